This design comes from an exercise in tuning for small area, a short achievable clock period and few clock cycles per item on the open sky130 flow, not from production work. Only simulation tests tie the RTL to the original design; equivalence was not proved. The runs stand in the order in which they began. Some may have run side by side, so a run need not build on the results above it, and the first need not be the original design. The series may have gaps, and a smaller design here may also do less where the tests do not look.

==> design.v <==
module ka_seq_mult #(
  parameter int N = 131
) (
  input  logic           clk,
  input  logic           rst_n,
  input  logic           in_valid,
  output logic           in_ready,
  input  logic [N-1:0]   a,
  input  logic [N-1:0]   b,
  output logic           out_valid,
  input  logic           out_ready,
  output logic [2*N-2:0] y,
  output logic           busy
);
  localparam int H = (N + 1) / 2;
  localparam int W = 2 * N - 1;
  localparam int PW = 2 * H - 1;
  typedef enum logic [2:0] {IDLE, MUL_LO, MUL_HI, MUL_MID, DONE} state_t;
  state_t state;
  logic [N-1:0] ra, rb;
  logic [2*H-2:0] p0, p1, pm;
  logic [H-1:0] a_lo, a_hi, b_lo, b_hi, mx, mz;
  function automatic logic [2*H-2:0] clmul(input logic [H-1:0] x, input logic [H-1:0] z);
    logic [2*H-2:0] r;
    r = '0;
    for (int i = 0; i < H; i++) if (z[i]) r ^= PW'(x) << i;
    clmul = r;
  endfunction
  assign a_lo = ra[H-1:0];
  assign b_lo = rb[H-1:0];
  assign a_hi = H'(ra >> H);
  assign b_hi = H'(rb >> H);
  assign mx = state == MUL_LO ? a_lo : state == MUL_HI ? a_hi : a_lo ^ a_hi;
  assign mz = state == MUL_LO ? b_lo : state == MUL_HI ? b_hi : b_lo ^ b_hi;
  assign pm = clmul(mx, mz);
  assign in_ready = state == IDLE;
  assign busy = state != IDLE;
  always_ff @(posedge clk or negedge rst_n) begin
    if (!rst_n) begin
      state <= IDLE;
      ra <= '0;
      rb <= '0;
      p0 <= '0;
      p1 <= '0;
      y <= '0;
      out_valid <= 1'b0;
    end else begin
      case (state)
        IDLE: if (in_valid) begin
          ra <= a;
          rb <= b;
          state <= MUL_LO;
        end
        MUL_LO: begin
          p0 <= pm;
          state <= MUL_HI;
        end
        MUL_HI: begin
          p1 <= pm;
          state <= MUL_MID;
        end
        MUL_MID: begin
          y <= W'(p0) ^ (W'(pm ^ p0 ^ p1) << H) ^ (W'(p1) << (2 * H));
          out_valid <= 1'b1;
          state <= DONE;
        end
        DONE: if (out_ready) begin
          out_valid <= 1'b0;
          state <= IDLE;
        end
        default: state <= IDLE;
      endcase
    end
  end
endmodule
==> run.sh <==
#!/bin/bash
# synth_recipe.tcl (not shown) runs the flow's synth.tcl, then flattens the netlist and writes it again
# the make line also repeats each setting of config.mk as NAME=value (left out here)
make -C /OpenROAD-flow-scripts/flow DESIGN_CONFIG=/design/flow/config.mk WORK_HOME=/design/flow/orfs CLKGATE_MAP_FILE= SYNTH_SCRIPT=/design/flow/synth_recipe.tcl finish
==> config.mk <==
export PLATFORM = sky130hd
export DESIGN_NAME = ka_seq_mult
export DESIGN_NICKNAME = ka_seq_mult
export VERILOG_FILES = /design/flow/design.v
export SDC_FILE = /design/flow/constraint.sdc
export NUM_CORES = 4
export LEC_CHECK = 0
export CAP_MARGIN = 20
export CORE_MARGIN = 2
export CORE_UTILIZATION = 25
export PLACE_DENSITY = 0.35
export SLEW_MARGIN = 20
==> constraint.sdc <==
create_clock -name core_clock -period 8.0 [get_ports {clk}]
set_input_delay 1.6000 -clock core_clock [delete_from_list [all_inputs] [get_ports {clk}]]
set_output_delay 1.6000 -clock core_clock [all_outputs]
set_load 0.01 [all_outputs]
==> results of run 1 <==
-- how the worst min path moves through the flow --
| stage | from | endpoint | slack, ns | cells after the start |
|---|---|---|---|---|
| global route | y[69]$_DFFE_PN0P_ | y[69]$_DFFE_PN0P_ | 0.49 | 2 |
| finish | y[187]$_DFFE_PN0P_ | y[187]$_DFFE_PN0P_ | 0.48 | 2 |
| detailed placement | y[166]$_DFFE_PN0P_ | y[166]$_DFFE_PN0P_ | 0.48 | 2 |
| CTS | y[91]$_DFFE_PN0P_ | y[91]$_DFFE_PN0P_ | 0.49 | 2 |
| floorplan | p0[101]$_DFFE_PN0P_ | p0[101]$_DFFE_PN0P_ | 0.47 | 2 |
| global placement | y[69]$_DFFE_PN0P_ | y[69]$_DFFE_PN0P_ | 0.46 | 2 |
-- cell usage after synthesis (all sizes together) --
cell type / count / area share [%]
a211o: 1 / 0.0090
a21oi: 133 / 0.69
and2: 3 / 0.019
and3: 129 / 0.83
buf: 1018 / 6.6
clkbuf: 150 / 0.58
dfrtp: 789 / 20
inv: 1 / 0.0039
mux2: 398 / 4.6
nand2: 394 / 1.5
nand2b: 1 / 0.0064
nand3: 132 / 0.70
nand3b: 2 / 0.015
nor2: 4610 / 18
nor2b: 2 / 0.021
nor3: 130 / 0.67
nor4b: 1 / 0.0090
o211ai: 129 / 1.0
o21a: 3 / 0.023
o21ai: 515 / 2.7
o22a: 2 / 0.018
o31ai: 2 / 0.015
or2: 3 / 0.019
or3: 1 / 0.0064
or3b: 1 / 0.0090
or4b: 1 / 0.010
xnor2: 3272 / 30
xnor3: 124 / 2.9
xor2: 1042 / 9.4
-- sequential cells by signal, summed over array words and instances (netlist names) --
register and flops:
ra 131, state 3, rb 131, p0 131, p1 131, out_valid 1
y 261
-- per-layer routing --
| layer | track usage, % | up-vias | part of all wire (%) |
|---|---|---|---|
| li1 | - | 39500 | - |
| met1 | 36.8 | 43700 | 44 |
| met2 | 44.0 | 4360 | 44 |
| met3 | 4.66 | 1220 | 7.6 |
| met4 | 10.4 | 14 | 4.3 |
| met5 | 0 | - | 0.018 |
-- critical path, stage by stage, from the launching register on --
cell	delay [ns]
dfrtp_4	0.50
buf_4	0.60
buf_4	0.54
and3_1	0.23
o21ai_1	0.10
nand3_4	0.60
buf_4	0.84
nor2_1	0.18
xnor2_1	0.24
xnor2_1	0.16
xnor2_1	0.16
xnor3_1	0.36
xnor3_1	0.81
xnor2_1	0.19
o21ai_1	0.07
-- cells by family after synthesis --
logic type / after synthesis / share of synthesized area, %
XOR/XNOR: 4438 / 41.8
buffers and inverters: 1169 / 7.15
AO/OA/AOI/OAI: 785 / 4.40
AND/OR/NAND/NOR: 5410 / 21.7
multiplexers: 398 / 4.61
flip-flops: 789 / 20.3
-- per-stage QoR --
stage / hold slack, ns / setup WS (ns) / instances / area [um^2] / util, %
finish: 0.480 / 2.06 / 18000 / 111000 / 28.7
global route: 0.493 / 1.93 / 18000 / 111000 / 28.6
CTS: 0.489 / 2.26 / 18000 / 111000 / 28.6
detailed placement: 0.477 / 2.28 / 17800 / 107000 / 27.7
global placement: 0.465 / 2.27 / 17800 / 107000 / 27.7
floorplan: 0.469 / 4.85 / 13000 / 97100 / -
-- area by class of cell --
type | instances | area [um^2]
multi-input combinational | 11000 | 72100
inverter | 1 | 3.75
antenna | 18 | 45.0
clock buffer | 151 | 3130
tap | 5175 | 6470
clock inverter | 38 | 410
timing repair buffer | 833 | 8760
fill | 41500 | 276000
sequential | 789 | 19800
==> metrics.cfg, run 1 <==
[run_status]
status = finished clean

[finish]
final_common_cell = nor2_1
layout_common_cells = nor2_1, xnor2_1, xor2_1
drive_gt1_share_pct = 8.12
nets = 13000
areaGrowthSynthToFinish_pct = 13.9

[routing]
routedWlPerCell_um = 30.9
via_per_inst = 4.93
dr.pass1.iters = 6
dr_total_vias = 88900
antenna_left = 0
drc = 0
totalWireLength_um = 557000
drtIter0Drc = 9660

[clock_tree]
cts_tree = built
postCtsSetupBuffers = 0
cts_buffer_depth = 4
cts_buffers = 107
post_cts_resized = 0
clock_latency_ns = 0.89
clk_pin_slew_ns = 0.05
cts-hold-fix-buffers = 0
clock-sinks = 789
htreeDepth = 3
cts-root-buf = clkbuf_16

[sta]
fmax_mhz = 168
tightest_slew_ns = 1.22
grt_setup_unrepaired = false
period_needed_ns = 5.94
final_max_slew_viol_count = 0
finalHoldViolCount = 0
final.setup_skew_ns = 0.111
min_period_over_period_pct = 74.2
slew_headroom_pct = 18.8
setup_viol = 0
fin_tns_setup_ns = 0

[setup_path]
cp-endpoint = y[115]$_DFFE_PN0P_
crit_type = reg2reg
arrival_ns = 6.62
critPathLaunch = state[1]$_DFFE_PN0P_
required_ns = 8.68
r2r_end = y[115]$_DFFE_PN0P_
reg2reg_depth = 14
rr_startpoint = state[1]$_DFFE_PN0P_
crit_path_start_kind = register
critPathMaxFanout = 77
r2r_slack_ns = 2.06
endpoint_kind = register

[global_routing]
grt_usage_pct = 27.5
grt_pass1_wl_um = 762000
grt_overflow = 0
antenna_found_initial = 27
grt_pass1_vias = 86200
grt_max_degree = 175

[logic_synthesis]
netlist_area_mm2 = 0.0971
ys_types = 40
synthCells = 13000
syn_avg_cell_area_um2 = 7.48
ys_warn_count = 1
synth_nets = 13300
yosysSeqAreaShare_pct = 20.3
ys_ff_latch = 789

[placed_design]
numPortBuffers = 529
finalWeightedCongestion = 0.850
place_hpwl_um = 340000

[die]
rows = 228
die-area_mm2 = 0.394
io_pins = 530
die_w_um = 627
dieHeight_um = 627
start_util_pct = 25.1
coreArea_mm2 = 0.386

[run]
maxCapViolations = 0

[min_path]
hold_path_class = reg2reg

Testbench counts, summed over its fixed seeds: cycles 4,800, items 960.
Power of run 1 is left out: the tool's default activity adds up to more than one toggle a clock period on the data nets, which glitch-free logic cannot reach.
--- run 2: outline of the changes from run 1 ---
design.v: 75 -> 12819 lines; modules unchanged: 0
  ka_seq_mult: edited, 75 -> 12819 lines, shown in part
==> module ka_seq_mult, changes in run 2, first 60 of 12866 lines <==
@@ -12,64 +12,12808 @@
   output logic [2*N-2:0] y,
   output logic           busy
 );
-  localparam int H = (N + 1) / 2;
-  localparam int W = 2 * N - 1;
-  localparam int PW = 2 * H - 1;
-  typedef enum logic [2:0] {IDLE, MUL_LO, MUL_HI, MUL_MID, DONE} state_t;
-  state_t state;
-  logic [N-1:0] ra, rb;
-  logic [2*H-2:0] p0, p1, pm;
-  logic [H-1:0] a_lo, a_hi, b_lo, b_hi, mx, mz;
-  function automatic logic [2*H-2:0] clmul(input logic [H-1:0] x, input logic [H-1:0] z);
-    logic [2*H-2:0] r;
-    r = '0;
-    for (int i = 0; i < H; i++) if (z[i]) r ^= PW'(x) << i;
-    clmul = r;
-  endfunction
-  assign a_lo = ra[H-1:0];
-  assign b_lo = rb[H-1:0];
-  assign a_hi = H'(ra >> H);
-  assign b_hi = H'(rb >> H);
-  assign mx = state == MUL_LO ? a_lo : state == MUL_HI ? a_hi : a_lo ^ a_hi;
-  assign mz = state == MUL_LO ? b_lo : state == MUL_HI ? b_hi : b_lo ^ b_hi;
-  assign pm = clmul(mx, mz);
-  assign in_ready = state == IDLE;
-  assign busy = state != IDLE;
+  logic [261:0] p0;
+  logic [940:0] p1;
+  logic [260:0] p2;
+  logic [2:0] v;   
+  wire adv = !(v[2] && !out_ready);
+  assign in_ready = adv;
+  assign out_valid = v[2];
+  assign busy = |v;
   always_ff @(posedge clk or negedge rst_n) begin
-    if (!rst_n) begin
-      state <= IDLE;
-      ra <= '0;
-      rb <= '0;
-      p0 <= '0;
-      p1 <= '0;
-      y <= '0;
-      out_valid <= 1'b0;
-    end else begin
-      case (state)
-        IDLE: if (in_valid) begin
-          ra <= a;
-          rb <= b;
-          state <= MUL_LO;
-        end
-        MUL_LO: begin
-          p0 <= pm;
-          state <= MUL_HI;
-        end
-        MUL_HI: begin
-          p1 <= pm;
-          state <= MUL_MID;
-        end
-        MUL_MID: begin
==> run 2 against run 1 <==
Against the previous run:
- critical path depth decreased by 11
- sequential cell count increased by 678
- core utilization increased by 1.2 points
- routed wire length increased by 53%
- register-to-register slack improved by 1.2 ns
- clock skew about the same
- sequential share of layout area increased by 8.1 points
- count of clock-buffer cells in the layout increased by 89
- first-iteration DRC count increased by 33%
- fmax increased by 22%
==> metrics.cfg, run 2 <==
[placed_design]
placed_area_mm2 = 0.163
place_hpwl_um = 696000
finalWeightedCongestion = 0.961
numPortBuffers = 529

[logic_synthesis]
synth_nets = 15400
synth-simple-area-share_pct = 12.5
syn_avg_cell_area_um2 = 9.48
synthTopCellsByCount = xnor2_1, nor2_1, edfxtp_1, xor2_1, nand2_1
yosysSeqAreaShare_pct = 30.8
synth_comb_area_leader = XOR/XNOR gates
synthAdderAreaFrac_pct = 0
ys.flop_type = edfxtp_1
synth.top_cell.area_share_pct = 38.9
synthMuxAreaShare_pct = 0.670
ys_types = 43
synth_edf_count = 1464
synth.most_common_cell = xnor2_1
synth_area_leader_cell = xnor2_1
netlist_area_mm2 = 0.143
synth_xor_area_share_pct = 53.2
ys_warn_count = 1
synth-compound-area-share_pct = 1.15
synthCells = 15100
ys_async_sr_fraction_pct = 0.204
synth.area.top_cells = xnor2_1, edfxtp_1, nor2_1, xor2_1, xnor2_2
ys_ff_latch = 1467

[routing]
dr.pass1.iters = 6
via_per_inst = 4.64
antenna_left = 0
drc = 0
dr_total_vias = 111000
drtIter0Drc = 12900
totalWireLength_um = 851000
routedWlPerCell_um = 35.5

[sta]
final.setup_skew_ns = 0.111
grt_setup_unrepaired = false
period_needed_ns = 4.85
tightest_slew_ns = 1.35
holdWs_ns = 0.399
min_period_over_period_pct = 60.6
fmax_mhz = 206
setup_viol = 0
slew_headroom_pct = 9.41
final_max_slew_viol_count = 0
finalHoldViolCount = 0

[setup_path]
arrival_ns = 3.25
critPathMaxFanout = 4
crit_path_start_kind = primary input
r2r_slack_ns = 3.22
crit_type = in2out
required_ns = 6.40
endpoint_kind = primary output

[clock_tree]
cts-root-buf = clkbuf_16
htreeDepth = 4
clock-sinks = 1467
cts_buffers = 207
clk_pin_slew_ns = 0.06
cts_buffer_depth = 4
postCtsSetupBuffers = 0
post_cts_resized = 0
cts_tree = built
cts-hold-fix-buffers = 0
clock_latency_ns = 1.02

[finish]
fillers = 60000
layout_common_cells = xnor2_1, nor2_1, edfxtp_1
final_area_mm2 = 0.170
reg_top3 = p1 x941, p0 x262, p2 x261
final_core_util_pct = 29.8
nets = 16500
largest_reg_flops = 941
areaGrowthSynthToFinish_pct = 18.7
drive_gt1_share_pct = 10.6
top_register = p1
final_common_cell = xnor2_1

[min_path]
hold_path_class = reg2reg

[die]
die_w_um = 761
start_util_pct = 25.1
rows = 277
coreArea_mm2 = 0.569
dieHeight_um = 761
io_pins = 530
die-area_mm2 = 0.578

[global_routing]
grt_pass1_vias = 107000
grt_usage_pct = 28.4
grt_overflow = 0
antenna_found_initial = 50
grt_max_degree = 165
grt_pass1_wl_um = 1090000

[run]
maxCapViolations = 0

[run_status]
status = finished clean

run 2: cell families after synthesis:
logic type / after synthesis
compound gates: 263
xor+xnor: 8225
buf+inv: 442
flops: 1467
mux: 87
simple gates: 4609
run 2: final cells by class:
cell class / count / area [um^2] / area share (%)
Clock inverter: 129 / 1330 / 0.781
Antenna cell: 14 / 35.0 / 0.0206
Inverter: 75 / 282 / 0.166
Tap cell: 7533 / 9430 / 5.55
Timing Repair Buffer: 1339 / 11500 / 6.76
Clock buffer: 240 / 5330 / 3.13
Sequential cell: 1467 / 44000 / 25.9
Multi-Input combinational cell: 13200 / 97900 / 57.7
run 2: stage by stage:
step           instances  setup TNS (ns)  setup WS, ns
6_report           24000               0          3.15
5_1_grt            24000               0          2.99
4_1_cts            24000               0          3.00
3_5_place_dp       23600               0          3.00
3_3_place_gp       23600               0          2.95
2_1_floorplan      15100        -6376.85         -5.09
run 2: worst paths after layout:
path / cells past startpoint / from / to
worst max register to register: 11 / p0[28]$_DFFE_PN_ / p1[840]$_DFFE_PN_
worst min register to register: 0 / p1[7]$_DFFE_PN_ / p2[7]$_DFFE_PN_
worst min-delay path: 0 / p1[7]$_DFFE_PN_ / p2[7]$_DFFE_PN_
worst max-delay path: 3 / out_ready / in_ready
min in group asynchronous: 1 / rst_n / v[0]$_DFFE_PN0N_
max in group asynchronous: 1 / rst_n / v[2]$_DFFE_PN0N_
run 2: critical path: stages:
cell and delay [ns]:
clkdlybuf4s50_1 0.45, nand2b_4 0.26, clkdlybuf4s50_1 0.89
run 2: metal layers:
metal	vias to the layer above	GRT usage, %	wire (um)
met5	-	0	83
met4	12	13.2	48000
met3	998	3.74	51100
met2	4512	44.6	378000
met1	56000	38.5	374000
li1	49700	-	-
Testbench counts for the RTL of run 2, summed over its fixed seeds: cycles 984, items 960.
Power of run 2 is left out for the same reason.
--- run 3: outline of the changes from run 2 ---
design.v: 12819 -> 13817 lines; modules unchanged: 0
  ka_seq_mult: edited, 12819 -> 13817 lines, shown in part
==> module ka_seq_mult, changes in run 3, first 59 of 25916 lines <==
@@ -13,16 +13,25 @@
   output logic           busy
 );
   logic [261:0] p0;
-  logic [940:0] p1;
+  logic [687:0] p1;
   logic [260:0] p2;
   logic [2:0] v;   
   wire adv = !(v[2] && !out_ready);
-  assign in_ready = adv;
   assign out_valid = v[2];
-  assign busy = |v;
+  logic skid_v;
+  logic [2*N-1:0] skid;
+  wire [2*N-1:0] ab = skid_v ? skid : {b, a};
+  wire ab_v = skid_v || in_valid;
+  assign in_ready = !skid_v;
+  assign busy = skid_v || (|v);
+  always_ff @(posedge clk or negedge rst_n) begin
+    if (!rst_n) skid_v <= 1'b0;
+    else skid_v <= !adv && ab_v;
+  end
+  always_ff @(posedge clk) if (!skid_v) skid <= {b, a};
   always_ff @(posedge clk or negedge rst_n) begin
     if (!rst_n) v <= '0;
-    else if (adv) v <= {v[1:0], in_valid};
+    else if (adv) v <= {v[1:0], ab_v};
   end
   always_ff @(posedge clk) begin
     if (adv) begin
@@ -275,12545 +284,13534 @@
   wire n503 = p0[136] ^ p0[145];
   wire n504 = p0[137] ^ p0[146];
   wire n505 = p0[138] ^ p0[147];
-  wire n506 = p0[0] ^ p0[5];
-  wire n507 = p0[1] ^ p0[6];
-  wire n508 = p0[2] ^ p0[7];
-  wire n509 = p0[3] ^ p0[8];
-  wire n510 = p0[131] ^ p0[136];
-  wire n511 = p0[132] ^ p0[137];
-  wire n512 = p0[133] ^ p0[138];
-  wire n513 = p0[134] ^ p0[139];
-  wire n514 = p0[0] & p0[131];
-  wire n515 = p0[0] & p0[132];
-  wire n516 = p0[1] & p0[131];
-  wire n517 = n515 ^ n516;
-  wire n518 = p0[0] & p0[133];
-  wire n519 = p0[1] & p0[132];
-  wire n520 = p0[2] & p0[131];
-  wire n521 = n518 ^ n519;
-  wire n522 = n520 ^ n521;
-  wire n523 = p0[0] & p0[134];
-  wire n524 = p0[1] & p0[133];
-  wire n525 = p0[2] & p0[132];
-  wire n526 = p0[3] & p0[131];
-  wire n527 = n523 ^ n524;
-  wire n528 = n525 ^ n526;
-  wire n529 = n527 ^ n528;
-  wire n530 = p0[0] & p0[135];
--- a/config.mk
+++ b/config.mk
@@ -7,6 +7,6 @@
 export LEC_CHECK = 0
 export CAP_MARGIN = 20
 export CORE_MARGIN = 2
-export CORE_UTILIZATION = 25
-export PLACE_DENSITY = 0.35
+export CORE_UTILIZATION = 50
+export PLACE_DENSITY = 0.6
 export SLEW_MARGIN = 20
==> run 3 against run 2 <==
Against the previous run:
- register-to-register slack gained 0.29 ns
- global-route usage grew 17 points
- fmax grew 8.1%
- highest routed layer unchanged
- first-iteration DRC count grew 44%
- core utilization grew 28 points
- final area shrank 3.9%
- routed wire length shrank 22%
- sequential share of layout area shrank 0.38 points
- critical path type is now reg2reg
- still clean on timing, DRC and antenna
- via count grew 7.4%
- critical path depth grew 4
==> metrics.cfg, run 3 <==
[finish]
areaGrowthSynthToFinish_pct = 14.8
drive_gt1_share_pct = 10.1
reg_top3 = p1 x688, p0 x262, skid x262
final_common_cell = xnor2_1
final_area_mm2 = 0.163
layout_common_cells = xnor2_1, nor2_1, xor2_1
largest_reg_flops = 688
nets = 17300
top_register = p1

[setup_path]
crit_type = reg2reg
endpoint_kind = register
crit_path_start_kind = register
critPathLaunch = p0[124]$_DFFE_PN_
arrival_ns = 5.06
required_ns = 8.57
rr_startpoint = p0[124]$_DFFE_PN_
critPathMaxFanout = 12

[sta]
slew_headroom_pct = 7.37
fmax_mhz = 223
tightest_slew_ns = 1.38
grt_setup_unrepaired = false
final_max_slew_viol_count = 0
min_period_over_period_pct = 56.1
final.setup_skew_ns = 0.0694
setup_viol = 0
finalHoldViolCount = 0
period_needed_ns = 4.49

[min_path]
hold_path_class = reg2reg
min-delay-start = skid[138]$_DFF_P_

[run]
maxCapViolations = 0

[logic_synthesis]
synth.area.top_cells = xnor2_1, edfxtp_1, nor2_1, xor2_1, dfxtp_1
synth_edf_count = 1211
ys_async_sr_fraction_pct = 0.271
synthCells = 16100
syn_avg_cell_area_um2 = 8.82
synth.top_cell.area_share_pct = 39.4
synthTopCellsByCount = xnor2_1, nor2_1, xor2_1, edfxtp_1, nand2_1
ys_types = 32
ys.flop_type = edfxtp_1
synth_nets = 16400
yosysSeqAreaShare_pct = 29.3
netlist_area_mm2 = 0.142
synth_area_leader_cell = xnor2_1
synth.most_common_cell = xnor2_1
ys_ff_latch = 1477
ys_warn_count = 1

[die]
dieHeight_um = 538
start_util_pct = 50.3
die_w_um = 538
die-area_mm2 = 0.289
coreArea_mm2 = 0.283
rows = 195
io_pins = 530

[routing]
routedWlPerCell_um = 31.8
drtIter0Drc = 18600
totalWireLength_um = 668000
antenna_left = 0
via_per_inst = 5.70
dr_total_vias = 120000
dr.pass1.iters = 6
drc = 0

[placed_design]
placed_area_mm2 = 0.157
numPortBuffers = 529
place_hpwl_um = 511000
finalWeightedCongestion = 1.07

[global_routing]
grt_pass1_wl_um = 901000
grt_overflow = 0
antenna_found_initial = 26
grt_usage_pct = 45.0
grt_pass1_vias = 108000
grt_max_degree = 181

[clock_tree]
htreeDepth = 4
clk_pin_slew_ns = 0.06
cts-hold-fix-buffers = 0
cts_tree = built
post_cts_resized = 0
cts-root-buf = clkbuf_16
clock_latency_ns = 0.93
postCtsSetupBuffers = 0
clock-sinks = 1477
cts_buffer_depth = 4
cts_buffers = 173

[run_status]
status = finished clean

-- run 3: cell type report --
type | count | area, um^2
inverter | 39 | 146
timing repair buffer | 1376 | 11800
multi-input combinational | 14000 | 99000
clock inverter | 97 | 1280
antenna | 18 | 45.0
tap | 3743 | 4680
fill | 25700 | 119000
clock buffer | 217 | 4710
sequential | 1477 | 41700
-- run 3: path summary, 6_finish.rpt --
kind                                      to  depth (start not counted)  slack, ns
setup / recovery           p1[336]$_DFFE_PN_                          7       3.51
hold / removal             skid[138]$_DFF_P_                          1       0.47
setup reg to reg           p1[336]$_DFFE_PN_                          7       3.51
hold reg to reg            skid[138]$_DFF_P_                          1       0.47
max in group asynchronous   skid_v$_DFF_PN0_                          1       6.86
min in group asynchronous   v[2]$_DFFE_PN0N_                          1       0.92
-- run 3: worst max-delay path, cell delays in order, from the launching register on --
cell and delay, ns:
edfxtp_1 1.04, nand2_1 0.15, xnor2_1 0.22, xnor2_1 0.11, xnor2_1 0.92, xor2_1 0.62
xor2_1 0.31, xnor2_1 0.80
-- run 3: logic make-up after synthesis --
family                    synth area share, %
xor gates and xnor gates                 51.1
AOI/OAI and AO/OA                       0.118
buffers and inverters                    1.91
muxes                                    2.13
DFF                                      29.3
and+or+nand+nor                          15.4
-- run 3: metal layers --
layer / global-route usage (%) / wire length [um]
met2: 61.6 / 262000
met1: 58.2 / 251000
met4: 33.9 / 61500
met3: 15.1 / 93400
met5: 0 / 99
-- run 3: stage by stage --
| stage | setup slack (ns) | hold slack (ns) | utilization (%) | cells | setup TNS, ns |
|---|---|---|---|---|---|
| final | 3.51 | 0.471 | 57.8 | 21000 | 0 |
| after global routing | 3.67 | 0.484 | 57.7 | 21000 | 0 |
| after CTS | 3.69 | 0.473 | 57.7 | 21000 | 0 |
| after detailed placement | 3.57 | 0.456 | 55.5 | 20600 | 0 |
| after global placement | 3.63 | 0.452 | 55.5 | 20600 | 0 |
| after floorplan | -3.08 | 0.446 | - | 16100 | -3107.51 |
Testbench counts for the RTL of run 3, summed over its fixed seeds: cycles 984, items 960.
Power of run 3 is left out for the same reason.
==> run 4, diff against run 3 <==
--- a/design.v
+++ b/design.v
@@ -18,20 +18,12 @@
   logic [2:0] v;   
   wire adv = !(v[2] && !out_ready);
   assign out_valid = v[2];
-  logic skid_v;
-  logic [2*N-1:0] skid;
-  wire [2*N-1:0] ab = skid_v ? skid : {b, a};
-  wire ab_v = skid_v || in_valid;
-  assign in_ready = !skid_v;
-  assign busy = skid_v || (|v);
-  always_ff @(posedge clk or negedge rst_n) begin
-    if (!rst_n) skid_v <= 1'b0;
-    else skid_v <= !adv && ab_v;
-  end
-  always_ff @(posedge clk) if (!skid_v) skid <= {b, a};
+  wire [2*N-1:0] ab = {b, a};
+  assign in_ready = adv;
+  assign busy = |v;
   always_ff @(posedge clk or negedge rst_n) begin
     if (!rst_n) v <= '0;
-    else if (adv) v <= {v[1:0], ab_v};
+    else if (adv) v <= {v[1:0], in_valid};
   end
   always_ff @(posedge clk) begin
     if (adv) begin
--- a/config.mk
+++ b/config.mk
@@ -9,4 +9,6 @@
 export CORE_MARGIN = 2
 export CORE_UTILIZATION = 50
 export PLACE_DENSITY = 0.6
+export SETUP_SLACK_MARGIN = 4.5
 export SLEW_MARGIN = 20
+export TNS_END_PERCENT = 100
==> run 4 against run 3 <==
Against the previous run:
- core utilization rose by 1.4 points
- die area fell by 5.5%
- synthesized cell count shrank 3.2%
- clock skew rose by 0.018 ns
- final cell count down 3.0%
- first-iteration DRC count grew 2.4%
- global-route usage is 1.2 points higher
- critical path type unchanged
- critical endpoint is now p2[200]$_DFFE_PN_
- highest routed layer unchanged
==> metrics.cfg, run 4 <==
[sta]
setup_viol = 0
slew_headroom_pct = 8.59
final.setup_skew_ns = 0.0874
fmax_mhz = 265
tightest_slew_ns = 1.36
holdWs_ns = 0.482
finalHoldViolCount = 0
grt_setup_unrepaired = true
final_max_slew_viol_count = 0
min_period_over_period_pct = 47.1
fin_tns_setup_ns = 0
period_needed_ns = 3.77

[logic_synthesis]
netlist_area_mm2 = 0.134
ys_async_sr_fraction_pct = 0.247
synth_nets = 15900
yosysSeqAreaShare_pct = 27.1
synth_edf_count = 1211
synth-compound-area-share_pct = 0.126
synth_comb_area_leader = XOR/XNOR gates
ys_ff_latch = 1214
synthCells = 15600
synth_area_leader_cell = xnor2_1
ys.flop_type = edfxtp_1
synthMuxAreaShare_pct = 0.0819
syn_avg_cell_area_um2 = 8.61
synth.area.top_cells = xnor2_1, edfxtp_1, nor2_1, xor2_1, nand2_1
synth.top_cell.area_share_pct = 41.8
synth-simple-area-share_pct = 16.4
ys_types = 32
synth.most_common_cell = xnor2_1
ys_warn_count = 1
synthTopCellsByCount = xnor2_1, nor2_1, xor2_1, edfxtp_1, nand2_1
synthAdderAreaFrac_pct = 0
synth_xor_area_share_pct = 54.3

[setup_path]
endpoint_kind = register
r2r_slack_ns = 4.23
crit_type = reg2reg
crit_path_start_kind = register
rr_startpoint = p1[285]$_DFFE_PN_
arrival_ns = 4.43
r2r_end = p2[200]$_DFFE_PN_
reg2reg_depth = 6
critPathMaxFanout = 2
required_ns = 8.66

[routing]
dr.pass1.iters = 6
totalWireLength_um = 650000
via_per_inst = 5.68
dr_total_vias = 115000
antenna_left = 0
drtIter0Drc = 19000
drc = 0
routedWlPerCell_um = 32.0

[finish]
layout_common_cells = xnor2_1, nor2_1, xor2_1
top_register = p1
instances_no_fill = 20300
reg_top3 = p1 x688, p0 x262, p2 x261
drive_gt1_share_pct = 10.5
nets = 16900
largest_reg_flops = 688
areaGrowthSynthToFinish_pct = 17.9
final_common_cell = xnor2_1
final_area_mm2 = 0.158

[clock_tree]
cts_buffer_depth = 4
clk_pin_slew_ns = 0.06
cts_buffers = 157
clock-sinks = 1214
htreeDepth = 4
cts-hold-fix-buffers = 0
cts-root-buf = clkbuf_16
clock_latency_ns = 0.93
cts_tree = built

[global_routing]
met3_usage_pct = 14.2
grt_max_degree = 144
grt_pass1_vias = 105000
grt_overflow = 0
antenna_found_initial = 27
use_met2_pct = 64.4
grt-busiest-layer = met2
use_met1_pct = 59.4
grt_usage_pct = 46.1
grt_pass1_wl_um = 873000

[die]
start_util_pct = 50.2
die_w_um = 522
rows = 190
die-area_mm2 = 0.273
dieHeight_um = 522
coreArea_mm2 = 0.268
io_pins = 530

[min_path]
whs_endpoint = v[2]$_DFFE_PN0N_
min-delay-start = v[1]$_DFFE_PN0N_
hold_path_class = reg2reg
min_path_cells = 1

[placed_design]
place_hpwl_um = 492000
dp.cells = 19900
placed_area_mm2 = 0.148
numPortBuffers = 529
finalWeightedCongestion = 1.07

[run]
maxCapViolations = 0

[run_status]
status = finished clean

==> run 4: cell types whose count changed in the layout (fill, tap and decap cells not counted), moves of 16 or more <==
cell / before / now
nor2_1: 4482 / 4464
buf_6: 3 / 19
xnor2_2: 296 / 395
xnor2_1: 6291 / 6123
xor2_1: 1270 / 1248
buf_12: 6 / 49
dfxtp_1: 262 / 0
mux2_2: 268 / 8
xnor2_4: 39 / 145
buf_4: 834 / 870
clkbuf_16: 178 / 158
==> run 4: what timing repair did <==
item	CTS	global route
setup endpoints to repair	890	371
resized for setup	163	170
setup buffers	101	56
pin swaps	5	27
cloned	1	2
==> run 4: routing by layer <==
layer,vias up,routed length [um]
met5,-,13
met4,2,61900
met3,1887,89800
met2,8408,260000
met1,55200,239000
li1,49900,-
==> run 4: through the flow <==
stage | setup slack [ns] | utilization, %
finish | 4.23 | 59.2
detailed placement | 2.87 | 55.5
CTS | 4.24 | 58.3
floorplan | -3.40 | -
global route | 4.26 | 59.2
global placement | 2.87 | 55.4
==> run 4: kinds of logic after synthesis <==
logic type | count (synthesis)
multiplexers | 10
AO/OA/AOI/OAI | 30
buffers and inverters | 640
flip-flops | 1214
XOR/XNOR | 7986
AND/OR/NAND/NOR | 5735
==> run 4: how the worst max path moves through the flow <==
stage | startpoint | end | slack (ns) | cells after the start
floorplan | out_ready | in_ready | -3.40 | 1
global placement | out_ready | in_ready | 2.87 | 3
detailed placement | out_ready | in_ready | 2.87 | 3
CTS | out_ready | in_ready | 4.24 | 3
global route | out_ready | in_ready | 4.26 | 3
finish | p1[285]$_DFFE_PN_ | p2[200]$_DFFE_PN_ | 4.23 | 6
==> run 4: final cells by class <==
cell class	instances	area, um^2
diodes	13	32.5
clock buffers	178	4010
clock inverters	106	1330
fillers	24000	109000
inverters	44	165
multi-input cells	13800	98900
flip-flops and latches	1214	36400
well taps	3552	4440
repair buffers	1471	13100
==> run 4: critical path, cell delays in order (launching register included) <==
cell	delay (ns)
edfxtp_1	0.39
xor2_1	0.16
xnor2_1	0.94
xnor2_1	0.60
xnor2_1	0.85
xnor2_1	0.18
xnor2_1	0.41
Testbench counts for the RTL of run 4, summed over its fixed seeds: cycles 984, items 960.
Power of run 4 is left out for the same reason.
==> run 5: too many edits to list; what changed since run 4 <==
design.v: 13809 -> 13828 lines; modules unchanged: 0
  ka_seq_mult: edited, 13809 -> 13828 lines, shown in part
==> module ka_seq_mult, changes in run 5, first 69 of 8292 lines <==
@@ -12,327 +12,347 @@
   output logic [2*N-2:0] y,
   output logic           busy
 );
-  logic [261:0] p0;
-  logic [687:0] p1;
-  logic [260:0] p2;
-  logic [2:0] v;   
-  wire adv = !(v[2] && !out_ready);
-  assign out_valid = v[2];
+  logic [815:0] p0;
+  logic [260:0] p1;
+  logic [0:0] v;   
+  logic vy;           
+  logic vs;           
+  logic rdy_r;        
+  logic busy_r;       
+  logic [2*N-2:0] sk;
   wire [2*N-1:0] ab = {b, a};
-  assign in_ready = adv;
-  assign busy = |v;
+  wire up = !vs;                       
+  wire y_free = !vy || out_ready;      
+  wire mid_v = v[0];             
+  wire vy_n = y_free ? (vs || mid_v) : 1'b1;
+  wire vs_n = vs ? !y_free : (mid_v && !y_free);
+  wire [0:0] v_n = up ? in_valid : v;
+  assign in_ready = rdy_r;
+  assign out_valid = vy;
+  assign busy = busy_r;
   always_ff @(posedge clk or negedge rst_n) begin
-    if (!rst_n) v <= '0;
-    else if (adv) v <= {v[1:0], in_valid};
+    if (!rst_n) begin
+      v <= '0;
+      vy <= 1'b0;
+      vs <= 1'b0;
+      rdy_r <= 1'b1;
+      busy_r <= 1'b0;
+    end else begin
+      v <= v_n;
+      vy <= vy_n;
+      vs <= vs_n;
+      rdy_r <= !vs_n;
+      busy_r <= vs_n || vy_n || (|v_n);
+    end
   end
   always_ff @(posedge clk) begin
-    if (adv) begin
+    if (up) begin
       p0 <= d0;
-      p1 <= d1;
-      p2 <= d2;
     end
+    if (!vs) sk <= d1;
+    if (y_free) p1 <= vs ? sk : d1;
   end
-  wire n262 = p0[0] ^ p0[66];
-  wire n263 = p0[1] ^ p0[67];
-  wire n264 = p0[2] ^ p0[68];
-  wire n265 = p0[3] ^ p0[69];
-  wire n266 = p0[4] ^ p0[70];
-  wire n267 = p0[5] ^ p0[71];
-  wire n268 = p0[6] ^ p0[72];
-  wire n269 = p0[7] ^ p0[73];
-  wire n270 = p0[8] ^ p0[74];
-  wire n271 = p0[9] ^ p0[75];
-  wire n272 = p0[10] ^ p0[76];
-  wire n273 = p0[11] ^ p0[77];
--- a/config.mk
+++ b/config.mk
@@ -7,8 +7,8 @@
 export LEC_CHECK = 0
 export CAP_MARGIN = 20
 export CORE_MARGIN = 2
-export CORE_UTILIZATION = 50
-export PLACE_DENSITY = 0.6
-export SETUP_SLACK_MARGIN = 4.5
+export CORE_UTILIZATION = 45
+export PLACE_DENSITY = 0.55
+export SETUP_SLACK_MARGIN = 4.6
 export SLEW_MARGIN = 20
-export TNS_END_PERCENT = 100
+export TNS_END_PERCENT = 20
==> run 5 against run 4 <==
Against the previous run:
- synthesized area increased by 3.2%
- largest cell class unchanged
- count of clock-buffer cells in the layout is 40 higher
- sequential cell count up 129
- via count up 11%
- critical path depth did not move
- clock skew fell by 0.0017 ns
- worst hold slack worse by 0.039 ns
==> metrics.cfg, run 5 <==
[run_status]
status = finished clean

[sta]
slew_headroom_pct = 9.71
grt_setup_unrepaired = true
final_max_slew_viol_count = 0
finalHoldViolCount = 0
final.setup_skew_ns = 0.0857
period_needed_ns = 3.98
min_period_over_period_pct = 49.8
fin_tns_setup_ns = 0
setup_viol = 0
tightest_slew_ns = 1.35
fmax_mhz = 251

[logic_synthesis]
synth_edf_count = 1077
synthTopCellsByCount = xnor2_1, nor2_1, nand2_1, xor2_1, edfxtp_1
synth_area_leader_cell = xnor2_1
synth_nets = 16300
synthCells = 16000
synth.top_cell.area_share_pct = 39.2
synth.most_common_cell = xnor2_1
ys_async_sr_fraction_pct = 0.372
yosysSeqAreaShare_pct = 27.2
ys_types = 35
ys_ff_latch = 1343
ys.flop_type = edfxtp_1
synth.area.top_cells = xnor2_1, edfxtp_1, nor2_1, xor2_1, dfxtp_1
netlist_area_mm2 = 0.139
syn_avg_cell_area_um2 = 8.66
ys_warn_count = 1

[setup_path]
r2r_slack_ns = 4.02
arrival_ns = 4.65
critPathMaxStageDelay_ns = 0.81
endpoint_kind = register
required_ns = 8.66
crit_type = reg2reg
crit_path_top_delay_cell = edfxtp_1
crit_path_start_kind = register
critPathMaxFanout = 2
cpMostUsedCell = xnor2_1
cp_cell_sequence = xnor2_1, xnor2_1, xnor2_1, xnor2_2, xnor2_1, mux2_2

[min_path]
hold_path_class = reg2reg

[die]
die-area_mm2 = 0.313
die_w_um = 559
start_util_pct = 45.3
rows = 203
io_pins = 530
dieHeight_um = 559
coreArea_mm2 = 0.306

[global_routing]
grt_pass1_vias = 113000
grt_pass1_wl_um = 992000
grt_usage_pct = 46.0
antenna_found_initial = 63
grt_max_degree = 158
grt_overflow = 0

[clock_tree]
clk_pin_slew_ns = 0.07
htreeDepth = 4
clock_latency_ns = 0.94
cts-hold-fix-buffers = 0
cts_buffers = 169
cts_buffer_depth = 4
clock-sinks = 1343
cts-root-buf = clkbuf_16
cts_tree = built

[routing]
via_per_inst = 5.68
antenna_left = 0
dr_total_vias = 128000
drtIter0Drc = 20200
routedWlPerCell_um = 34.3
totalWireLength_um = 774000
drc = 0
dr.pass1.iters = 10

[finish]
areaGrowthSynthToFinish_pct = 35.6
layout_common_cells = xnor2_1, nor2_1, buf_4
largest_reg_flops = 816
final_core_util_pct = 61.4
reg_top3 = p0 x816, p1 x261, sk x261
top_register = p0
final_common_cell = xnor2_1
nets = 18600
drive_gt1_share_pct = 21.4

[placed_design]
place_hpwl_um = 568000
finalWeightedCongestion = 1.10
numPortBuffers = 529

[run]
maxCapViolations = 0

[run 5: cell count changes in the layout (fill, tap and decap cells not counted), moves of 200 or more]
cell	previous run	this run
xnor2_1	6123	5415
buf_4	870	1477
xnor2_4	145	559
buf_12	49	403
nand2_1	1088	1355
dfxtp_1	0	261
clkdlybuf4s50_1	524	300
buf_6	19	219
[run 5: layer usage]
metal	track usage, %	routed length (um)	vias up
met5	0.701	874	-
met4	36.6	83200	55
met3	18.3	117000	2762
met2	63.2	299000	10200
met1	56.7	274000	61300
li1	-	-	54000
[run 5: per-stage QoR]
step	setup WS [ns]	hold WS [ns]	instances	cell area, um^2
6_report	4.02	0.442	22600	188000
5_1_grt	4.33	0.480	22500	188000
4_1_cts	4.27	0.445	21700	176000
3_5_place_dp	2.07	0.431	20800	153000
3_3_place_gp	2.00	0.430	20800	153000
2_1_floorplan	3.95	0.412	16000	139000
[run 5: cells by family (layout without fill, tap and decap cells)]
| group | after synthesis | count (layout) | synth area share (%) |
|---|---|---|---|
| flip-flops | 1343 | 1343 | 27.2 |
| buffers and inverters | 641 | 3056 | 2.17 |
| multiplexers | 146 | 146 | 1.18 |
| other | 0 | 45 | 0 |
| AND/OR/NAND/NOR | 5854 | 5854 | 16.2 |
| AO/OA/AOI/OAI | 138 | 138 | 0.514 |
| XOR/XNOR | 7893 | 7895 | 52.8 |
[run 5: layout make-up]
cell class / instances / area (um^2)
antenna: 45 / 113
clock buffer: 218 / 4610
clock inverter: 88 / 1090
fill: 26100 / 118000
inverter: 9 / 41.3
multi-input combinational: 14000 / 111000
sequential: 1343 / 37700
tap: 4100 / 5130
timing repair buffer: 2741 / 28900
[run 5: what timing repair did]
item                                     CTS  global route
pin swaps                                274           296
gates resized for setup                 1986           792
endpoints found under the setup margin   957           648
hold endpoints to repair                   0             0
setup buffers                            623           728
gates cloned                               5            75
[run 5: worst max-delay path: cells and delay by family (launching register included)]
| family | cells | cell delay [ns] |
|---|---|---|
| XOR/XNOR | 5 | 2.48 |
| flip-flops | 1 | 0.81 |
| multiplexers | 1 | 0.47 |
[run 5: final timing paths]
| kind | from | to | cells after the start |
|---|---|---|---|
| setup reg to reg | p0[416]$_DFFE_PN_ | p1[247]$_DFFE_PN_ | 6 |
| min in group asynchronous | rst_n | v$_DFF_PN0_ | 1 |
| hold reg to reg | sk[152]$_DFF_P_ | sk[152]$_DFF_P_ | 2 |
| max in group asynchronous | rst_n | rdy_r$_DFF_PN1_ | 1 |
| hold / removal | sk[152]$_DFF_P_ | sk[152]$_DFF_P_ | 2 |
| setup / recovery | p0[416]$_DFFE_PN_ | p1[247]$_DFFE_PN_ | 6 |
Testbench counts for the RTL of run 5, summed over its fixed seeds: cycles 976, items 960.
Power of run 5 is left out for the same reason.
==> run 6: too many edits to list; what changed since run 5 <==
design.v: 13828 -> 13831 lines; modules unchanged: 0
  ka_seq_mult: edited, 13828 -> 13831 lines, shown in part
==> module ka_seq_mult, changes in run 6, first 62 of 8273 lines <==
@@ -12,9 +12,10 @@
   output logic [2*N-2:0] y,
   output logic           busy
 );
-  logic [815:0] p0;
-  logic [260:0] p1;
-  logic [0:0] v;   
+  logic [261:0] p0;
+  logic [687:0] p1;
+  logic [260:0] p2;
+  logic [1:0] v;   
   logic vy;           
   logic vs;           
   logic rdy_r;        
@@ -23,10 +24,10 @@
   wire [2*N-1:0] ab = {b, a};
   wire up = !vs;                       
   wire y_free = !vy || out_ready;      
-  wire mid_v = v[0];             
+  wire mid_v = v[1];             
   wire vy_n = y_free ? (vs || mid_v) : 1'b1;
   wire vs_n = vs ? !y_free : (mid_v && !y_free);
-  wire [0:0] v_n = up ? in_valid : v;
+  wire [1:0] v_n = up ? {v[0:0], in_valid} : v;
   assign in_ready = rdy_r;
   assign out_valid = vy;
   assign busy = busy_r;
@@ -48,311 +49,312 @@
   always_ff @(posedge clk) begin
     if (up) begin
       p0 <= d0;
+      p1 <= d1;
     end
-    if (!vs) sk <= d1;
-    if (y_free) p1 <= vs ? sk : d1;
+    if (!vs) sk <= d2;
+    if (y_free) p2 <= vs ? sk : d2;
   end
-  wire n262 = ab[0] ^ ab[66];
-  wire n263 = ab[1] ^ ab[67];
-  wire n264 = ab[2] ^ ab[68];
-  wire n265 = ab[3] ^ ab[69];
-  wire n266 = ab[4] ^ ab[70];
-  wire n267 = ab[5] ^ ab[71];
-  wire n268 = ab[6] ^ ab[72];
-  wire n269 = ab[7] ^ ab[73];
-  wire n270 = ab[8] ^ ab[74];
-  wire n271 = ab[9] ^ ab[75];
-  wire n272 = ab[10] ^ ab[76];
-  wire n273 = ab[11] ^ ab[77];
-  wire n274 = ab[12] ^ ab[78];
-  wire n275 = ab[13] ^ ab[79];
-  wire n276 = ab[14] ^ ab[80];
-  wire n277 = ab[15] ^ ab[81];
-  wire n278 = ab[16] ^ ab[82];
-  wire n279 = ab[17] ^ ab[83];
-  wire n280 = ab[18] ^ ab[84];
-  wire n281 = ab[19] ^ ab[85];
-  wire n282 = ab[20] ^ ab[86];
-  wire n283 = ab[21] ^ ab[87];
-  wire n284 = ab[22] ^ ab[88];
-  wire n285 = ab[23] ^ ab[89];
==> run 6 against run 5 <==
Against the previous run:
- setup slack better by 0.34 ns
- sequential cell count rose by 135
- still clean on timing, DRC and antenna
- first-iteration DRC count is 15% lower
- critical path depth up 2
- core utilization is 7.3 points lower
- synthesized area grew 2.2%
- fmax rose by 9.4%
- count of clock-buffer cells in the layout increased by 16
- clock skew down 0.0083 ns
==> metrics.cfg, run 6 <==
[logic_synthesis]
ys_types = 34
synth_edf_count = 1211
synth.top_cell.area_share_pct = 39.8
ys_warn_count = 1
synthAdderAreaFrac_pct = 0
synth.most_common_cell = xnor2_1
synthTopCellsByCount = xnor2_1, nor2_1, xor2_1, nand2_1, edfxtp_1
synth.area.top_cells = xnor2_1, edfxtp_1, nor2_1, xor2_1, dfxtp_1
ys_ff_latch = 1478
ys.flop_type = edfxtp_1
ys_async_sr_fraction_pct = 0.406
synth_comb_area_leader = XOR/XNOR gates
synthCells = 16300
synth-compound-area-share_pct = 0.584
syn_avg_cell_area_um2 = 8.70
synth-simple-area-share_pct = 15.9
synth_xor_area_share_pct = 51.1
synth_nets = 16600
yosysSeqAreaShare_pct = 29.4
synthMuxAreaShare_pct = 1.09
netlist_area_mm2 = 0.142
synth_area_leader_cell = xnor2_1

[min_path]
hold_path_class = reg2reg

[setup_path]
cp_cell_sequence = buf_4, xnor2_1, nor2_1, xor2_1, xnor2_1, xnor2_1, xor2_1, xnor2_1
required_ns = 8.61
critPathMaxFanout = 13
critPathMaxStageDelay_ns = 0.70
r2r_slack_ns = 4.36
cp_num_buf_inv = 1
cpMostUsedCell = xnor2_1
crit_path_top_delay_cell = xnor2_1
arrival_ns = 4.25
endpoint_kind = register
crit_type = reg2reg
path_delay_family = XOR/XNOR gates
crit_path_start_kind = register

[sta]
grt_setup_unrepaired = true
fin_tns_setup_ns = 0
min_period_over_period_pct = 45.5
tightest_slew_ns = 1.37
fmax_mhz = 275
finalHoldViolCount = 0
final.setup_skew_ns = 0.0774
slew_headroom_pct = 8.34
period_needed_ns = 3.64
setup_viol = 0
final_max_slew_viol_count = 0

[routing]
dr_total_vias = 120000
routedWlPerCell_um = 32.6
drtIter0Drc = 17100
antenna_left = 0
via_per_inst = 5.52
drc = 0
totalWireLength_um = 708000
dr.pass1.iters = 8

[clock_tree]
cts_tree = built
cts_buffers = 184
clk_pin_slew_ns = 0.06
clock_latency_ns = 0.95
cts-hold-fix-buffers = 0
htreeDepth = 4
cts_buffer_depth = 4
clock-sinks = 1478
cts-root-buf = clkbuf_16

[global_routing]
antenna_found_initial = 41
grt_overflow = 0
grt_pass1_wl_um = 948000
grt_usage_pct = 43.2
grt_pass1_vias = 110000
grt_max_degree = 163

[placed_design]
place_hpwl_um = 531000
finalWeightedCongestion = 1.06
placed_area_mm2 = 0.157
numPortBuffers = 529

[finish]
reg_top3 = p1 x688, p0 x262
areaGrowthSynthToFinish_pct = 20.0
largest_reg_flops = 688
drive_gt1_share_pct = 12.2
layout_common_cells = xnor2_1, nor2_1, xor2_1
final_common_cell = xnor2_1
final_area_mm2 = 0.170
nets = 17700
top_register = p1

[die]
coreArea_mm2 = 0.314
die-area_mm2 = 0.320
dieHeight_um = 565
rows = 206
io_pins = 530
die_w_um = 565
start_util_pct = 45.1

[run_status]
status = finished clean

[run]
maxCapViolations = 0

==> run 6: cell types whose count changed in the layout (fill, tap and decap cells not counted), moves of 169 or more <==
| cell | delta |
|---|---|
| buf_12 | -343 |
| buf_4 | -543 |
| clkdlybuf4s50_1 | +222 |
| nor2_1 | +169 |
| xnor2_1 | +584 |
| xnor2_4 | -383 |
==> run 6: logic make-up after synthesis <==
group / count (synthesis)
xor+xnor: 7979
simple gates: 5869
flops: 1478
buf+inv: 666
compound gates: 162
mux: 137
==> run 6: cell type report <==
class	instances	area, um^2
fillers	29100	144000
multi-input cells	14100	103000
flip-flops and latches	1478	41700
repair buffers	1582	14200
well taps	4160	5200
clock buffers	234	5000
clock inverters	107	1320
inverters	32	136
diodes	12	30.0
==> run 6: metal layers <==
layer  wire length (um)  part of all wire, %  GRT usage, %  vias to the layer above
met5                129                0.018             0                        -
met4              59300                  8.4          30.3                       18
met3              94400                   13          14.7                     1731
met2             281000                   40          59.5                     8054
met1             273000                   39          56.3                    57900
li1                   -                    -             -                    52500
==> run 6: path summary, 6_finish.rpt <==
| check | start | depth (start not counted) | endpoint |
|---|---|---|---|
| worst max-delay path | p0[116]$_DFFE_PN_ | 8 | p1[429]$_DFFE_PN_ |
| worst min-delay path | sk[120]$_DFF_P_ | 2 | sk[120]$_DFF_P_ |
| worst max register to register | p0[116]$_DFFE_PN_ | 8 | p1[429]$_DFFE_PN_ |
| worst min register to register | sk[120]$_DFF_P_ | 2 | sk[120]$_DFF_P_ |
| max in group asynchronous | rst_n | 1 | rdy_r$_DFF_PN1_ |
| min in group asynchronous | rst_n | 1 | vs$_DFF_PN0_ |
==> run 6: tightest hold or removal path, delay by kind of cell, from the launching register on <==
family,cells,cell delay (ns)
flops,1,0.31
simple gates,1,0.04
compound gates,1,0.08
==> run 6: repair_timing <==
item / CTS / global route
endpoints found under the setup margin: 526 / 567
gates cloned: 0 / 0
gates resized for setup: 261 / 235
pin swaps: 6 / 50
setup buffers: 106 / 107
==> run 6: stage by stage <==
| step | util, % | cells | hold WS, ns | worst slack (ns) |
|---|---|---|---|---|
| 2_1_floorplan | - | 16300 | 0.412 | 3.91 |
| 3_3_place_gp | 50.0 | 21200 | 0.431 | 3.60 |
| 3_5_place_dp | 50.1 | 21200 | 0.439 | 3.65 |
| 4_1_cts | 53.2 | 21600 | 0.463 | 4.27 |
| 5_1_grt | 54.2 | 21700 | 0.485 | 4.46 |
| 6_report | 54.2 | 21800 | 0.463 | 4.36 |
Testbench counts for the RTL of run 6, summed over its fixed seeds: cycles 984, items 960.
Power of run 6 is left out for the same reason.
==> run 7, diff against run 6 <==
--- a/design.v
+++ b/design.v
@@ -15,44 +15,22 @@
   logic [261:0] p0;
   logic [687:0] p1;
   logic [260:0] p2;
-  logic [1:0] v;   
-  logic vy;           
-  logic vs;           
-  logic rdy_r;        
-  logic busy_r;       
-  logic [2*N-2:0] sk;
+  logic [2:0] v;   
+  wire adv = !(v[2] && !out_ready);
+  assign out_valid = v[2];
   wire [2*N-1:0] ab = {b, a};
-  wire up = !vs;                       
-  wire y_free = !vy || out_ready;      
-  wire mid_v = v[1];             
-  wire vy_n = y_free ? (vs || mid_v) : 1'b1;
-  wire vs_n = vs ? !y_free : (mid_v && !y_free);
-  wire [1:0] v_n = up ? {v[0:0], in_valid} : v;
-  assign in_ready = rdy_r;
-  assign out_valid = vy;
-  assign busy = busy_r;
+  assign in_ready = adv;
+  assign busy = |v;
   always_ff @(posedge clk or negedge rst_n) begin
-    if (!rst_n) begin
-      v <= '0;
-      vy <= 1'b0;
-      vs <= 1'b0;
-      rdy_r <= 1'b1;
-      busy_r <= 1'b0;
-    end else begin
-      v <= v_n;
-      vy <= vy_n;
-      vs <= vs_n;
-      rdy_r <= !vs_n;
-      busy_r <= vs_n || vy_n || (|v_n);
-    end
+    if (!rst_n) v <= '0;
+    else if (adv) v <= {v[1:0], in_valid};
   end
   always_ff @(posedge clk) begin
-    if (up) begin
+    if (adv) begin
       p0 <= d0;
       p1 <= d1;
+      p2 <= d2;
     end
-    if (!vs) sk <= d2;
-    if (y_free) p2 <= vs ? sk : d2;
   end
   wire n262 = p0[0] ^ p0[66];
   wire n263 = p0[1] ^ p0[67];
==> flow/run.sh (new file) <==
#!/bin/bash
# The standard layout (standard.sh: ORFS synthesis through finish, unchanged), except
# that the port buffers ORFS inserts before global placement are buf_4 cells instead of the
# default pick (a clkdlybuf4s50_1 delay cell). Every input and output port still gets its own
# buffer. make's full output goes to flow_make.log in this folder; ORFS's per-step logs are
# under orfs/logs/.
set -euo pipefail
export BUFFER_PORTS_ARGS="-buffer_cell sky130_fd_sc_hd__buf_4"
bash standard.sh > flow_make.log 2>&1
==> standard.sh (new file) <==
#!/bin/bash
# synth_recipe.tcl (not shown) runs the flow's synth.tcl, then flattens the netlist and writes it again
# the make line also repeats each setting of config.mk as NAME=value (left out here)
make -C /OpenROAD-flow-scripts/flow DESIGN_CONFIG=/design/flow/config.mk WORK_HOME=/design/flow/orfs CLKGATE_MAP_FILE= SYNTH_SCRIPT=/design/flow/synth_recipe.tcl "${@:-finish}"
--- a/config.mk
+++ b/config.mk
@@ -7,8 +7,8 @@
 export LEC_CHECK = 0
 export CAP_MARGIN = 20
 export CORE_MARGIN = 2
-export CORE_UTILIZATION = 45
-export PLACE_DENSITY = 0.55
-export SETUP_SLACK_MARGIN = 4.6
+export CORE_UTILIZATION = 50
+export PLACE_DENSITY = 0.6
+export SETUP_SLACK_MARGIN = 4.5
 export SLEW_MARGIN = 20
-export TNS_END_PERCENT = 20
+export TNS_END_PERCENT = 100
removed: run.sh
==> run 7 against run 6 <==
Against the previous run:
- count of clock-buffer cells in the layout is 62 lower
- via count fell by 3.0%
- synthesized area decreased by 5.2%
- critical path depth decreased by 3
- critical endpoint is now p2[222]$_DFFE_PN_
==> metrics.cfg, run 7 <==
[placed_design]
finalWeightedCongestion = 1.05
place_hpwl_um = 504000
dp.cells = 19900
place_ws_ns = 3.79
numPortBuffers = 529

[setup_path]
r2r_slack_ns = 4.20
crit_path_top_delay_cell = xnor2_1
endpoint_kind = register
crit_type = reg2reg
rr_startpoint = p1[329]$_DFFE_PN_
cp_cell_sequence = xnor2_1, xnor2_1, xnor2_2, xnor2_1, xnor2_1
cp_num_buf_inv = 0
path_depth = 5
arrival_ns = 4.46
critPathMaxStageDelay_ns = 1.04
critPathLaunch = p1[329]$_DFFE_PN_
crit_path_start_kind = register
critPathMaxFanout = 2
reg2reg_depth = 5
cpMostUsedCell = xnor2_1
required_ns = 8.66
path_delay_family = XOR/XNOR gates

[die]
start_util_pct = 50.2
rows = 190
io_pins = 530
dieHeight_um = 522
die-area_mm2 = 0.273
die_w_um = 522
coreArea_mm2 = 0.268

[routing]
dr.pass1.iters = 6
totalWireLength_um = 665000
via_per_inst = 5.72
drc = 0
dr_total_vias = 117000
routedWlPerCell_um = 32.6
drtIter0Drc = 19400
antenna_left = 0

[clock_tree]
clk_pin_slew_ns = 0.07
htreeDepth = 4
cts-hold-fix-buffers = 0
cts-root-buf = clkbuf_16
cts_buffer_depth = 4
cts_buffers = 157
clock_latency_ns = 0.93
cts_tree = built
clock-sinks = 1214

[finish]
top_register = p1
nets = 17000
final_common_cell = xnor2_1
drive_gt1_share_pct = 14.0
reg_top3 = p1 x688, p0 x262, p2 x261
layout_common_cells = xnor2_1, nor2_1, buf_4
areaGrowthSynthToFinish_pct = 17.5
largest_reg_flops = 688
instances_no_fill = 20400

[logic_synthesis]
synth_nets = 15900
syn_avg_cell_area_um2 = 8.61
synthCells = 15600
ys.flop_type = edfxtp_1
synth_area_leader_cell = xnor2_1
yosysSeqAreaShare_pct = 27.1
ys_async_sr_fraction_pct = 0.247
ys_warn_count = 1
synth.top_cell.area_share_pct = 41.8
netlist_area_mm2 = 0.134
synthTopCellsByCount = xnor2_1, nor2_1, xor2_1, edfxtp_1, nand2_1
ys_ff_latch = 1214
synth.area.top_cells = xnor2_1, edfxtp_1, nor2_1, xor2_1, nand2_1
synth.most_common_cell = xnor2_1
ys_types = 32
synth_edf_count = 1211

[sta]
final.setup_skew_ns = 0.0760
holdWs_ns = 0.480
finalHoldViolCount = 0
final_max_slew_viol_count = 0
fin_tns_setup_ns = 0
slew_headroom_pct = 8.44
period_needed_ns = 3.80
tightest_slew_ns = 1.36
worst_slack_ns = 4.20
setup_viol = 0
min_period_over_period_pct = 47.5
grt_setup_unrepaired = true
fmax_mhz = 263

[global_routing]
grt-busiest-layer = met2
met3_usage_pct = 16.7
grt_overflow = 0
grt_usage_pct = 47.3
grt_pass1_wl_um = 893000
antenna_found_initial = 22
grt_max_degree = 150
use_met1_pct = 60.2
use_met2_pct = 64.3
grt_pass1_vias = 107000

[min_path]
hold_path_class = in2async

[run]
maxCapViolations = 0

[run_status]
status = finished clean

## run 7: final timing paths
check	end
max	p2[222]$_DFFE_PN_
min	v[1]$_DFFE_PN0N_
max reg2reg	p2[222]$_DFFE_PN_
min reg2reg	v[2]$_DFFE_PN0N_
max in group asynchronous	v[0]$_DFFE_PN0N_
min in group core_clock	v[2]$_DFFE_PN0N_
## run 7: cells by family (layout without fill, tap and decap cells)
| logic type | Yosys count | count (layout) | share of synthesized area, % |
|---|---|---|---|
| AO/OA/AOI/OAI | 30 | 30 | 0.126 |
| XOR/XNOR | 7986 | 7987 | 54.3 |
| buffers and inverters | 640 | 1845 | 2.05 |
| flip-flops | 1214 | 1214 | 27.1 |
| multiplexers | 10 | 10 | 0.0819 |
| other | 0 | 12 | 0 |
| AND/OR/NAND/NOR | 5735 | 5735 | 16.4 |
## run 7: per-layer routing
layer,routed length (um),part of all wire [%]
met5,40,0.0060
met4,66100,9.9
met3,96400,15
met2,260000,39
met1,242000,36
## run 7: repair_timing
item	CTS	global route
gates resized for setup	161	184
cloned	1	1
pin swaps	7	25
endpoints found under the setup margin	177	205
setup buffers	136	63
## run 7: area by class of cell
cell class / instances / area (um^2)
fillers: 24100 / 110000
multi-input cells: 13800 / 99200
flip-flops and latches: 1214 / 36400
repair buffers: 1522 / 12300
well taps: 3552 / 4440
clock buffers: 172 / 4030
clock inverters: 107 / 1230
inverters: 44 / 165
diodes: 12 / 30.0
## run 7: per-stage QoR
stage,cell area (um^2),util [%]
3_3_place_gp,147000,55.0
2_1_floorplan,134000,-
3_5_place_dp,147000,55.0
6_report,158000,59.0
4_1_cts,155000,58.1
5_1_grt,158000,59.0
Testbench counts for the RTL of run 7, summed over its fixed seeds: cycles 984, items 960.
Power of run 7 is left out for the same reason.
--- run 8: outline of the changes from run 7 ---
design.v: 13809 -> 13806 lines; modules unchanged: 0
  ka_seq_mult: edited, 13809 -> 13806 lines, shown in part
==> module ka_seq_mult, changes in run 8, first 63 of 8265 lines <==
@@ -12,327 +12,325 @@
   output logic [2*N-2:0] y,
   output logic           busy
 );
-  logic [261:0] p0;
-  logic [687:0] p1;
-  logic [260:0] p2;
-  logic [2:0] v;   
-  wire adv = !(v[2] && !out_ready);
-  assign out_valid = v[2];
+  logic [815:0] p0;
+  logic [260:0] p1;
+  logic [1:0] v;   
+  wire adv = !(v[1] && !out_ready);
+  assign out_valid = v[1];
   wire [2*N-1:0] ab = {b, a};
   assign in_ready = adv;
   assign busy = |v;
   always_ff @(posedge clk or negedge rst_n) begin
     if (!rst_n) v <= '0;
-    else if (adv) v <= {v[1:0], in_valid};
+    else if (adv) v <= {v[0:0], in_valid};
   end
   always_ff @(posedge clk) begin
     if (adv) begin
       p0 <= d0;
       p1 <= d1;
-      p2 <= d2;
     end
   end
-  wire n262 = p0[0] ^ p0[66];
-  wire n263 = p0[1] ^ p0[67];
-  wire n264 = p0[2] ^ p0[68];
-  wire n265 = p0[3] ^ p0[69];
-  wire n266 = p0[4] ^ p0[70];
-  wire n267 = p0[5] ^ p0[71];
-  wire n268 = p0[6] ^ p0[72];
-  wire n269 = p0[7] ^ p0[73];
-  wire n270 = p0[8] ^ p0[74];
-  wire n271 = p0[9] ^ p0[75];
-  wire n272 = p0[10] ^ p0[76];
-  wire n273 = p0[11] ^ p0[77];
-  wire n274 = p0[12] ^ p0[78];
-  wire n275 = p0[13] ^ p0[79];
-  wire n276 = p0[14] ^ p0[80];
-  wire n277 = p0[15] ^ p0[81];
-  wire n278 = p0[16] ^ p0[82];
-  wire n279 = p0[17] ^ p0[83];
-  wire n280 = p0[18] ^ p0[84];
-  wire n281 = p0[19] ^ p0[85];
-  wire n282 = p0[20] ^ p0[86];
-  wire n283 = p0[21] ^ p0[87];
-  wire n284 = p0[22] ^ p0[88];
-  wire n285 = p0[23] ^ p0[89];
-  wire n286 = p0[24] ^ p0[90];
-  wire n287 = p0[25] ^ p0[91];
-  wire n288 = p0[26] ^ p0[92];
-  wire n289 = p0[27] ^ p0[93];
-  wire n290 = p0[28] ^ p0[94];
-  wire n291 = p0[29] ^ p0[95];
-  wire n292 = p0[30] ^ p0[96];
-  wire n293 = p0[31] ^ p0[97];
-  wire n294 = p0[32] ^ p0[98];
--- a/config.mk
+++ b/config.mk
@@ -9,6 +9,6 @@
 export CORE_MARGIN = 2
 export CORE_UTILIZATION = 50
 export PLACE_DENSITY = 0.6
-export SETUP_SLACK_MARGIN = 4.5
+export SETUP_SLACK_MARGIN = 4.4
 export SLEW_MARGIN = 20
 export TNS_END_PERCENT = 100
==> run 8 against run 7 <==
Against the previous run:
- still clean
- critical path depth unchanged
- worst hold slack better by 0.014 ns
- first-iteration DRC count shrank 7.0%
- synthesized cell count fell by 1.3%
- routed wire length decreased by 3.0%
- core utilization shrank 1.4 points
- fmax decreased by 0.56%
- via count shrank 3.5%
- count of clock-buffer cells in the layout shrank 8
- global-route usage grew 0.32 points
- sequential cell count fell by 135
- synthesized area shrank 3.4%
- critical path type unchanged
- highest routed layer unchanged
==> metrics.cfg, run 8 <==
[run_status]
status = finished clean

[finish]
drive_gt1_share_pct = 12.3
layout_common_cells = xnor2_1, nor2_1, nand2_1
final_common_cell = xnor2_1
instances_no_fill = 19600
areaGrowthSynthToFinish_pct = 14.9
nets = 16400
top_register = p0
final_core_util_pct = 57.6
reg_top3 = p0 x816, p1 x261, v x2
largest_reg_flops = 816

[die]
rows = 187
die_w_um = 513
dieHeight_um = 513
start_util_pct = 50.1
io_pins = 530
coreArea_mm2 = 0.259
die-area_mm2 = 0.264

[setup_path]
crit_type = reg2reg
endpoint_kind = register
reg2reg_depth = 5
crit_path_start_kind = register
arrival_ns = 4.37
critPathMaxFanout = 2
required_ns = 8.55

[min_path]
min_path_cells = 1
hold_path_class = reg2reg

[sta]
tightest_slew_ns = 1.38
worst_slack_ns = 4.18
setup_viol = 0
min_period_over_period_pct = 47.8
slew_headroom_pct = 7.57
grt_setup_unrepaired = true
finalHoldViolCount = 0
final_max_slew_viol_count = 0
final.setup_skew_ns = 0.0454
fmax_mhz = 262
period_needed_ns = 3.82

[logic_synthesis]
yosysSeqAreaShare_pct = 25.0
synthCells = 15400
ys_types = 29
synth.area.top_cells = xnor2_1, edfxtp_1, nor2_1, xor2_1, nand2_1
ys_warn_count = 1
synth.most_common_cell = xnor2_1
synth_area_leader_cell = xnor2_1
syn_avg_cell_area_um2 = 8.42
synthTopCellsByCount = xnor2_1, nor2_1, nand2_1, xor2_1, edfxtp_1
ys.flop_type = edfxtp_1
ys_async_sr_fraction_pct = 0.185
netlist_area_mm2 = 0.130
synth.top_cell.area_share_pct = 43.2
ys_ff_latch = 1079
synth_edf_count = 1077
synth_nets = 15700

[clock_tree]
cts-root-buf = clkbuf_16
cts_tree = built
cts_buffer_depth = 3
clock-sinks = 1079
clk_pin_slew_ns = 0.06
htreeDepth = 4
cts_buffers = 140
clock_latency_ns = 0.87
cts-hold-fix-buffers = 0

[routing]
dr.pass1.iters = 7
routedWlPerCell_um = 32.8
totalWireLength_um = 644000
via_per_inst = 5.73
antenna_left = 0
drtIter0Drc = 18100
drc = 0
dr_total_vias = 112000

[placed_design]
finalWeightedCongestion = 1.07
numPortBuffers = 529
dp.cells = 19300
place_hpwl_um = 496000
place_ws_ns = 2.84

[global_routing]
grt_overflow = 0
grt_pass1_vias = 103000
antenna_found_initial = 39
grt_max_degree = 174
grt_pass1_wl_um = 867000
grt_usage_pct = 47.6

[run]
maxCapViolations = 0

[run 8: worst paths after layout]
kind                                   start           endpoint  slack (ns)
max                        p0[285]$_DFFE_PN_  p1[212]$_DFFE_PN_        4.18
min                         v[0]$_DFFE_PN0N_   v[1]$_DFFE_PN0N_        0.49
max reg2reg                p0[285]$_DFFE_PN_  p1[212]$_DFFE_PN_        4.18
min reg2reg                 v[0]$_DFFE_PN0N_   v[1]$_DFFE_PN0N_        0.49
max in group asynchronous              rst_n   v[1]$_DFFE_PN0N_        7.41
min in group asynchronous              rst_n   v[0]$_DFFE_PN0N_        0.51
[run 8: cell families after synthesis]
family,after synthesis,share of synthesized area (%)
AOI/OAI and AO/OA,18,0.0800
xor gates and xnor gates,7955,56.0
buffers and inverters,624,2.06
DFF,1079,25.0
muxes,6,0.0511
and+or+nand+nor,5723,16.9
[run 8: final cells by class]
class,instances,area [um^2]
Timing Repair Buffer,1134,8710
Tap cell,3402,4260
Fill cell,23900,110000
Inverter,39,146
Multi-Input combinational cell,13700,98700
Antenna cell,26,65.1
Sequential cell,1079,32400
Clock inverter,90,1190
Clock buffer,164,3610
[run 8: through the flow]
stage / hold WS, ns / instance area, um^2 / setup TNS (ns)
3_5_place_dp: 0.480 / 142000 / 0
2_1_floorplan: 0.445 / 130000 / -1755.10
6_report: 0.494 / 149000 / 0
3_3_place_gp: 0.466 / 142000 / 0
4_1_cts: 0.476 / 147000 / 0
5_1_grt: 0.485 / 149000 / 0
[run 8: worst max-delay path: stages (launching register included)]
cell and delay, ns:
edfxtp_1 0.53, xnor2_1 0.57, xnor2_1 0.43, xnor2_1 1.13, xnor2_1 0.56, xnor2_1 0.27
[run 8: what timing repair did]
item	CTS	global route
endpoints found under the setup margin	120	123
resized for setup	110	140
pin swaps	5	8
setup buffers	11	16
[run 8: routing by layer]
metal  vias to the layer above  track usage (%)  part of all wire, %
met5                         -                0                0.053
met4                        14             34.1                  8.9
met3                      1791             16.4                   14
met1                     53800             61.0                   37
met2                      8314             66.1                   40
li1                      48500                -                    -
Testbench counts for the RTL of run 8, summed over its fixed seeds: cycles 976, items 960.
Power of run 8 is left out for the same reason.
==> run 9, diff against run 8 <==
--- a/config.mk
+++ b/config.mk
@@ -9,6 +9,6 @@
 export CORE_MARGIN = 2
 export CORE_UTILIZATION = 50
 export PLACE_DENSITY = 0.6
-export SETUP_SLACK_MARGIN = 4.4
+export SETUP_SLACK_MARGIN = 4.3
 export SLEW_MARGIN = 20
 export TNS_END_PERCENT = 100
==> run 9 against run 8 <==
Against the previous run:
- still clean
- worst hold slack lost 0.013 ns
- routed wire length is 0.32% higher
- synthesized area did not move
- count of clock-buffer cells in the layout is 7 lower
- synthesized cell count unchanged
- sequential share of layout area rose by 0.093 points
- global-route usage barely moved
- fmax shrank 2.9%
- critical path type unchanged
- critical endpoint is now p1[170]$_DFFE_PN_
- largest cell class unchanged
- highest routed layer unchanged
==> metrics.cfg, run 9 <==
[clock_tree]
clk_pin_slew_ns = 0.06
cts_buffer_depth = 3
clock-sinks = 1079
cts-root-buf = clkbuf_16
htreeDepth = 4
cts_buffers = 141
clock_latency_ns = 0.89
cts_tree = built

[finish]
layout_common_cells = xnor2_1, nor2_1, nand2_1
largest_reg_flops = 816
final_common_cell = xnor2_1
top_register = p0
drive_gt1_share_pct = 12.0
reg_top3 = p0 x816, p1 x261, v x2
areaGrowthSynthToFinish_pct = 14.4
nets = 16400

[global_routing]
grt_max_degree = 133
grt_usage_pct = 47.6
grt_pass1_vias = 101000
antenna_found_initial = 34
grt_overflow = 0
grt_pass1_wl_um = 868000

[logic_synthesis]
synth.most_common_cell = xnor2_1
synthCells = 15400
ys_ff_latch = 1079
syn_avg_cell_area_um2 = 8.42
synthTopCellsByCount = xnor2_1, nor2_1, nand2_1, xor2_1, edfxtp_1
synth.top_cell.area_share_pct = 43.2
netlist_area_mm2 = 0.130
ys.flop_type = edfxtp_1
synth.area.top_cells = xnor2_1, edfxtp_1, nor2_1, xor2_1, nand2_1
ys_async_sr_fraction_pct = 0.185
ys_types = 29
yosysSeqAreaShare_pct = 25.0
synth_nets = 15700
ys_warn_count = 1
synth_area_leader_cell = xnor2_1
synth_edf_count = 1077

[sta]
grt_setup_unrepaired = true
tightest_slew_ns = 1.33
setup_viol = 0
finalHoldViolCount = 0
worst_slack_ns = 4.06
slew_headroom_pct = 10.4
final_max_slew_viol_count = 0
final.setup_skew_ns = 0.0553
period_needed_ns = 3.94
fmax_mhz = 254
min_period_over_period_pct = 49.2

[placed_design]
numPortBuffers = 529
finalWeightedCongestion = 1.06
place_hpwl_um = 497000
place_ws_ns = 2.97

[routing]
antenna_left = 0
routedWlPerCell_um = 33.0
via_per_inst = 5.71
dr_total_vias = 112000
drtIter0Drc = 16800
totalWireLength_um = 647000
dr.pass1.iters = 6
drc = 0

[die]
rows = 187
coreArea_mm2 = 0.259
io_pins = 530
die_w_um = 513
dieHeight_um = 513
die-area_mm2 = 0.264
start_util_pct = 50.1

[setup_path]
endpoint_kind = register
arrival_ns = 4.46
crit_path_start_kind = register
required_ns = 8.52
crit_type = reg2reg
critPathMaxFanout = 2

[min_path]
hold_path_class = reg2reg

[run]
maxCapViolations = 0

[run_status]
status = finished clean

[run 9: cell count changes in the layout (fill, tap and decap cells not counted), sizes merged]
| cell | previous run | this run |
|---|---|---|
| inv | 48 | 51 |
| clkinv | 51 | 62 |
| clkbuf | 165 | 158 |
| buf | 1133 | 1120 |
| clkinvlp | 11 | 9 |
| diode | 26 | 16 |
| bufinv | 19 | 17 |
[run 9: worst max-delay path, stage by stage (launching register included)]
cell and delay [ns]:
edfxtp_1 0.40, xor2_1 0.70, xnor2_1 0.32, xnor2_1 0.84, xnor2_1 0.18, xnor2_1 0.76
xnor2_1 0.36
[run 9: final timing paths]
check | slack (ns) | to | startpoint | cells after the start
max | 4.06 | p1[170]$_DFFE_PN_ | p0[88]$_DFFE_PN_ | 6
min | 0.48 | v[1]$_DFFE_PN0N_ | v[0]$_DFFE_PN0N_ | 1
max reg2reg | 4.06 | p1[170]$_DFFE_PN_ | p0[88]$_DFFE_PN_ | 6
min reg2reg | 0.48 | v[1]$_DFFE_PN0N_ | v[0]$_DFFE_PN0N_ | 1
max in group asynchronous | 7.40 | v[0]$_DFFE_PN0N_ | rst_n | 1
min in group asynchronous | 0.51 | v[1]$_DFFE_PN0N_ | rst_n | 1
[run 9: final cells by class]
type,count,area [um^2]
Antenna cell,16,40.0
Clock buffer,157,3610
Clock inverter,100,1280
Fill cell,23900,110000
Inverter,39,146
Multi-Input combinational cell,13700,98100
Sequential cell,1079,32400
Tap cell,3402,4260
Timing Repair Buffer,1121,8640
[run 9: timing repair]
action / CTS / global route
pin swaps: 4 / 6
gates cloned: 0 / 0
hold buffers: 0 / 0
setup buffers: 10 / 15
gates resized for setup: 38 / 126
endpoints found under the setup margin: 55 / 113
[run 9: kinds of logic (layout without fill, tap and decap cells)]
family,after synthesis,after routing,share of synthesized area [%]
muxes,6,6,0.0511
other,0,16,0
and+or+nand+nor,5723,5723,16.9
buffers and inverters,624,1417,2.06
DFF,1079,1079,25.0
AOI/OAI and AO/OA,18,18,0.0800
xor gates and xnor gates,7955,7955,56.0
[run 9: metal layers]
layer  share of wire (%)  vias to the layer above  GRT usage [%]
met5               0.045                        -              0
met4                 8.8                       20           34.6
met3                  14                     1703           15.9
met2                  40                     8068           66.0
met1                  37                    53700           61.5
li1                    -                    48400              -
[run 9: stage by stage]
step                      cells  setup TNS, ns  cell area [um^2]  util, %  hold WS [ns]
after CTS                 19600              0            147000     56.8         0.465
after global routing      19600              0            148000     57.4         0.486
after detailed placement  19300              0            142000     54.7         0.469
final                     19600              0            148000     57.4         0.481
after floorplan           15400       -1755.10            130000        -         0.445
after global placement    19300              0            142000     54.7         0.461
Power of run 9 is left out for the same reason.
==> run 10, diff against run 9 <==
--- a/config.mk
+++ b/config.mk
@@ -9,6 +9,6 @@
 export CORE_MARGIN = 2
 export CORE_UTILIZATION = 50
 export PLACE_DENSITY = 0.6
-export SETUP_SLACK_MARGIN = 4.3
+export SETUP_SLACK_MARGIN = 4.55
 export SLEW_MARGIN = 20
 export TNS_END_PERCENT = 100
==> run 10 against run 9 <==
Against the previous run:
- still clean
- synthesized cell count unchanged
- global-route usage down 0.38 points
- final cell count up 0.32%
==> metrics.cfg, run 10 <==
[logic_synthesis]
synthCells = 15400
synth_nets = 15700
ys_warn_count = 1
synth_edf_count = 1077
synth.top_cell.area_share_pct = 43.2
ys_types = 29
synth_area_leader_cell = xnor2_1
synth.area.top_cells = xnor2_1, edfxtp_1, nor2_1, xor2_1, nand2_1
netlist_area_mm2 = 0.130
ys.flop_type = edfxtp_1
yosysSeqAreaShare_pct = 25.0
syn_avg_cell_area_um2 = 8.42
synth.most_common_cell = xnor2_1
ys_async_sr_fraction_pct = 0.185
synthTopCellsByCount = xnor2_1, nor2_1, nand2_1, xor2_1, edfxtp_1
ys_ff_latch = 1079

[clock_tree]
cts_tree = built
cts-hold-fix-buffers = 0
htreeDepth = 4
clock-sinks = 1079
cts_buffer_depth = 4
clk_pin_slew_ns = 0.06
cts-root-buf = clkbuf_16
clock_latency_ns = 0.87
cts_buffers = 146

[sta]
grt_setup_unrepaired = true
period_needed_ns = 3.75
final_max_slew_viol_count = 0
holdWs_ns = 0.476
min_period_over_period_pct = 46.9
finalHoldViolCount = 0
tightest_slew_ns = 1.36
slew_headroom_pct = 8.63
setup_viol = 0
fmax_mhz = 267
final.setup_skew_ns = 0.0722

[die]
start_util_pct = 50.1
io_pins = 530
coreArea_mm2 = 0.259
die_w_um = 513
dieHeight_um = 513
die-area_mm2 = 0.264
rows = 187

[setup_path]
crit_type = in2out
critPathMaxFanout = 2
crit_path_start_kind = primary input
arrival_ns = 2.15
endpoint_kind = primary output
required_ns = 6.40

[global_routing]
grt_max_degree = 148
antenna_found_initial = 17
grt_pass1_wl_um = 863000
grt_usage_pct = 47.3
grt_overflow = 0
grt_pass1_vias = 102000

[run]
maxCapViolations = 0

[routing]
routedWlPerCell_um = 32.6
dr_total_vias = 112000
dr.pass1.iters = 6
drtIter0Drc = 17300
totalWireLength_um = 642000
drc = 0
via_per_inst = 5.70
antenna_left = 0

[finish]
multiInputGateArea_mm2 = 0.101
reg_top3 = p0 x816, p1 x261, v x2
top_register = p0
seqCellArea_mm2 = 0.0324
drive_gt1_share_pct = 13.0
nets = 16400
areaGrowthSynthToFinish_pct = 16.9
largest_reg_flops = 816
final_common_cell = xnor2_1
fillers = 23600
layout_common_cells = xnor2_1, nor2_1, nand2_1

[min_path]
hold_path_class = reg2reg

[placed_design]
finalWeightedCongestion = 1.04
numPortBuffers = 529
place_hpwl_um = 494000

[run_status]
status = finished clean

## run 10: cell count changes in the layout (fill, tap and decap cells not counted), moves of 7 or more
| cell | before | now |
|---|---|---|
| buf_12 | 16 | 30 |
| xor2_4 | 3 | 11 |
| buf_4 | 1099 | 1080 |
| xor2_2 | 21 | 12 |
| xnor2_1 | 6059 | 5943 |
| clkinv_4 | 12 | 4 |
| xnor2_4 | 72 | 205 |
| xnor2_2 | 495 | 479 |
| buf_6 | 4 | 78 |
| clkinv_16 | 7 | 0 |
## run 10: worst paths after layout
path	startpoint	depth (start not counted)	end	slack, ns
worst min register to register	v[0]$_DFFE_PN0N_	1	v[1]$_DFFE_PN0N_	0.48
min in group asynchronous	rst_n	1	v[0]$_DFFE_PN0N_	0.53
max in group asynchronous	rst_n	1	v[1]$_DFFE_PN0N_	7.37
worst max-delay path	out_ready	3	in_ready	4.25
worst max register to register	p0[106]$_DFFE_PN_	6	p1[210]$_DFFE_PN_	4.32
worst min-delay path	v[0]$_DFFE_PN0N_	1	v[1]$_DFFE_PN0N_	0.48
## run 10: kinds of logic after synthesis
family	synth area share [%]
AOI/OAI and AO/OA	0.0800
xor gates and xnor gates	56.0
buffers and inverters	2.06
DFF	25.0
muxes	0.0511
and+or+nand+nor	16.9
## run 10: timing repair
item	in CTS	in global routing
resized for setup	275	252
cloned	1	1
setup endpoints to repair	197	154
setup buffers	13	57
pin swaps	9	27
## run 10: cell type report
| type | count | area share [%] |
|---|---|---|
| multi-input cells | 13700 | 66.3 |
| flip-flops and latches | 1079 | 21.4 |
| repair buffers | 1189 | 6.33 |
| well taps | 3402 | 2.81 |
| clock buffers | 168 | 2.49 |
| clock inverters | 87 | 0.584 |
| inverters | 39 | 0.0965 |
| diodes | 10 | 0.0165 |
## run 10: per-layer routing
metal	routed length (um)	vias up	track usage, %	part of all wire, %
met2	258000	8038	66.5	40
met1	238000	53800	61.2	37
li1	-	48600	-	-
met5	379	-	0.0183	0.059
met3	86800	1753	14.2	14
met4	58900	20	34.2	9.2
## run 10: per-stage QoR
step                instances  TNS [ns]  worst slack, ns  util, %  instance area, um^2
floorplan               15400  -1755.10            -2.50        -               130000
global placement        19300         0             2.85     54.7               142000
detailed placement      19300         0             2.91     54.7               142000
CTS                     19600         0             4.22     57.5               149000
global route            19700         0             4.25     58.6               152000
finish                  19700         0             4.25     58.6               152000
## run 10: critical path, cell delays in order
cell,delay [ns]
buf_8,0.09
nand2b_4,0.25
buf_6,0.19
Power of run 10 is left out for the same reason.
==> run 11, diff against run 10 <==
--- a/config.mk
+++ b/config.mk
@@ -9,6 +9,6 @@
 export CORE_MARGIN = 2
 export CORE_UTILIZATION = 50
 export PLACE_DENSITY = 0.6
-export SETUP_SLACK_MARGIN = 4.55
+export SETUP_SLACK_MARGIN = 4.65
 export SLEW_MARGIN = 20
 export TNS_END_PERCENT = 100
==> run 11 against run 10 <==
Against the previous run:
- first-iteration DRC count fell by 1.1%
- synthesized area did not move
- register-to-register slack improved by 0.14 ns
- critical path depth did not move
- critical path type unchanged
- largest cell class unchanged
==> metrics.cfg, run 11 <==
[run_status]
status = finished clean

[sta]
slew_headroom_pct = 9.69
tightest_slew_ns = 1.34
min_period_over_period_pct = 47.0
grt_setup_unrepaired = true
fmax_mhz = 266
setup_viol = 0
final_max_slew_viol_count = 0
finalHoldViolCount = 0
final.setup_skew_ns = 0.0566
period_needed_ns = 3.76

[logic_synthesis]
ys_warn_count = 1
synthTopCellsByCount = xnor2_1, nor2_1, nand2_1, xor2_1, edfxtp_1
ys_async_sr_fraction_pct = 0.185
synthMuxAreaShare_pct = 0.0511
ys_types = 29
ys.flop_type = edfxtp_1
synth_nets = 15700
syn_avg_cell_area_um2 = 8.42
synth_edf_count = 1077
synth.area.top_cells = xnor2_1, edfxtp_1, nor2_1, xor2_1, nand2_1
synth_xor_area_share_pct = 56.0
synth_area_leader_cell = xnor2_1
synth.top_cell.area_share_pct = 43.2
synthAdderAreaFrac_pct = 0
synth-compound-area-share_pct = 0.0800
ys_ff_latch = 1079
yosysSeqAreaShare_pct = 25.0
synth.most_common_cell = xnor2_1
synth_comb_area_leader = XOR/XNOR gates
synth-simple-area-share_pct = 16.9
synthCells = 15400
netlist_area_mm2 = 0.130

[global_routing]
grt_pass1_vias = 103000
grt_overflow = 0
antenna_found_initial = 48
grt_usage_pct = 47.2
grt_max_degree = 152
grt_pass1_wl_um = 863000

[clock_tree]
cts-hold-fix-buffers = 0
htreeDepth = 4
clock-sinks = 1079
clk_pin_slew_ns = 0.06
cts_buffer_depth = 3
cts_buffers = 137
cts_tree = built
cts-root-buf = clkbuf_16
clock_latency_ns = 0.87

[die]
die-area_mm2 = 0.264
io_pins = 530
die_w_um = 513
rows = 187
dieHeight_um = 513
start_util_pct = 50.1
coreArea_mm2 = 0.259

[setup_path]
reg2reg_depth = 6
path_delay_family = buffers and inverters
critPathMaxStageDelay_ns = 0.27
arrival_ns = 2.16
crit_path_top_delay_cell = nand2b_4
required_ns = 6.40
cpMostUsedCell = buf_6
crit_path_start_kind = primary input
path_depth = 3
endpoint_kind = primary output
critPathMaxFanout = 2
crit_type = in2out
cp_num_buf_inv = 2
cp_cell_sequence = buf_6, nand2b_4, buf_6

[routing]
routedWlPerCell_um = 32.5
antenna_left = 0
dr_total_vias = 113000
dr.pass1.iters = 6
drtIter0Drc = 17200
drc = 0
totalWireLength_um = 642000
via_per_inst = 5.72

[finish]
final_core_util_pct = 59.5
final_area_mm2 = 0.154
reg_top3 = p0 x816, p1 x261, v x2
final_common_cell = xnor2_1
areaGrowthSynthToFinish_pct = 18.7
drive_gt1_share_pct = 14.0
top_register = p0
instances_no_fill = 19700
nets = 16500
largest_reg_flops = 816
layout_common_cells = xnor2_1, nor2_1, nand2_1

[placed_design]
finalWeightedCongestion = 1.06
placed_area_mm2 = 0.142
place_hpwl_um = 491000
numPortBuffers = 529
dp.cells = 19300

[min_path]
min_path_cells = 1
hold_path_class = reg2reg

[run]
maxCapViolations = 0

-- run 11: cell count changes in the layout (fill, tap and decap cells not counted), sizes merged, moves of 3 or more --
cell	change
buf	+59
diode	+6
clkbuf	-5
clkinv	+4
bufinv	+3
inv	-3
-- run 11: worst register-to-register path, stage by stage, from the launching register on --
cell	delay, ns
edfxtp_1	0.54
xnor2_1	0.32
xnor2_1	0.95
xnor2_1	0.38
xnor2_4	0.60
xnor2_1	0.19
xnor2_1	0.35
-- run 11: routing by layer --
layer / global-route usage [%] / vias up / wire [um]
met1: 59.6 / 54000 / 234000
met3: 16.5 / 1926 / 90500
met5: 0.457 / - / 584
met2: 65.8 / 8184 / 257000
li1: - / 48800 / -
met4: 35.7 / 41 / 60400
-- run 11: worst paths after layout --
| check | startpoint | to | slack [ns] |
|---|---|---|---|
| setup / recovery | out_ready | in_ready | 4.24 |
| max in group asynchronous | rst_n | v[0]$_DFFE_PN0N_ | 7.39 |
| min in group asynchronous | rst_n | v[1]$_DFFE_PN0N_ | 0.52 |
| hold reg to reg | v[0]$_DFFE_PN0N_ | v[1]$_DFFE_PN0N_ | 0.49 |
| hold / removal | v[0]$_DFFE_PN0N_ | v[1]$_DFFE_PN0N_ | 0.49 |
| setup reg to reg | p0[155]$_DFFE_PN_ | p1[188]$_DFFE_PN_ | 4.46 |
-- run 11: area by class of cell --
| cell class | count | area (um^2) |
|---|---|---|
| repair buffers | 1254 | 10500 |
| inverters | 39 | 146 |
| multi-input cells | 13700 | 102000 |
| well taps | 3402 | 4260 |
| clock buffers | 157 | 3500 |
| clock inverters | 92 | 1150 |
| flip-flops and latches | 1079 | 32400 |
| diodes | 16 | 40.0 |
| fillers | 23300 | 105000 |
-- run 11: cells by family after synthesis --
family | Yosys count
xor gates and xnor gates | 7955
and+or+nand+nor | 5723
DFF | 1079
buffers and inverters | 624
AOI/OAI and AO/OA | 18
muxes | 6
-- run 11: what timing repair did --
item | CTS | global route
endpoints found under the setup margin | 258 | 447
resized for setup | 421 | 362
setup buffers | 46 | 99
pin swaps | 21 | 47
cloned | 0 | 3
-- run 11: metrics by stage --
step / setup slack, ns / hold slack, ns / TNS (ns)
floorplan: -2.50 / 0.445 / -1755.10
global placement: 2.81 / 0.463 / 0
detailed placement: 2.82 / 0.472 / 0
CTS: 4.23 / 0.484 / 0
global route: 4.26 / 0.505 / 0
finish: 4.24 / 0.488 / 0
Power of run 11 is left out for the same reason.
==> run 12, diff against run 11 <==
--- a/config.mk
+++ b/config.mk
@@ -9,6 +9,6 @@
 export CORE_MARGIN = 2
 export CORE_UTILIZATION = 50
 export PLACE_DENSITY = 0.6
-export SETUP_SLACK_MARGIN = 4.65
+export SETUP_SLACK_MARGIN = 4.8
 export SLEW_MARGIN = 20
 export TNS_END_PERCENT = 100
==> run 12 against run 11 <==
Against the previous run:
- still clean on timing, DRC and antenna
- setup slack improved by 0.0096 ns
- worst hold slack got worse by 0.0052 ns
- count of clock-buffer cells in the layout unchanged
- non-clock buffer count increased by 265
- global-route usage increased by 0.29 points
- final area increased by 3.7%
- fmax increased by 0.26%
- core utilization increased by 2.2 points
- sequential share of layout area decreased by 0.75 points
- largest cell class unchanged
==> metrics.cfg, run 12 <==
[sta]
final.setup_skew_ns = 0.0495
min_period_over_period_pct = 46.9
final_max_slew_viol_count = 0
fmax_mhz = 267
grt_setup_unrepaired = true
setup_viol = 0
fin_tns_setup_ns = 0
slew_headroom_pct = 9.06
finalHoldViolCount = 0
tightest_slew_ns = 1.36
period_needed_ns = 3.75

[finish]
layout_common_cells = xnor2_1, nor2_1, nand2_1
reg_top3 = p0 x816, p1 x261, v x2
drive_gt1_share_pct = 16.1
largest_reg_flops = 816
nets = 16700
final_core_util_pct = 61.7
final_common_cell = xnor2_1
areaGrowthSynthToFinish_pct = 23.1
top_register = p0
instances_no_fill = 20000

[setup_path]
required_ns = 6.40
critPathMaxStageDelay_ns = 0.26
cpMostUsedCell = buf_6
arrival_ns = 2.15
crit_path_start_kind = primary input
endpoint_kind = primary output
crit_type = in2out
critPathLaunch = out_ready
r2r_slack_ns = 4.56
crit_path_top_delay_cell = nand2b_4
r2r_end = p1[182]$_DFFE_PN_
cp_cell_sequence = buf_6, nand2b_4, buf_6
critPathMaxFanout = 2
reg2reg_depth = 6
rr_startpoint = p0[29]$_DFFE_PN_

[logic_synthesis]
ys_types = 29
syn_avg_cell_area_um2 = 8.42
ys_ff_latch = 1079
synthMuxAreaShare_pct = 0.0511
ys_warn_count = 1
synth.area.top_cells = xnor2_1, edfxtp_1, nor2_1, xor2_1, nand2_1
ys.flop_type = edfxtp_1
synthCells = 15400
synth.most_common_cell = xnor2_1
netlist_area_mm2 = 0.130
synth_nets = 15700
ys_async_sr_fraction_pct = 0.185
synth.top_cell.area_share_pct = 43.2
synth_edf_count = 1077
synth_comb_area_leader = XOR/XNOR gates
synth-compound-area-share_pct = 0.0800
synth_area_leader_cell = xnor2_1
synth_xor_area_share_pct = 56.0
synthAdderAreaFrac_pct = 0
synth-simple-area-share_pct = 16.9
yosysSeqAreaShare_pct = 25.0
synthTopCellsByCount = xnor2_1, nor2_1, nand2_1, xor2_1, edfxtp_1

[global_routing]
use_met1_pct = 59.7
grt_overflow = 0
grt_pass1_vias = 104000
antenna_found_initial = 50
met3_usage_pct = 17.0
use_met2_pct = 66.4
grt_pass1_wl_um = 869000
grt_usage_pct = 47.5
grt-busiest-layer = met2
grt_max_degree = 152

[min_path]
whs_endpoint = v[1]$_DFFE_PN0N_
min-delay-start = v[0]$_DFFE_PN0N_
hold_path_class = reg2reg
min_path_cells = 1

[routing]
via_per_inst = 5.73
dr.pass1.iters = 8
totalWireLength_um = 647000
routedWlPerCell_um = 32.3
dr_total_vias = 115000
drtIter0Drc = 16600
antenna_left = 0
drc = 0

[placed_design]
finalWeightedCongestion = 1.06
dp.cells = 19300
numPortBuffers = 529
place_hpwl_um = 491000

[run_status]
status = finished clean

[die]
coreArea_mm2 = 0.259
start_util_pct = 50.1
dieHeight_um = 513
rows = 187
die_w_um = 513
die-area_mm2 = 0.264
io_pins = 530

[clock_tree]
htreeDepth = 4
cts-root-buf = clkbuf_16
cts_buffers = 137
cts_buffer_depth = 3
cts_tree = built
clk_pin_slew_ns = 0.06
clock-sinks = 1079
clock_latency_ns = 0.86
cts-hold-fix-buffers = 0

[run]
maxCapViolations = 0

==> run 12: cell counts after synthesis <==
Identical to the previous run, type by type.
==> run 12: worst max path at each step <==
stage	endpoint	slack, ns	cells past startpoint
final	in_ready	4.25	3
after floorplan	in_ready	-2.50	1
after global routing	in_ready	4.26	3
after global placement	p0[589]$_DFFE_PN_	2.81	8
after detailed placement	p0[589]$_DFFE_PN_	2.82	8
after CTS	in_ready	4.23	3
==> run 12: metrics by stage <==
| stage | instance area [um^2] | setup slack (ns) | hold WS [ns] |
|---|---|---|---|
| 3_3_place_gp | 141000 | 2.81 | 0.463 |
| 4_1_cts | 154000 | 4.23 | 0.484 |
| 6_report | 160000 | 4.25 | 0.483 |
| 3_5_place_dp | 142000 | 2.82 | 0.472 |
| 2_1_floorplan | 130000 | -2.50 | 0.445 |
| 5_1_grt | 160000 | 4.26 | 0.504 |
==> run 12: area by class of cell <==
class                           count  area (um^2)
Antenna cell                       20         50.0
Clock buffer                      157         3500
Clock inverter                     92         1150
Fill cell                       22600        99000
Inverter                           39          146
Multi-Input combinational cell  13700       104000
Sequential cell                  1079        32400
Tap cell                         3402         4260
Timing Repair Buffer             1519        14100
==> run 12: critical path: cells and delay by family <==
kind	cells	cell delay [ns]
buffers and inverters	2	0.28
AND/OR/NAND/NOR	1	0.26
==> run 12: metal layers <==
layer | wire, um | up-vias
met5 | 307 | -
met4 | 60800 | 23
met3 | 93300 | 1929
met2 | 261000 | 8528
met1 | 232000 | 54800
li1 | - | 49300
==> run 12: timing repair <==
action	in CTS	in global routing
gates resized for setup	802	493
cloned	0	5
endpoints found under the setup margin	359	521
pin swaps	67	121
hold endpoints to repair	0	0
setup buffers	138	272
==> run 12: logic make-up (layout without fill, tap and decap cells) <==
family | count (synthesis) | after routing
AND/OR/NAND/NOR | 5723 | 5723
flip-flops | 1079 | 1079
AO/OA/AOI/OAI | 18 | 18
XOR/XNOR | 7955 | 7956
other | 0 | 20
buffers and inverters | 624 | 1807
multiplexers | 6 | 6
Power of run 12 is left out for the same reason.

-- separate check: timing with driven ports --
The results above use ideal ports. As a check the final layouts listed here were re-extracted and re-timed, cells and wires unchanged.
Step 1 sets driving cells, clkbuf_16 on the clock port and buf_2 on the other inputs (assumed; they add their load-dependent delay and slew).
Step 2 adds t to the input delays and takes it off the output delays; t is the mean of the earliest and latest rising clock arrival at the registers after step 1. Input paths then give back, and output paths get back, about the clock's delay inside the block.
Three values: no drivers, after step 1, after step 2; two values: the first two.
| run | t, ns | slack for setup (ns) | hold WS [ns] |
|---|---|---|---|
| run 1 | 0.938 | 2.064 / 2.064 / 2.064 | 0.480 / 0.480 / 0.480 |
| run 2 | 1.097 | 3.153 / 3.122 / 3.118 | 0.399 / 0.399 / 0.399 |
| run 3 | 0.996 | 3.515 / 3.515 / 3.515 | 0.471 / 0.471 / 0.471 |
| run 4 | 0.994 | 4.229 / 4.218 / 3.582 | 0.482 / 0.482 / 0.482 |
| run 5 | 1.018 | 4.018 / 4.018 / 3.370 | 0.442 / 0.442 / 0.442 |
| run 6 | 1.028 | 4.359 / 4.359 / 4.149 | 0.463 / 0.463 / 0.463 |
| run 7 | 1.001 | 4.201 / 4.201 / 3.652 | 0.480 / 0.399 / 0.491 |
| run 8 | 0.958 | 4.180 / 4.180 / 3.318 | 0.494 / 0.420 / 0.494 |
| run 9 | 0.962 | 4.064 / 4.064 / 3.202 | 0.481 / 0.425 / 0.481 |
| run 10 | 0.948 | 4.248 / 4.209 / 3.554 | 0.476 / 0.445 / 0.476 |
| run 11 | 0.956 | 4.242 / 4.208 / 3.558 | 0.488 / 0.436 / 0.488 |
| run 12 | 0.957 | 4.252 / 4.218 / 3.688 | 0.483 / 0.430 / 0.483 |
After both steps every run listed still meets setup and hold.
